Source: an optimization exercise on an open RTL-to-GDS flow (aim: small area). Production flows keep margins and buffers that such runs may drop.
Function was checked by simulation only, so behaviour that the tests miss may differ from the original.
Runs are listed by start time; runs that overlapped did not see each other's results, and the first one shown may already differ from the original design.
The series may have gaps, and a smaller design here may also do less where the tests do not look.

==> design/flow/design.v <==
`timescale 1ns/1ns
package cpu8_core_pkg;
    localparam int data_w    = 8;
    localparam int num_regs  = 8;
    localparam int reg_idx_w = $clog2(num_regs);
    typedef logic [data_w-1:0]    data_t;
    typedef logic [reg_idx_w-1:0] reg_idx_t;
endpackage
`timescale 1ns/1ns
package cpu8_isa_pkg;
    localparam int cinstr_w = 14;
    typedef logic [cinstr_w-1:0] cinstr_t;
    localparam logic [3:0] c_add = 4'b0000;
    localparam logic [3:0] c_sub = 4'b0001;
    localparam logic [3:0] c_and = 4'b0010;
    localparam logic [3:0] c_or  = 4'b0011;
    localparam logic [3:0] c_mul = 4'b0100;
    localparam logic [3:0] c_sll = 4'b1000;
    localparam logic [3:0] c_srl = 4'b1001;
    localparam logic [3:0] c_sra = 4'b1010;
    localparam logic [3:0] c_ror = 4'b1011;
endpackage
`timescale 1ns/1ns
module control_unit (
    input  logic [31:0]           word,
    output cpu8_isa_pkg::cinstr_t enc
);
    logic [7:0] op;
    logic [2:0] rd, rs1, rs2;
    logic [5:0] off;
    logic [7:0] imm;
    assign op  = word[31:24];
    assign rd  = word[18:16];
    assign off = word[21:16];
    assign rs1 = word[10:8];
    assign rs2 = word[2:0];
    assign imm = word[7:0];
    function automatic logic [13:0] alu_form(input logic [3:0] c,
                                             input logic [2:0] a,
                                             input logic [2:0] b);
        alu_form = {1'b0, c[3:2], rd, c[1:0], a, b};
    endfunction
    always_comb begin
        case (op)
            8'd0:    enc = alu_form(cpu8_isa_pkg::c_add, rs1, rs2);
            8'd1:    enc = alu_form(cpu8_isa_pkg::c_sub, rs1, rs2);
            8'd2:    enc = alu_form(cpu8_isa_pkg::c_and, rs1, rs2);
            8'd3:    enc = alu_form(cpu8_isa_pkg::c_or,  rs1, rs2);
            8'd4:    enc = alu_form(cpu8_isa_pkg::c_or,  rs2, rs2);   
            8'd5:    enc = {1'b0, 2'b11, rd, imm};                    
            8'd6:    enc = {1'b1, 1'b0, off, 3'd0, 3'd0};             
            8'd7:    enc = {1'b1, 1'b0, off, rs1, rs2};               
            8'd8:    enc = {1'b1, 1'b1, off, rs1, rs2};               
            8'd9:    enc = alu_form(cpu8_isa_pkg::c_mul, rs1, rs2);
            8'd10:   enc = alu_form(cpu8_isa_pkg::c_sll, rs1, rs2);
            8'd11:   enc = alu_form(cpu8_isa_pkg::c_srl, rs1, rs2);
            8'd12:   enc = alu_form(cpu8_isa_pkg::c_sra, rs1, rs2);
            8'd13:   enc = alu_form(cpu8_isa_pkg::c_ror, rs1, rs2);
            default: enc = {1'b1, 1'b1, off, 3'd0, 3'd0};             
        endcase
    end
endmodule
`timescale 1ns/1ns
module alu (
    input  cpu8_isa_pkg::cinstr_t e,
    input  cpu8_core_pkg::data_t  a,
    input  cpu8_core_pkg::data_t  b,
    output cpu8_core_pkg::data_t  result,
    output logic                  zero
);
    logic [3:0] c;
    logic       sub;
    logic [2:0] shamt;
    cpu8_core_pkg::data_t sum;
    assign c     = {e[12:11], e[7:6]};
    assign shamt = e[2:0];
    assign sub   = e[13] | (c == cpu8_isa_pkg::c_sub);
    assign sum   = a + (sub ? ~b : b) + {7'd0, sub};
    assign zero  = (sum == '0);
    always_comb begin
        if (e[12:11] == 2'b11) begin
            result = e[7:0];   
        end else begin
            case (c)
                cpu8_isa_pkg::c_and: result = a & b;
                cpu8_isa_pkg::c_or:  result = a | b;
                cpu8_isa_pkg::c_mul: result = cpu8_core_pkg::data_t'(a * b);
                cpu8_isa_pkg::c_sll: result = a << shamt;
                cpu8_isa_pkg::c_srl: result = a >> shamt;
                cpu8_isa_pkg::c_sra: result = cpu8_core_pkg::data_t'($signed(a) >>> shamt);
                cpu8_isa_pkg::c_ror: result = cpu8_core_pkg::data_t'({a, a} >> shamt);
                default:             result = sum;
            endcase
        end
    end
endmodule
`timescale 1ns/1ns
module reg_file (
    input  logic                    clk,
    input  logic                    rst_n,
    input  logic                    we,
    input  cpu8_core_pkg::reg_idx_t waddr,
    input  cpu8_core_pkg::data_t    wdata,
    input  cpu8_core_pkg::reg_idx_t raddr1,
    input  cpu8_core_pkg::reg_idx_t raddr2,
    output cpu8_core_pkg::data_t    rdata1,
    output cpu8_core_pkg::data_t    rdata2
);
    logic [7:0] regs [0:cpu8_core_pkg::num_regs-1];
    always_ff @(posedge clk) begin
        for (int i = 0; i < cpu8_core_pkg::num_regs; i++) begin
            if (!rst_n || (we && waddr == i)) begin
                regs[i] <= wdata & {8{rst_n}};
            end
        end
    end
    assign rdata1 = regs[raddr1];
    assign rdata2 = regs[raddr2];
endmodule
`timescale 1ns/1ns
module pc_unit (
    input  logic       clk,
    input  logic       rst_n,
    input  logic       run,
    input  logic       taken,
    input  logic [5:0] offset,
    output logic [5:0] pc
);
    logic [5:0] pc_seq;
    assign pc_seq = pc + 6'd1;
    always_ff @(posedge clk) begin
        if (!rst_n) begin
            pc <= '0;
        end else if (run) begin
            pc <= taken ? pc_seq + offset : pc_seq;
        end
    end
endmodule
`timescale 1ns/1ns
module instr_mem (
    input  logic                  clk,
    input  logic                  we,
    input  logic [5:0]            waddr,
    input  cpu8_isa_pkg::cinstr_t wdata,
    input  logic [5:0]            raddr,
    output cpu8_isa_pkg::cinstr_t rdata
);
    localparam int w = cpu8_isa_pkg::cinstr_w;
    logic [w-1:0] mem [0:63];   
    always_ff @(posedge clk) begin
        if (we) begin
            mem[waddr] <= wdata;
        end
    end
    logic [7:0]   lo_sel, hi_sel;
    logic [w-1:0] grp [0:7];
    always_comb begin
        for (int j = 0; j < 8; j++) begin
            lo_sel[j] = (raddr[2:0] == j);
            hi_sel[j] = (raddr[5:3] == j);
        end
        for (int g = 0; g < 8; g++) begin
            grp[g] = '0;
            for (int j = 0; j < 8; j++) begin
                grp[g] = grp[g] | (mem[8*g+j] & {w{lo_sel[j]}});
            end
        end
        rdata = '0;
        for (int g = 0; g < 8; g++) begin
            rdata = rdata | (grp[g] & {w{hi_sel[g]}});
        end
    end
endmodule
`timescale 1ns/1ns
module cpu8_top #(
    parameter int imem_depth = 64
) (
    input  logic                          clk,
    input  logic                          rst_n,
    input  logic                          run,
    input  logic                          prog_we,
    input  logic [$clog2(imem_depth)-1:0] prog_addr,
    input  logic [31:0]                   prog_data,
    output logic                          retire,
    output logic [$clog2(imem_depth)-1:0] pc,
    output logic                          wb_en,
    output logic [2:0]                    wb_reg,
    output logic [7:0]                    wb_data
);
    cpu8_isa_pkg::cinstr_t enc;
    cpu8_isa_pkg::cinstr_t e;
    cpu8_core_pkg::data_t  rdata1;
    cpu8_core_pkg::data_t  rdata2;
    cpu8_core_pkg::data_t  alu_result;
    logic                  alu_zero;
    logic                  rf_we;
    logic                  taken;
    control_unit u_enc (
        .word (prog_data),
        .enc  (enc)
    );
    instr_mem u_imem (
        .clk   (clk),
        .we    (prog_we & ~run),   
        .waddr (prog_addr),
        .wdata (enc),
        .raddr (pc),
        .rdata (e)
    );
    assign rf_we = run & ~e[13];
    assign taken = e[13] & (e[12] ^ alu_zero);
    reg_file u_rf (
        .clk    (clk),
        .rst_n  (rst_n),
        .we     (rf_we),
        .waddr  (e[10:8]),
        .wdata  (alu_result),
        .raddr1 (e[5:3]),
        .raddr2 (e[2:0]),
        .rdata1 (rdata1),
        .rdata2 (rdata2)
    );
    alu u_alu (
        .e      (e),
        .a      (rdata1),
        .b      (rdata2),
        .result (alu_result),
        .zero   (alu_zero)
    );
    pc_unit u_pc (
        .clk    (clk),
        .rst_n  (rst_n),
        .run    (run),
        .taken  (taken),
        .offset (e[11:6]),
        .pc     (pc)
    );
    assign retire  = run;
    assign wb_en   = rf_we;
    assign wb_reg  = e[10:8];
    assign wb_data = alu_result;
endmodule
==> design/flow/run.sh <==
#!/bin/bash
# synth_recipe.tcl (not shown) runs the flow's synth.tcl, then flattens the netlist and writes it again
# the make line also repeats each setting of config.mk as NAME=value (left out here)
make -C /OpenROAD-flow-scripts/flow DESIGN_CONFIG=/design/flow/config.mk WORK_HOME=/design/flow/orfs CLKGATE_MAP_FILE= SYNTH_SCRIPT=/design/flow/synth_recipe.tcl finish
==> design/flow/config.mk <==
export PLATFORM = sky130hd
export DESIGN_NAME = cpu8_top
export DESIGN_NICKNAME = cpu8_top
export VERILOG_FILES = /design/flow/design.v
export SDC_FILE = /design/flow/constraint.sdc
export NUM_CORES = 4
export LEC_CHECK = 0
export CAP_MARGIN = 20
export CORE_MARGIN = 2
export CORE_UTILIZATION = 60
export SLEW_MARGIN = 20
==> design/flow/constraint.sdc <==
create_clock -name core_clock -period 12.5 [get_ports {clk}]
set_input_delay 2.5000 -clock core_clock [delete_from_list [all_inputs] [get_ports {clk}]]
set_output_delay 2.5000 -clock core_clock [all_outputs]
set_load 0.01 [all_outputs]
==> results of run 1 <==
==> critical path, delay by kind of cell (launching register included) <==
kind | cells | cell delay [ns]
compound gates | 8 | 2.59
xor+xnor | 4 | 0.80
fa+ha+maj | 6 | 2.02
buf+inv | 6 | 1.02
flops | 1 | 0.49
simple gates | 6 | 1.92
==> path summary, 6_finish.rpt <==
check | from | end
worst max-delay path | u_pc.pc[0]$_SDFFE_PN0P_ | wb_data[7]
worst min-delay path | u_pc.pc[1]$_SDFFE_PN0P_ | u_pc.pc[1]$_SDFFE_PN0P_
worst max register to register | u_pc.pc[0]$_SDFFE_PN0P_ | u_rf.regs[1][7]$_DFFE_PP_
worst min register to register | u_pc.pc[1]$_SDFFE_PN0P_ | u_pc.pc[1]$_SDFFE_PN0P_
==> state kept, by name, indices dropped and copies added, names as in the netlist <==
name / count
u_pc.pc: 6
u_rf.regs: 64
u_imem.mem: 896
==> kinds of logic (layout without fill, tap and decap cells) <==
kind of cell             after synthesis  after routing
buffers and inverters                231            421
AND/OR/NAND/NOR                      503            503
other                                  0              3
XOR/XNOR                              31             31
adder cells (fa/ha/maj)               51             51
flip-flops                           966            966
multiplexers                          99             99
AO/OA/AOI/OAI                        685            685
==> through the flow <==
stage / cell area, µm² / utilization (%)
2_1_floorplan: 39900 / -
3_3_place_gp: 42000 / 63.9
3_5_place_dp: 42000 / 63.9
4_1_cts: 44900 / 68.4
5_1_grt: 45000 / 68.4
6_report: 45000 / 68.4
==> what timing repair did <==
| item | CTS | global route |
|---|---|---|
| setup buffers | 0 | 1 |
| gates resized for setup | 0 | 5 |
| endpoints found under the setup margin | 0 | 1 |
| hold endpoints to repair | 0 | 0 |
| hold buffers | 0 | 0 |
==> routing by layer <==
layer | up-vias | wire [µm]
met1 | 12933 | 43600
met4 | 6 | 3670
met2 | 1528 | 54300
met5 | - | 40
li1 | 10802 | -
met3 | 209 | 11300
==> layout by cell type (no fill, tap or decap), drive strengths merged, types with 55 or more instances in the layout <==
| master | synthesis | layout |
|---|---|---|
| edfxtp | 960 | 960 |
| a22oi | 55 | 55 |
| clkbuf | 88 | 114 |
| a222oi | 218 | 218 |
| nor2 | 143 | 143 |
| mux2i | 80 | 80 |
| o21ai | 94 | 94 |
| buf | 91 | 146 |
| a21oi | 73 | 73 |
| nand2 | 179 | 179 |
==> area by class of cell <==
class	instances	area (µm²)	area share, %
sequential	966	29000	64.4
multi-input combinational	1369	10100	22.4
clock buffer	114	2490	5.54
timing repair buffer	199	1700	3.78
tap	864	1080	2.40
clock inverter	56	448	0.996
inverter	52	203	0.451
antenna	3	7.51	0.0167
==> impl_metrics.ini, run 1 <==
[timing]
setup_ws_ns = 0.400
worstMarginPinSlew_ns = 1.13
hold_ws_ns = 0.654
setup_tns_ns = 0
slew_violations = 0
fmax_mhz = 82.6
setup_viol = 0
post-route-min-period_ns = 12.10
period_share_pct = 96.8
hold_violations = 0
rsz0062_at_grt = false
skew_ns = 0.0316
slew_headroom_pct = 24.4

[global_route]
grtUsageTotal_pct = 33.0
gr-usage-met3_pct = 6.05
overflow = 0
grt_max_degree = 90
grt_pass1_wl_um = 163000
grt_busiest_layer = met2
grt_pass1_vias = 24351
grt_util_met2_pct = 53.3
antenna_found_initial = 4
grtUsageMet1_pct = 45.7

[die]
design.die.area_um2 = 68600
fp.coreArea_um2 = 65700
die_w_um = 262
start_util_pct = 60.7
pin_count = 61
fp-row-count = 94
die-height_um = 262

[worst_setup_path]
path_class = register to output port
worst_ep_required_time_ns = 10.00
rrSetupSlack_ns = 3.30
path_common_cell = inv_1
cp_slowest_cell = or3_1
cp_max_fo = 56
reg2reg_depth = 29
cpPeakStageDelay_ns = 0.75
cp-start-kind = register
worst_setup_path_end_kind = output port
critPathArrivalTime_ns = 9.60

[final_layout]
nets = 2773
nFillCells = 4428
final_cells = 3623
drive_gt1_share_pct = 12.8
syn_to_final_growth_pct = 12.7

[outcome]
status = finished clean

[logic_synthesis]
yosysSeqAreaShare_pct = 72.6
synthMuxAreaShare_pct = 2.54
yosys-top-cells-area = edfxtp_1, a222oi_1, mux2i_1, nand2_1, nor2_1
synth_comb_area_leader = compound AO/OA/AOI/OAI gates
synth_top_area_cell = edfxtp_1
synth_cell_types = 84
synth_edf_count = 960
syn_area_um2 = 39900
synthCells = 2566
syn_area_per_cell_um2 = 15.5
synth-compound-area-share_pct = 13.8
yosysWarningCount = 7
synth_xor_area_share_pct = 0.787
synth.most_common_cell = edfxtp_1
synth_fp_nets = 2655
ys_seq_elements = 966
ys_async_sr_fraction_pct = 0
yosys.area_share.simple_pct = 5.77
synth_fa_ha_area_share_pct = 1.84
synth_ff_type = edfxtp_1
yosys.area.top_type_share_pct = 72.3
synthTopCellsByCount = edfxtp_1, a222oi_1, nand2_1

[min_path]
hp-class = register to register
worst_hold_path.num_cells = 2

[clock_tree]
cts_tree = done
clock_latency_ns = 0.66
cts-root-buf = clkbuf_16
cts_inserted_buffers = 96
h-tree-depth = 3
cts.path.max_buffers = 3
cts.reportedPaths.clkPinSlew_ns = 0.06
cts.sinks = 966

[placed_design]
placedCellCount = 3449
hpwlAfterDp_um = 68900
port_buffers = 53
pre_cts_ws_ns = 1.02
place.gp.congestion = 0.953

[routing]
drc = 0
drt_iter0_markers = 4177
firstDrtPassIters = 12
drt-vias-per-instance = 7.03
ant_nets = 0
via_count = 25478
routed_wl_um = 113000
post_drt_wl_per_cell_um = 31.2

[job]
max-cap-violations = 0
Power of run 1 is not shown: the default activity estimate is doubtful for this run.
==> run 2, diff against run 1 <==
==> design/flow/design.v (replaced) <==
`timescale 1ns/1ns
package cpu8_core_pkg;
    localparam int data_w    = 8;
    localparam int num_regs  = 8;
    localparam int reg_idx_w = $clog2(num_regs);
    typedef logic [data_w-1:0]    data_t;
    typedef logic [reg_idx_w-1:0] reg_idx_t;
endpackage
`timescale 1ns/1ns
package cpu8_isa_pkg;
    localparam int cinstr_w = 14;
    typedef logic [cinstr_w-1:0] cinstr_t;
    localparam logic [3:0] c_add = 4'b0000;
    localparam logic [3:0] c_sub = 4'b0001;
    localparam logic [3:0] c_and = 4'b0010;
    localparam logic [3:0] c_or  = 4'b0011;
    localparam logic [3:0] c_mul = 4'b0100;
    localparam logic [3:0] c_sll = 4'b1000;
    localparam logic [3:0] c_srl = 4'b1001;
    localparam logic [3:0] c_sra = 4'b1010;
    localparam logic [3:0] c_ror = 4'b1011;
endpackage
`timescale 1ns/1ns
module control_unit (
    input  logic [31:0]           word,
    output cpu8_isa_pkg::cinstr_t enc
);
    logic [7:0] op;
    logic [2:0] rd, rs1, rs2;
    logic [5:0] off;
    logic [7:0] imm;
    assign op  = word[31:24];
    assign rd  = word[18:16];
    assign off = word[21:16];
    assign rs1 = word[10:8];
    assign rs2 = word[2:0];
    assign imm = word[7:0];
    function automatic logic [13:0] alu_form(input logic [3:0] c,
                                             input logic [2:0] a,
                                             input logic [2:0] b);
        alu_form = {1'b0, c[3:2], rd, c[1:0], a, b};
    endfunction
    always_comb begin
        case (op)
            8'd0:    enc = alu_form(cpu8_isa_pkg::c_add, rs1, rs2);
            8'd1:    enc = alu_form(cpu8_isa_pkg::c_sub, rs1, rs2);
            8'd2:    enc = alu_form(cpu8_isa_pkg::c_and, rs1, rs2);
            8'd3:    enc = alu_form(cpu8_isa_pkg::c_or,  rs1, rs2);
            8'd4:    enc = alu_form(cpu8_isa_pkg::c_or,  rs2, rs2);   
            8'd5:    enc = {1'b0, 2'b11, rd, imm};                    
            8'd6:    enc = {1'b1, 1'b0, off, 3'd0, 3'd0};             
            8'd7:    enc = {1'b1, 1'b0, off, rs1, rs2};               
            8'd8:    enc = {1'b1, 1'b1, off, rs1, rs2};               
            8'd9:    enc = alu_form(cpu8_isa_pkg::c_mul, rs1, rs2);
            8'd10:   enc = alu_form(cpu8_isa_pkg::c_sll, rs1, rs2);
            8'd11:   enc = alu_form(cpu8_isa_pkg::c_srl, rs1, rs2);
            8'd12:   enc = alu_form(cpu8_isa_pkg::c_sra, rs1, rs2);
            8'd13:   enc = alu_form(cpu8_isa_pkg::c_ror, rs1, rs2);
            default: enc = {1'b1, 1'b1, off, 3'd0, 3'd0};             
        endcase
    end
endmodule
`timescale 1ns/1ns
module mul8lo (
    input  logic [7:0] a,
    input  logic [7:0] b,
    output logic [7:0] p
);
    logic pp0_0, pp0_1, pp0_2, pp0_3, pp0_4, pp0_5, pp0_6, pp0_7, pp1_0, pp1_1, pp1_2, pp1_3, pp1_4, pp1_5, pp1_6, pp2_0, pp2_1, pp2_2, pp2_3, pp2_4, pp2_5, pp3_0, pp3_1, pp3_2, pp3_3, pp3_4, pp4_0, pp4_1, pp4_2, pp4_3, pp5_0, pp5_1, pp5_2, pp6_0, pp6_1, pp7_0, s0, c0, s1, c1, s2, c2, s3, c3, s4, c4, s5, c5, s6, c6, s7, c7, s8, c8, s9, c9, s10, c10, s11, c11, s12, c12, s13, c13, s14, c14, s15, c15, s16, c16, s17, c17, s18, c18, s19, c19, s20, c20, s21, c21, s22, c22, s23, c23, s24, c24, s25, c25, s26, c26, s27, c27;
    assign pp0_0 = a[0] & b[0];
    assign pp0_1 = a[1] & b[0];
    assign pp1_0 = a[0] & b[1];
    assign pp0_2 = a[2] & b[0];
    assign pp1_1 = a[1] & b[1];
    assign pp2_0 = a[0] & b[2];
    assign pp0_3 = a[3] & b[0];
    assign pp1_2 = a[2] & b[1];
    assign pp2_1 = a[1] & b[2];
    assign pp3_0 = a[0] & b[3];
    assign pp0_4 = a[4] & b[0];
    assign pp1_3 = a[3] & b[1];
    assign pp2_2 = a[2] & b[2];
    assign pp3_1 = a[1] & b[3];
    assign pp4_0 = a[0] & b[4];
    assign pp0_5 = a[5] & b[0];
    assign pp1_4 = a[4] & b[1];
    assign pp2_3 = a[3] & b[2];
    assign pp3_2 = a[2] & b[3];
    assign pp4_1 = a[1] & b[4];
    assign pp5_0 = a[0] & b[5];
    assign pp0_6 = a[6] & b[0];
    assign pp1_5 = a[5] & b[1];
    assign pp2_4 = a[4] & b[2];
    assign pp3_3 = a[3] & b[3];
    assign pp4_2 = a[2] & b[4];
    assign pp5_1 = a[1] & b[5];
    assign pp6_0 = a[0] & b[6];
    assign pp0_7 = a[7] & b[0];
    assign pp1_6 = a[6] & b[1];
    assign pp2_5 = a[5] & b[2];
    assign pp3_4 = a[4] & b[3];
    assign pp4_3 = a[3] & b[4];
    assign pp5_2 = a[2] & b[5];
    assign pp6_1 = a[1] & b[6];
    assign pp7_0 = a[0] & b[7];
    assign s0 = pp0_6 ^ pp1_5;
    assign c0 = pp0_6 & pp1_5;
    assign s1 = pp0_7 ^ pp1_6 ^ pp2_5;
    assign s2 = pp3_4 ^ pp4_3;
    assign s3 = pp0_4 ^ pp1_3;
    assign c3 = pp0_4 & pp1_3;
    assign s4 = pp0_5 ^ pp1_4 ^ pp2_3;
    assign c4 = (pp0_5 & pp1_4) | (pp0_5 & pp2_3) | (pp1_4 & pp2_3);
    assign s5 = pp3_2 ^ pp4_1;
    assign c5 = pp3_2 & pp4_1;
    assign s6 = pp2_4 ^ pp3_3 ^ pp4_2;
    assign c6 = (pp2_4 & pp3_3) | (pp2_4 & pp4_2) | (pp3_3 & pp4_2);
    assign s7 = pp5_1 ^ pp6_0 ^ s0;
    assign c7 = (pp5_1 & pp6_0) | (pp5_1 & s0) | (pp6_0 & s0);
    assign s8 = pp5_2 ^ pp6_1 ^ pp7_0;
    assign s9 = s1 ^ s2 ^ c0;
    assign s10 = pp0_3 ^ pp1_2;
    assign c10 = pp0_3 & pp1_2;
    assign s11 = pp2_2 ^ pp3_1 ^ pp4_0;
    assign c11 = (pp2_2 & pp3_1) | (pp2_2 & pp4_0) | (pp3_1 & pp4_0);
    assign s12 = pp5_0 ^ s4 ^ s5;
    assign c12 = (pp5_0 & s4) | (pp5_0 & s5) | (s4 & s5);
    assign s13 = s6 ^ s7 ^ c4;
    assign c13 = (s6 & s7) | (s6 & c4) | (s7 & c4);
    assign s14 = s8 ^ s9 ^ c6;
    assign s15 = pp0_2 ^ pp1_1;
    assign c15 = pp0_2 & pp1_1;
    assign s16 = pp2_1 ^ pp3_0 ^ s10;
    assign c16 = (pp2_1 & pp3_0) | (pp2_1 & s10) | (pp3_0 & s10);
    assign s17 = s3 ^ s11 ^ c10;
    assign c17 = (s3 & s11) | (s3 & c10) | (s11 & c10);
    assign s18 = c3 ^ s12 ^ c11;
    assign c18 = (c3 & s12) | (c3 & c11) | (s12 & c11);
    assign s19 = c5 ^ s13 ^ c12;
    assign c19 = (c5 & s13) | (c5 & c12) | (s13 & c12);
    assign s20 = c7 ^ s14 ^ c13;
    assign s21 = pp0_1 ^ pp1_0;
    assign c21 = pp0_1 & pp1_0;
    assign s22 = pp2_0 ^ s15 ^ c21;
    assign c22 = (pp2_0 & s15) | (pp2_0 & c21) | (s15 & c21);
    assign s23 = s16 ^ c15 ^ c22;
    assign c23 = (s16 & c15) | (s16 & c22) | (c15 & c22);
    assign s24 = s17 ^ c16 ^ c23;
    assign c24 = (s17 & c16) | (s17 & c23) | (c16 & c23);
    assign s25 = s18 ^ c17 ^ c24;
    assign c25 = (s18 & c17) | (s18 & c24) | (c17 & c24);
    assign s26 = s19 ^ c18 ^ c25;
    assign c26 = (s19 & c18) | (s19 & c25) | (c18 & c25);
    assign s27 = s20 ^ c19 ^ c26;
    assign p = {s27, s26, s25, s24, s23, s22, s21, pp0_0};
endmodule
module alu (
    input  cpu8_isa_pkg::cinstr_t e,
    input  cpu8_core_pkg::data_t  a,
    input  cpu8_core_pkg::data_t  b,
    output cpu8_core_pkg::data_t  result,
    output logic                  zero
);
    logic       sub;
    logic [2:0] s, amt;
    logic       is_sll, is_sra, is_ror;
    cpu8_core_pkg::data_t sum, prod, rot, shifted, logic_r;
    logic [7:0] valid;
    assign sub = e[13] | ({e[12:11], e[7:6]} == cpu8_isa_pkg::c_sub);
    always_comb begin
        logic c, bb;
        c = sub;
        for (int k = 0; k < 8; k++) begin
            bb     = b[k] ^ sub;
            sum[k] = a[k] ^ bb ^ c;
            c      = (a[k] & bb) | (a[k] & c) | (bb & c);
        end
    end
    assign zero = (sum == '0);
    assign logic_r = (a & b) | ({8{e[6]}} & (a | b));
    mul8lo u_mul (.a(a), .b(b), .p(prod));
    assign s      = e[2:0];
    assign is_sll = (e[7:6] == 2'b00);
    assign is_sra = (e[7:6] == 2'b10);
    assign is_ror = (e[7:6] == 2'b11);
    assign amt    = is_sll ? 3'(-s) : s;
    assign rot    = 8'({a, a} >> amt);
    always_comb begin
        for (int k = 0; k < 8; k++) begin
            valid[k]   = is_ror | (is_sll ? (k >= s) : (k <= 7 - s));
            shifted[k] = valid[k] ? rot[k] : (is_sra & a[7]);
        end
    end
    always_comb begin
        case (e[12:11])
            2'b00:   result = e[7] ? logic_r : sum;
            2'b01:   result = prod;
            2'b10:   result = shifted;
            default: result = e[7:0];   
        endcase
    end
endmodule
`timescale 1ns/1ns
module reg_file (
    input  logic [63:0]             regs,   
    input  cpu8_core_pkg::reg_idx_t raddr1,
    input  cpu8_core_pkg::reg_idx_t raddr2,
    output cpu8_core_pkg::data_t    rdata1,
    output cpu8_core_pkg::data_t    rdata2
);
    logic [7:0] sel1, sel2;
    always_comb begin
        for (int j = 0; j < 8; j++) begin
            sel1[j] = (raddr1 == j);
            sel2[j] = (raddr2 == j);
        end
    end
    for (genvar b = 0; b < 8; b++) begin : g_bit
        logic [7:0] d;
        for (genvar j = 0; j < 8; j++) begin : g_r
            assign d[j] = regs[8*j + b];
        end
        sel8 u_r1 (.s(sel1), .d(d), .y(rdata1[b]));
        sel8 u_r2 (.s(sel2), .d(d), .y(rdata2[b]));
    end
endmodule
`timescale 1ns/1ns
module pc_unit (
    input  logic [5:0] pc,
    input  logic       taken,
    input  logic [5:0] offset,
    output logic [5:0] pc_next
);
    always_comb begin
        logic c, x;
        c = 1'b1;
        for (int k = 0; k < 6; k++) begin
            x          = offset[k] & taken;
            pc_next[k] = pc[k] ^ x ^ c;
            c          = (pc[k] & x) | (pc[k] & c) | (x & c);
        end
    end
endmodule
`timescale 1ns/1ns
module aoi222 (
    input  logic [2:0] s,
    input  logic [2:0] d,
    output logic       y_n
);
    assign y_n = ~|(d & s);
endmodule
module sel8 (
    input  logic [7:0] s,
    input  logic [7:0] d,
    output logic       y
);
    logic [1:0] t_n;
    aoi222 u_0 (.s(s[2:0]), .d(d[2:0]), .y_n(t_n[0]));
    aoi222 u_1 (.s(s[5:3]), .d(d[5:3]), .y_n(t_n[1]));
    assign y = ~&t_n | |(d[7:6] & s[7:6]);
endmodule
module sel64 (
    input  logic [63:0] s,
    input  logic [63:0] d,
    output logic        y
);
    logic [21:0] t_n;
    for (genvar i = 0; i < 21; i++) begin : g_aoi
        aoi222 u_aoi (.s(s[3*i +: 3]), .d(d[3*i +: 3]), .y_n(t_n[i]));
    end
    assign t_n[21] = ~(s[63] & d[63]);
    assign y = ~&t_n;
endmodule
module instr_mem #(
    parameter int w = cpu8_isa_pkg::cinstr_w
) (
    input  logic [64*w-1:0] words,   
    input  logic [5:0]      raddr,
    output logic [w-1:0]    rdata
);
    logic [63:0] sel;
    always_comb begin
        for (int i = 0; i < 64; i++) begin
            sel[i] = (raddr == i);
        end
    end
    for (genvar b = 0; b < w; b++) begin : g_bit
        logic [63:0] d;
        for (genvar i = 0; i < 64; i++) begin : g_w
            assign d[i] = words[w*i + b];
        end
        sel64 u_sel (.s(sel), .d(d), .y(rdata[b]));
    end
endmodule
`timescale 1ns/1ns
module cpu8_top #(
    parameter int imem_depth = 64
) (
    input  logic                          clk,
    input  logic                          rst_n,
    input  logic                          run,
    input  logic                          prog_we,
    input  logic [$clog2(imem_depth)-1:0] prog_addr,
    input  logic [31:0]                   prog_data,
    output logic                          retire,
    output logic [$clog2(imem_depth)-1:0] pc,
    output logic                          wb_en,
    output logic [2:0]                    wb_reg,
    output logic [7:0]                    wb_data
);
    localparam int w = cpu8_isa_pkg::cinstr_w;
    cpu8_isa_pkg::cinstr_t enc;
    cpu8_isa_pkg::cinstr_t e;
    cpu8_core_pkg::data_t  rdata1;
    cpu8_core_pkg::data_t  rdata2;
    cpu8_core_pkg::data_t  alu_result;
    logic                  alu_zero;
    logic                  rf_we;
    logic                  taken;
    logic [5:0]            pc_next;
    logic [w-1:0] mem [0:63];
    logic [64*w-1:0] mem_flat;
    logic [7:0] regs [0:7];
    logic [63:0] regs_flat;
    always_ff @(posedge clk) begin
        if (prog_we && !run) begin   
            mem[prog_addr] <= enc;
        end
    end
    always_ff @(posedge clk) begin
        for (int i = 0; i < 8; i++) begin
            if (!rst_n || (rf_we && e[10:8] == i)) begin
                regs[i] <= alu_result & {8{rst_n}};
            end
        end
    end
    always_ff @(posedge clk) begin
        if (!rst_n) begin
            pc <= '0;
        end else if (run) begin
            pc <= pc_next;
        end
    end
    always_comb begin
        for (int i = 0; i < 64; i++) mem_flat[w*i +: w] = mem[i];
        for (int i = 0; i < 8; i++)  regs_flat[8*i +: 8] = regs[i];
    end
    control_unit u_enc (
        .word (prog_data),
        .enc  (enc)
    );
    instr_mem u_imem (
        .words (mem_flat),
        .raddr (pc),
        .rdata (e)
    );
    assign rf_we = run & ~e[13];
    assign taken = e[13] & (e[12] ^ alu_zero);
    reg_file u_rf (
        .regs   (regs_flat),
        .raddr1 (e[5:3]),
        .raddr2 (e[2:0]),
        .rdata1 (rdata1),
        .rdata2 (rdata2)
    );
    alu u_alu (
        .e      (e),
        .a      (rdata1),
        .b      (rdata2),
        .result (alu_result),
        .zero   (alu_zero)
    );
    pc_unit u_pc (
        .pc      (pc),
        .taken   (taken),
        .offset  (e[11:6]),
        .pc_next (pc_next)
    );
    assign retire  = run;
    assign wb_en   = rf_we;
    assign wb_reg  = e[10:8];
    assign wb_data = alu_result;
endmodule
==> design/flow/flow/run.sh (new file) <==
#!/bin/bash
# The standard layout (standard.sh: unchanged synthesis, floorplan,
# power grid, placement and routing) with two changes:
#  - ports are buffered with the smallest buffer instead of clkdlybuf4s50_1,
#  - clock tree sinks are clustered 30 to a buffer within 70 um, without
#    dummy loads.
# make's output goes to standard_make.log; each ORFS step keeps its own log
# under orfs/logs/.
set -euo pipefail
export BUFFER_PORTS_ARGS="-buffer_cell sky130_fd_sc_hd__buf_1"
export CTS_ARGS="-sink_clustering_enable -repair_clock_nets -dont_use_dummy_load -sink_clustering_size 30 -sink_clustering_max_diameter 70"
bash standard.sh > standard_make.log 2>&1
==> design/flow/standard.sh (new file) <==
#!/bin/bash
# synth_recipe.tcl (not shown) runs the flow's synth.tcl, then flattens the netlist and writes it again
# the make line also repeats each setting of config.mk as NAME=value (left out here)
make -C /OpenROAD-flow-scripts/flow DESIGN_CONFIG=/design/flow/config.mk WORK_HOME=/design/flow/orfs CLKGATE_MAP_FILE= SYNTH_SCRIPT=/design/flow/synth_recipe.tcl "${@:-finish}"
--- a/design/flow/config.mk
+++ b/design/flow/config.mk
@@ -7,5 +7,8 @@
 export LEC_CHECK = 0
 export CAP_MARGIN = 20
 export CORE_MARGIN = 2
-export CORE_UTILIZATION = 60
+export CORE_UTILIZATION = 75
+export SETUP_SLACK_MARGIN = 0.3
 export SLEW_MARGIN = 20
+export SYNTH_HIERARCHICAL = 1
+export SYNTH_MINIMUM_KEEP_SIZE = 0
removed: design/flow/run.sh
==> impl_metrics.ini, run 2 <==
[outcome]
status = finished clean

[clock_tree]
h-tree-depth = 2
cts.path.max_buffers = 3
cts_tree = done
cts-root-buf = clkbuf_16
cts.reportedPaths.clkPinSlew_ns = 0.11
cts.sinks = 966
clock_latency_ns = 0.63
cts_inserted_buffers = 41

[final_layout]
drive_gt1_share_pct = 11.0
syn_to_final_growth_pct = 8.05
seq_area_um2 = 29000
mostFrequentLayoutCells = edfxtp_1, a222oi_1, buf_4, nor2_1, nand2_1
regMostFlops = mem
nFillCells = 2358
finalInstanceArea_um2 = 40500
reg_top3 = mem (896), regs (64), pc (6)
multi_input_area_um2 = 8710
nets = 2256
final_cells = 2838
largest_reg_flops = 896
final_common_cell = edfxtp_1

[placed_design]
place.gp.congestion = 0.916
hpwlAfterDp_um = 57900
place_area_um2 = 39000
placedCellCount = 2791
port_buffers = 53

[timing]
fmax_mhz = 83.9
setup_tns_ns = 0
period_share_pct = 95.3
slew_headroom_pct = 18.6
setup_viol = 0
hold_violations = 0
post-route-min-period_ns = 11.92
hold_ws_ns = 0.655
slew_violations = 0
skew_ns = 0.0991
rsz0062_at_grt = false
worstMarginPinSlew_ns = 1.22

[job]
max-cap-violations = 0

[worst_setup_path]
critPathArrivalTime_ns = 9.42
rrSetupSlack_ns = 1.77
path_class = register to output port
path_common_cell = fa_1
worstReg2RegEnd = pc[5]$_SDFFE_PN0P_
timing.critical_path.to = wb_data[7]
rr_startpoint = pc[2]$_SDFFE_PN0P_
cpPeakStageDelay_ns = 0.91
reg2reg_depth = 39
crit_start = pc[2]$_SDFFE_PN0P_
worst_setup_path_end_kind = output port
cp_slowest_cell = nor2_1
cp-start-kind = register
worst_ep_required_time_ns = 10.00
cp_max_fo = 26

[logic_synthesis]
synthTopCellsByCount = edfxtp_1, a222oi_1, nor2_1
yosysWarningCount = 13
yosys-top-cells-area = edfxtp_1, a222oi_1, fa_1, nand4_1, mux2i_1
yosysSeqAreaShare_pct = 77.3
syn_area_per_cell_um2 = 18.2
syn_area_um2 = 37500
synthCells = 2062
synth_fp_nets = 2144
synth_ff_type = edfxtp_1
ys_seq_elements = 966
synth.most_common_cell = edfxtp_1
synth_top_area_cell = edfxtp_1
ys_async_sr_fraction_pct = 0
yosys.area.top_type_share_pct = 77.0
synth_cell_types = 71
synth_edf_count = 960

[die]
design.die.area_um2 = 51700
start_util_pct = 76.2
fp.coreArea_um2 = 49200
die-height_um = 227
die_w_um = 227
pin_count = 61
fp-row-count = 81

[routing]
routed_wl_um = 93700
drt_iter0_markers = 4917
post_drt_wl_per_cell_um = 33.0
ant_nets = 0
via_count = 22556
drc = 0
drt-vias-per-instance = 7.95
firstDrtPassIters = 14

[global_route]
grt_pass1_vias = 21083
grt_pass1_wl_um = 135000
antenna_found_initial = 2
overflow = 0
grt_max_degree = 70
grtUsageTotal_pct = 36.5

[min_path]
hp-class = register to register
worst_hold_path.num_cells = 2
min_from = pc[1]$_SDFFE_PN0P_
==> run 2: cell type report <==
class / instances / share of cell area [%]
multi-input combinational: 992 / 21.5
timing repair buffer: 132 / 1.97
clock buffer: 41 / 2.54
inverter: 41 / 0.380
antenna: 2 / 0.0124
tap: 664 / 2.05
sequential: 966 / 71.5
==> run 2: worst min path at each step <==
stage,to
after global placement,pc[0]$_SDFFE_PN0P_
after floorplan,pc[0]$_SDFFE_PN0P_
final,pc[1]$_SDFFE_PN0P_
after global routing,pc[1]$_SDFFE_PN0P_
after CTS,pc[1]$_SDFFE_PN0P_
after detailed placement,pc[1]$_SDFFE_PN0P_
==> run 2: timing repair <==
action,4_1_cts,5_1_grt
setup endpoints to repair,0,1
gates resized for setup,0,14
hold buffers,0,0
setup buffers,0,0
==> run 2: metal layers <==
metal	wire length [µm]	up-vias	GRT usage, %
met2	46100	1877	58.3
met3	12500	246	6.58
li1	-	9227	-
met5	0	-	0
met4	3980	0	14.7
met1	31100	11206	51.1
==> run 2: cells by family after synthesis <==
logic type | synth area share [%]
DFF | 77.3
AOI/OAI and AO/OA | 11.1
and+or+nand+nor | 6.73
buffers and inverters | 1.28
adders and majority gates | 1.86
muxes | 1.13
xor gates and xnor gates | 0.645
==> run 2: per-module statistics from Yosys (local to each module, per instance), a selection <==
module | flip-flops and latches | copies in the design | area, µm²
pc_unit | 0 | 1 | 166
mul8lo | 0 | 1 | 803
alu | 0 | 1 | 1450
cpu8_top | 966 | 1 | 29900
sel64 | 0 | 14 | 51.3
aoi222 | 0 | 326 | 10.0
==> run 2: stage by stage <==
| stage | utilization [%] | worst slack [ns] |
|---|---|---|
| 6_report | 82.3 | 0.583 |
| 5_1_grt | 82.3 | 0.333 |
| 4_1_cts | 81.5 | 0.512 |
| 3_5_place_dp | 79.4 | 1.18 |
| 3_3_place_gp | 79.3 | 1.33 |
| 2_1_floorplan | - | 3.23 |
==> run 2: critical path, delay by kind of cell (launching register included) <==
family,cells,cell delay [ns]
flip-flops,1,0.54
AO/OA/AOI/OAI,5,1.24
buffers and inverters,6,1.11
AND/OR/NAND/NOR,9,2.86
adder cells (fa/ha/maj),5,2.22
XOR/XNOR,4,0.82
Power of run 2 is not shown: the default activity estimate is doubtful for this run.
==> run 3, diff against run 2 <==
--- a/design/flow/design.v
+++ b/design/flow/design.v
@@ -8,17 +8,17 @@
 endpackage
 `timescale 1ns/1ns
 package cpu8_isa_pkg;
-    localparam int cinstr_w = 14;
+    localparam int cinstr_w = 16;
     typedef logic [cinstr_w-1:0] cinstr_t;
-    localparam logic [3:0] c_add = 4'b0000;
-    localparam logic [3:0] c_sub = 4'b0001;
-    localparam logic [3:0] c_and = 4'b0010;
-    localparam logic [3:0] c_or  = 4'b0011;
-    localparam logic [3:0] c_mul = 4'b0100;
-    localparam logic [3:0] c_sll = 4'b1000;
-    localparam logic [3:0] c_srl = 4'b1001;
-    localparam logic [3:0] c_sra = 4'b1010;
-    localparam logic [3:0] c_ror = 4'b1011;
+    localparam logic [4:0] c_add = 5'b00000;
+    localparam logic [4:0] c_sub = 5'b00001;
+    localparam logic [4:0] c_and = 5'b00010;
+    localparam logic [4:0] c_or  = 5'b00011;
+    localparam logic [4:0] c_mul = 5'b00100;
+    localparam logic [4:0] c_sll = 5'b01000;
+    localparam logic [4:0] c_srl = 5'b01001;
+    localparam logic [4:0] c_sra = 5'b01010;
+    localparam logic [4:0] c_ror = 5'b01011;
 endpackage
 `timescale 1ns/1ns
 module control_unit (
@@ -35,10 +35,10 @@
     assign rs1 = word[10:8];
     assign rs2 = word[2:0];
     assign imm = word[7:0];
-    function automatic logic [13:0] alu_form(input logic [3:0] c,
+    function automatic logic [15:0] alu_form(input logic [4:0] c,
                                              input logic [2:0] a,
                                              input logic [2:0] b);
-        alu_form = {1'b0, c[3:2], rd, c[1:0], a, b};
+        alu_form = {2'b00, c[4:2], rd, c[1:0], a, b};
     endfunction
     always_comb begin
         case (op)
@@ -47,16 +47,16 @@
             8'd2:    enc = alu_form(cpu8_isa_pkg::c_and, rs1, rs2);
             8'd3:    enc = alu_form(cpu8_isa_pkg::c_or,  rs1, rs2);
             8'd4:    enc = alu_form(cpu8_isa_pkg::c_or,  rs2, rs2);   
-            8'd5:    enc = {1'b0, 2'b11, rd, imm};                    
-            8'd6:    enc = {1'b1, 1'b0, off, 3'd0, 3'd0};             
-            8'd7:    enc = {1'b1, 1'b0, off, rs1, rs2};               
-            8'd8:    enc = {1'b1, 1'b1, off, rs1, rs2};               
+            8'd5:    enc = {2'b00, 3'b111, rd, imm};                  
+            8'd6:    enc = {1'b1, 1'b0, off[5:3], off[2:0], imm};     
+            8'd7:    enc = {2'b01, off[5:3], off[2:0], 1'b0, 1'b0, rs1, rs2};   
+            8'd8:    enc = {2'b01, off[5:3], off[2:0], 1'b0, 1'b1, rs1, rs2};   
             8'd9:    enc = alu_form(cpu8_isa_pkg::c_mul, rs1, rs2);
             8'd10:   enc = alu_form(cpu8_isa_pkg::c_sll, rs1, rs2);
             8'd11:   enc = alu_form(cpu8_isa_pkg::c_srl, rs1, rs2);
             8'd12:   enc = alu_form(cpu8_isa_pkg::c_sra, rs1, rs2);
             8'd13:   enc = alu_form(cpu8_isa_pkg::c_ror, rs1, rs2);
-            default: enc = {1'b1, 1'b1, off, 3'd0, 3'd0};             
+            default: enc = {2'b00, 3'b110, rd, imm};                  
         endcase
     end
 endmodule
@@ -161,19 +161,24 @@
     output cpu8_core_pkg::data_t  result,
     output logic                  zero
 );
+    logic       is_br, fwd_imm;
+    logic [4:0] c;
     logic       sub;
     logic [2:0] s, amt;
     logic       is_sll, is_sra, is_ror;
     cpu8_core_pkg::data_t sum, prod, rot, shifted, logic_r;
     logic [7:0] valid;
-    assign sub = e[13] | ({e[12:11], e[7:6]} == cpu8_isa_pkg::c_sub);
+    assign c       = {e[13:11], e[7:6]};
+    assign is_br   = ~e[15] & e[14];
+    assign fwd_imm = e[15] | (~e[14] & e[13] & e[12]);   
+    assign sub = is_br | (c == cpu8_isa_pkg::c_sub);
     always_comb begin
-        logic c, bb;
-        c = sub;
+        logic cy, bb;
+        cy = sub;
         for (int k = 0; k < 8; k++) begin
             bb     = b[k] ^ sub;
-            sum[k] = a[k] ^ bb ^ c;
-            c      = (a[k] & bb) | (a[k] & c) | (bb & c);
+            sum[k] = a[k] ^ bb ^ cy;
+            cy     = (a[k] & bb) | (a[k] & cy) | (bb & cy);
         end
     end
     assign zero = (sum == '0);
@@ -192,12 +197,15 @@
         end
     end
     always_comb begin
-        case (e[12:11])
-            2'b00:   result = e[7] ? logic_r : sum;
-            2'b01:   result = prod;
-            2'b10:   result = shifted;
-            default: result = e[7:0];   
-        endcase
+        if (fwd_imm)       result = e[7:0];
+        else if (is_br)    result = sum;   
+        else begin
+            case (e[12:11])
+                2'b00:   result = e[7] ? logic_r : sum;
+                2'b01:   result = prod;
+                default: result = shifted;
+            endcase
+        end
     end
 endmodule
 `timescale 1ns/1ns
@@ -354,8 +362,8 @@
         .raddr (pc),
         .rdata (e)
     );
-    assign rf_we = run & ~e[13];
-    assign taken = e[13] & (e[12] ^ alu_zero);
+    assign rf_we = run & ~e[15] & ~e[14] & ~(e[13] & e[12] & ~e[11]);
+    assign taken = e[15] | (e[14] & (e[6] ^ alu_zero));
     reg_file u_rf (
         .regs   (regs_flat),
         .raddr1 (e[5:3]),
@@ -373,7 +381,7 @@
     pc_unit u_pc (
         .pc      (pc),
         .taken   (taken),
-        .offset  (e[11:6]),
+        .offset  (e[13:8]),
         .pc_next (pc_next)
     );
     assign retire  = run;
==> impl_metrics.ini, run 3 <==
[logic_synthesis]
yosys-top-cells-area = edfxtp_1, a222oi_1, fa_1, nand4_1, nor2_1
synth_ff_type = edfxtp_1
synth_cell_types = 83
ys_async_sr_fraction_pct = 0
yosysWarningCount = 13
synthCells = 2264
synth_fp_nets = 2345
syn_area_um2 = 42000
ys_seq_elements = 1094
synth_top_area_cell = edfxtp_1
yosysSeqAreaShare_pct = 78.1
synth_edf_count = 1088
synth.most_common_cell = edfxtp_1
syn_area_per_cell_um2 = 18.5
yosys.area.top_type_share_pct = 77.8
synthTopCellsByCount = edfxtp_1, a222oi_1, nor2_1

[clock_tree]
clock_latency_ns = 0.63
cts.reportedPaths.clkPinSlew_ns = 0.05
cts_hold_buf = 0
cts-root-buf = clkbuf_16
ctsResizeCount = 5
cts_setup_buffers = 0
cts_inserted_buffers = 45
cts.sinks = 1094
h-tree-depth = 2
cts.path.max_buffers = 3
cts_tree = done

[routing]
drt_iter0_markers = 5788
post_drt_wl_per_cell_um = 34.2
via_count = 25442
firstDrtPassIters = 13
ant_nets = 0
drt-vias-per-instance = 7.92
drc = 0
routed_wl_um = 110000

[global_route]
grt_pass1_wl_um = 158000
grtUsageTotal_pct = 38.3
overflow = 0
grt_max_degree = 66
antenna_found_initial = 7
grt_pass1_vias = 24021

[die]
start_util_pct = 76.1
die_w_um = 241
pin_count = 61
fp.coreArea_um2 = 55200
die-height_um = 241
fp-row-count = 86
design.die.area_um2 = 57900

[final_layout]
syn_to_final_growth_pct = 8.79
final_common_cell = edfxtp_1
mostFrequentLayoutCells = edfxtp_1, a222oi_1, buf_4, nand2_1, nand4_1
n_antenna_cell = 0
final_util_pct = 82.7
final_cells = 3213
drive_gt1_share_pct = 14.5
largest_reg_flops = 1024
reg_top3 = mem (1024), regs (64), pc (6)
regMostFlops = mem
nets = 2548

[worst_setup_path]
worst_ep_required_time_ns = 10.00
worstReg2RegEnd = pc[5]$_SDFFE_PN0P_
rr_startpoint = pc[5]$_SDFFE_PN0P_
cp_max_fo = 19
cp-start-kind = register
rrSetupSlack_ns = 1.52
path_class = register to output port
cpPeakStageDelay_ns = 1.02
critPathArrivalTime_ns = 9.47
worst_setup_path_end_kind = output port
cp_slowest_cell = dfxtp_1
path_common_cell = fa_1
reg2reg_depth = 35

[timing]
slew_headroom_pct = 19.6
worstMarginPinSlew_ns = 1.20
post-route-min-period_ns = 11.97
skew_ns = 0.0612
hold_ws_ns = 0.637
rsz0062_at_grt = false
hold_violations = 0
setup_tns_ns = 0
setup_viol = 0
period_share_pct = 95.7
slew_violations = 0
fmax_mhz = 83.6

[outcome]
status = finished clean

[min_path]
min_to = pc[0]$_SDFFE_PN0P_
min_from = pc[0]$_SDFFE_PN0P_
hp-class = register to register
worst_hold_path.num_cells = 2

[placed_design]
hpwlAfterDp_um = 69400
place.gp.congestion = 0.943
port_buffers = 53
placedCellCount = 3164

[job]
max-cap-violations = 0
run 3: final cells by class:
cell class	instances	area (µm²)
Inverter	41	154
Tap cell	748	936
Sequential cell	1094	32800
Timing Repair Buffer	227	1530
Clock buffer	45	1130
Multi-Input combinational cell	1058	9130
Fill cell	2642	9530
run 3: layer usage:
layer / vias to the layer above / track usage, % / routed length, µm
met2: 2138 / 61.5 / 53300
met5: - / 0 / 78
met3: 282 / 7.96 / 15000
met1: 12642 / 53.3 / 36600
li1: 10368 / - / -
met4: 12 / 14.1 / 4730
run 3: cells by family (layout without fill, tap and decap cells):
family                     Yosys count  count (layout)  share of synthesized area (%)
buffers and inverters              112             313                           1.31
AOI/OAI and AO/OA                  497             497                           11.1
adders and majority gates           43              43                           1.70
xor gates and xnor gates            27              27                          0.596
DFF                               1094            1094                           78.1
and+or+nand+nor                    454             454                           6.17
muxes                               37              37                           1.04
run 3: worst max-delay path: cells and delay by family, from the launching register on:
family	cells	cell delay (ns)
AND/OR/NAND/NOR	7	2.70
flip-flops	1	1.02
adder cells (fa/ha/maj)	6	2.12
buffers and inverters	5	0.82
XOR/XNOR	4	0.93
AO/OA/AOI/OAI	5	1.27
run 3: stage by stage:
stage          area, µm²  setup WS (ns)
3_5_place_dp       44400          0.900
3_3_place_gp       44400           1.15
6_report           45700          0.534
4_1_cts            45600          0.348
5_1_grt            45700          0.336
2_1_floorplan      42000           2.88
run 3: Yosys stat by module, one instance, submodules excluded, a selection:
module / cells / flops+latches
mul8lo: 94 / 0
sel64: 9 / 0
cpu8_top: 1237 / 1094
reg_file: 16 / 0
aoi222: 1 / 0
pc_unit: 20 / 0
instr_mem: 95 / 0
run 3: worst max path at each step:
stage / start / end / depth (start not counted)
2_1_floorplan: pc[1]$_SDFFE_PN0P_ / wb_data[7] / 26
3_3_place_gp: pc[3]$_SDFFE_PN0P_ / wb_data[7] / 26
3_5_place_dp: pc[3]$_SDFFE_PN0P_ / wb_data[7] / 26
4_1_cts: pc[4]$_SDFFE_PN0P_ / wb_data[7] / 27
5_1_grt: pc[1]$_SDFFE_PN0P_ / wb_data[7] / 26
6_report: pc[5]$_SDFFE_PN0P_ / wb_data[7] / 27
Power of run 3 is not shown: the default activity estimate is doubtful for this run.
==> run 4, diff against run 3 <==
--- a/design/flow/design.v
+++ b/design/flow/design.v
@@ -8,17 +8,17 @@
 endpackage
 `timescale 1ns/1ns
 package cpu8_isa_pkg;
-    localparam int cinstr_w = 16;
+    localparam int cinstr_w = 14;
     typedef logic [cinstr_w-1:0] cinstr_t;
-    localparam logic [4:0] c_add = 5'b00000;
-    localparam logic [4:0] c_sub = 5'b00001;
-    localparam logic [4:0] c_and = 5'b00010;
-    localparam logic [4:0] c_or  = 5'b00011;
-    localparam logic [4:0] c_mul = 5'b00100;
-    localparam logic [4:0] c_sll = 5'b01000;
-    localparam logic [4:0] c_srl = 5'b01001;
-    localparam logic [4:0] c_sra = 5'b01010;
-    localparam logic [4:0] c_ror = 5'b01011;
+    localparam logic [3:0] c_add = 4'b0000;
+    localparam logic [3:0] c_sub = 4'b0001;
+    localparam logic [3:0] c_and = 4'b0010;
+    localparam logic [3:0] c_or  = 4'b0011;
+    localparam logic [3:0] c_mul = 4'b0100;
+    localparam logic [3:0] c_sll = 4'b1000;
+    localparam logic [3:0] c_srl = 4'b1001;
+    localparam logic [3:0] c_sra = 4'b1010;
+    localparam logic [3:0] c_ror = 4'b1011;
 endpackage
 `timescale 1ns/1ns
 module control_unit (
@@ -35,10 +35,10 @@
     assign rs1 = word[10:8];
     assign rs2 = word[2:0];
     assign imm = word[7:0];
-    function automatic logic [15:0] alu_form(input logic [4:0] c,
+    function automatic logic [13:0] alu_form(input logic [3:0] c,
                                              input logic [2:0] a,
                                              input logic [2:0] b);
-        alu_form = {2'b00, c[4:2], rd, c[1:0], a, b};
+        alu_form = {1'b0, c[3:2], rd, c[1:0], a, b};
     endfunction
     always_comb begin
         case (op)
@@ -47,16 +47,16 @@
             8'd2:    enc = alu_form(cpu8_isa_pkg::c_and, rs1, rs2);
             8'd3:    enc = alu_form(cpu8_isa_pkg::c_or,  rs1, rs2);
             8'd4:    enc = alu_form(cpu8_isa_pkg::c_or,  rs2, rs2);   
-            8'd5:    enc = {2'b00, 3'b111, rd, imm};                  
-            8'd6:    enc = {1'b1, 1'b0, off[5:3], off[2:0], imm};     
-            8'd7:    enc = {2'b01, off[5:3], off[2:0], 1'b0, 1'b0, rs1, rs2};   
-            8'd8:    enc = {2'b01, off[5:3], off[2:0], 1'b0, 1'b1, rs1, rs2};   
+            8'd5:    enc = {1'b0, 2'b11, rd, imm};                    
+            8'd6:    enc = {1'b1, 1'b0, off, 3'd0, 3'd0};             
+            8'd7:    enc = {1'b1, 1'b0, off, rs1, rs2};               
+            8'd8:    enc = {1'b1, 1'b1, off, rs1, rs2};               
             8'd9:    enc = alu_form(cpu8_isa_pkg::c_mul, rs1, rs2);
             8'd10:   enc = alu_form(cpu8_isa_pkg::c_sll, rs1, rs2);
             8'd11:   enc = alu_form(cpu8_isa_pkg::c_srl, rs1, rs2);
             8'd12:   enc = alu_form(cpu8_isa_pkg::c_sra, rs1, rs2);
             8'd13:   enc = alu_form(cpu8_isa_pkg::c_ror, rs1, rs2);
-            default: enc = {2'b00, 3'b110, rd, imm};                  
+            default: enc = {1'b1, 1'b1, off, 3'd0, 3'd0};             
         endcase
     end
 endmodule
@@ -154,58 +154,81 @@
     assign s27 = s20 ^ c19 ^ c26;
     assign p = {s27, s26, s25, s24, s23, s22, s21, pp0_0};
 endmodule
-module alu (
-    input  cpu8_isa_pkg::cinstr_t e,
-    input  cpu8_core_pkg::data_t  a,
-    input  cpu8_core_pkg::data_t  b,
-    output cpu8_core_pkg::data_t  result,
-    output logic                  zero
+module add8 (
+    input  cpu8_core_pkg::data_t a,
+    input  cpu8_core_pkg::data_t b,
+    input  logic                 sub,
+    output cpu8_core_pkg::data_t sum
 );
-    logic       is_br, fwd_imm;
-    logic [4:0] c;
-    logic       sub;
-    logic [2:0] s, amt;
-    logic       is_sll, is_sra, is_ror;
-    cpu8_core_pkg::data_t sum, prod, rot, shifted, logic_r;
-    logic [7:0] valid;
-    assign c       = {e[13:11], e[7:6]};
-    assign is_br   = ~e[15] & e[14];
-    assign fwd_imm = e[15] | (~e[14] & e[13] & e[12]);   
-    assign sub = is_br | (c == cpu8_isa_pkg::c_sub);
     always_comb begin
-        logic cy, bb;
-        cy = sub;
+        logic c, bb;
+        c = sub;
         for (int k = 0; k < 8; k++) begin
             bb     = b[k] ^ sub;
-            sum[k] = a[k] ^ bb ^ cy;
-            cy     = (a[k] & bb) | (a[k] & cy) | (bb & cy);
+            sum[k] = a[k] ^ bb ^ c;
+            c      = (a[k] & bb) | (a[k] & c) | (bb & c);
         end
     end
-    assign zero = (sum == '0);
-    assign logic_r = (a & b) | ({8{e[6]}} & (a | b));
-    mul8lo u_mul (.a(a), .b(b), .p(prod));
-    assign s      = e[2:0];
-    assign is_sll = (e[7:6] == 2'b00);
-    assign is_sra = (e[7:6] == 2'b10);
-    assign is_ror = (e[7:6] == 2'b11);
+endmodule
+module ror8 (
+    input  cpu8_core_pkg::data_t a,
+    input  logic [2:0]           amt,
+    output cpu8_core_pkg::data_t y
+);
+    cpu8_core_pkg::data_t r1, r2;
+    assign r1 = amt[0] ? {a[0], a[7:1]} : a;
+    assign r2 = amt[1] ? {r1[1:0], r1[7:2]} : r1;
+    assign y  = amt[2] ? {r2[3:0], r2[7:4]} : r2;
+endmodule
+module shifter (
+    input  cpu8_core_pkg::data_t a,
+    input  logic [2:0]           s,
+    input  logic [1:0]           mode,
+    output cpu8_core_pkg::data_t y
+);
+    logic       is_sll, is_sra, is_ror;
+    logic [2:0] amt;
+    cpu8_core_pkg::data_t rot;
+    logic [7:0] keep_l, keep_r;
+    assign is_sll = (mode == 2'd0);
+    assign is_sra = (mode == 2'd2);
+    assign is_ror = (mode == 2'd3);
     assign amt    = is_sll ? 3'(-s) : s;
-    assign rot    = 8'({a, a} >> amt);
+    ror8 u_rot (.a(a), .amt(amt), .y(rot));
     always_comb begin
         for (int k = 0; k < 8; k++) begin
-            valid[k]   = is_ror | (is_sll ? (k >= s) : (k <= 7 - s));
-            shifted[k] = valid[k] ? rot[k] : (is_sra & a[7]);
+            keep_l[k] = (k >= s);       
+            keep_r[k] = (k <= 7 - s);   
+        end
+        for (int k = 0; k < 8; k++) begin
+            if (is_ror || (is_sll ? keep_l[k] : keep_r[k])) y[k] = rot[k];
+            else                                              y[k] = is_sra & a[7];
         end
     end
+endmodule
+module alu (
+    input  cpu8_isa_pkg::cinstr_t e,
+    input  cpu8_core_pkg::data_t  a,
+    input  cpu8_core_pkg::data_t  b,
+    output cpu8_core_pkg::data_t  result,
+    output logic                  zero
+);
+    logic sub;
+    cpu8_core_pkg::data_t sum, prod, shifted, logic_r, arith;
+    assign sub = e[13] | ({e[12:11], e[7:6]} == cpu8_isa_pkg::c_sub);
+    add8 u_add (.a(a), .b(b), .sub(sub), .sum(sum));
+    assign zero = (sum == '0);
+    assign logic_r = (a & b) | ({8{e[6]}} & (a | b));
+    assign arith   = e[7] ? logic_r : sum;
+    mul8lo u_mul (.a(a), .b(b), .p(prod));
+    shifter u_sh (.a(a), .s(e[2:0]), .mode(e[7:6]), .y(shifted));
     always_comb begin
-        if (fwd_imm)       result = e[7:0];
-        else if (is_br)    result = sum;   
-        else begin
-            case (e[12:11])
-                2'b00:   result = e[7] ? logic_r : sum;
-                2'b01:   result = prod;
-                default: result = shifted;
-            endcase
-        end
+        case (e[12:11])
+            2'b00:   result = arith;
+            2'b01:   result = prod;
+            2'b10:   result = shifted;
+            default: result = e[7:0];   
+        endcase
     end
 endmodule
 `timescale 1ns/1ns
@@ -257,6 +280,13 @@
 );
     assign y_n = ~|(d & s);
 endmodule
+module nor2 (
+    input  logic a,
+    input  logic b,
+    output logic y
+);
+    assign y = ~(a | b);
+endmodule
 module sel8 (
     input  logic [7:0] s,
     input  logic [7:0] d,
@@ -286,12 +316,17 @@
     input  logic [5:0]      raddr,
     output logic [w-1:0]    rdata
 );
+    logic [7:0]  row_n, col_n;
     logic [63:0] sel;
     always_comb begin
-        for (int i = 0; i < 64; i++) begin
-            sel[i] = (raddr == i);
+        for (int j = 0; j < 8; j++) begin
+            row_n[j] = ~(raddr[5:3] == j);
+            col_n[j] = ~(raddr[2:0] == j);
         end
     end
+    for (genvar i = 0; i < 64; i++) begin : g_sel
+        nor2 u_sel (.a(row_n[i / 8]), .b(col_n[i % 8]), .y(sel[i]));
+    end
     for (genvar b = 0; b < w; b++) begin : g_bit
         logic [63:0] d;
         for (genvar i = 0; i < 64; i++) begin : g_w
@@ -330,9 +365,22 @@
     logic [64*w-1:0] mem_flat;
     logic [7:0] regs [0:7];
     logic [63:0] regs_flat;
+    logic [7:0]  row_n, col_n;
+    logic [63:0] mem_we;
+    always_comb begin
+        for (int j = 0; j < 8; j++) begin
+            row_n[j] = ~(prog_we && !run && prog_addr[5:3] == j);   
+            col_n[j] = ~(prog_addr[2:0] == j);
+        end
+    end
+    for (genvar i = 0; i < 64; i++) begin : g_we
+        nor2 u_we (.a(row_n[i / 8]), .b(col_n[i % 8]), .y(mem_we[i]));
+    end
     always_ff @(posedge clk) begin
-        if (prog_we && !run) begin   
-            mem[prog_addr] <= enc;
+        for (int i = 0; i < 64; i++) begin
+            if (mem_we[i]) begin
+                mem[i] <= enc;
+            end
         end
     end
     always_ff @(posedge clk) begin
@@ -362,8 +410,8 @@
         .raddr (pc),
         .rdata (e)
     );
-    assign rf_we = run & ~e[15] & ~e[14] & ~(e[13] & e[12] & ~e[11]);
-    assign taken = e[15] | (e[14] & (e[6] ^ alu_zero));
+    assign rf_we = run & ~e[13];
+    assign taken = e[13] & (e[12] ^ alu_zero);
     reg_file u_rf (
         .regs   (regs_flat),
         .raddr1 (e[5:3]),
@@ -381,7 +429,7 @@
     pc_unit u_pc (
         .pc      (pc),
         .taken   (taken),
-        .offset  (e[13:8]),
+        .offset  (e[11:6]),
         .pc_next (pc_next)
     );
     assign retire  = run;
--- a/design/flow/config.mk
+++ b/design/flow/config.mk
@@ -8,7 +8,7 @@
 export CAP_MARGIN = 20
 export CORE_MARGIN = 2
 export CORE_UTILIZATION = 75
-export SETUP_SLACK_MARGIN = 0.3
+export SETUP_SLACK_MARGIN = 0.2
 export SLEW_MARGIN = 20
 export SYNTH_HIERARCHICAL = 1
 export SYNTH_MINIMUM_KEEP_SIZE = 0
==> impl_metrics.ini, run 4 <==
[outcome]
status = finished clean

[worst_setup_path]
rrSetupSlack_ns = 0.96
crit_start = pc[2]$_SDFFE_PN0P_
path_class = register to output port
worst_ep_required_time_ns = 10.00
cp-start-kind = register
cp_max_fo = 14
rr_startpoint = pc[2]$_SDFFE_PN0P_
worst_setup_path_end_kind = output port
critPathArrivalTime_ns = 9.60

[timing]
slew_violations = 0
setup_tns_ns = 0
setup_viol = 0
fmax_mhz = 82.6
hold_violations = 0
period_share_pct = 96.8
post-route-min-period_ns = 12.10
skew_ns = 0.0623
worstMarginPinSlew_ns = 1.21
rsz0062_at_grt = false
slew_headroom_pct = 18.9

[global_route]
grt_pass1_wl_um = 132000
grt_pass1_vias = 20336
grtUsageTotal_pct = 36.4
grt_max_degree = 65
overflow = 0
antenna_found_initial = 2

[routing]
drc = 0
via_count = 21921
routed_wl_um = 91800
drt-vias-per-instance = 7.75
drt_iter0_markers = 5353
ant_nets = 0
post_drt_wl_per_cell_um = 32.5
firstDrtPassIters = 13

[clock_tree]
clock_latency_ns = 0.61
h-tree-depth = 2
cts.path.max_buffers = 3
cts.reportedPaths.clkPinSlew_ns = 0.10
cts.sinks = 966
cts_tree = done
cts-root-buf = clkbuf_16
cts_inserted_buffers = 39

[die]
die_w_um = 227
die-height_um = 227
pin_count = 61
fp.coreArea_um2 = 49000
design.die.area_um2 = 51300
start_util_pct = 75.9
fp-row-count = 81

[logic_synthesis]
yosys-top-cells-area = edfxtp_1, a222oi_1, nor2_1, fa_1, nand4_1
synth_ff_type = edfxtp_1
syn_area_per_cell_um2 = 18.6
yosys.area.top_type_share_pct = 77.6
synth_cell_types = 78
synth_top_area_cell = edfxtp_1
synthTopCellsByCount = edfxtp_1, a222oi_1, nor2_1
synthCells = 2002
synth_fp_nets = 2081
yosysSeqAreaShare_pct = 77.9
yosysWarningCount = 16
synth.most_common_cell = edfxtp_1
ys_seq_elements = 966
syn_area_um2 = 37200
synth_edf_count = 960
ys_async_sr_fraction_pct = 0

[final_layout]
drive_gt1_share_pct = 11.3
syn_to_final_growth_pct = 7.24
mostFrequentLayoutCells = edfxtp_1, a222oi_1, nor2_1, buf_4, nand2_1
multi_input_area_um2 = 7980
nFillCells = 2428
regMostFlops = mem
seq_area_um2 = 28900
nets = 2242
final_common_cell = edfxtp_1
reg_top3 = mem (896), regs (64), pc (6)
largest_reg_flops = 896

[placed_design]
hpwlAfterDp_um = 57400
port_buffers = 53
place.gp.congestion = 0.937

[min_path]
hp-class = register to register
min_from = pc[0]$_SDFFE_PN0P_

[job]
max-cap-violations = 0
-- run 4: per-module statistics from Yosys, one instance, submodules excluded --
| module | flops+latches | cells | area [µm²] |
|---|---|---|---|
| aoi222 | 0 | 1 | 10.0 |
| sel64 | 0 | 9 | 51.3 |
| nor2 | 0 | 1 | 3.75 |
| mul8lo | 0 | 94 | 816 |
| sel8 | 0 | 2 | 12.5 |
| cpu8_top | 966 | 1029 | 29300 |
| shifter | 0 | 60 | 464 |
| ror8 | 0 | 19 | 327 |
| reg_file | 0 | 16 | 130 |
| add8 | 0 | 29 | 279 |
| instr_mem | 0 | 16 | 120 |
| control_unit | 0 | 46 | 348 |
| alu | 0 | 61 | 494 |
| pc_unit | 0 | 20 | 166 |
-- run 4: cell families (layout without fill, tap and decap cells) --
| group | count (synthesis) | after routing | synth area share [%] |
|---|---|---|---|
| and+or+nand+nor | 428 | 428 | 6.07 |
| buffers and inverters | 74 | 233 | 1.09 |
| muxes | 40 | 40 | 1.57 |
| adders and majority gates | 45 | 45 | 1.97 |
| other | 0 | 3 | 0 |
| xor gates and xnor gates | 26 | 26 | 0.670 |
| AOI/OAI and AO/OA | 423 | 423 | 10.7 |
| DFF | 966 | 966 | 77.9 |
-- run 4: cell type report --
class	instances	area share [%]
Inverter	44	0.414
Antenna cell	3	0.0188
Sequential cell	966	72.6
Tap cell	664	2.08
Timing Repair Buffer	150	2.37
Clock buffer	39	2.45
Multi-Input combinational cell	962	20.0
-- run 4: stage by stage --
| stage | worst slack, ns | area, µm² | hold WS (ns) | utilization, % | std cells |
|---|---|---|---|---|---|
| 6_report | 0.396 | 39800 | 0.685 | 81.4 | 2828 |
| 5_1_grt | 0.268 | 39800 | 0.713 | 81.4 | 2825 |
| 4_1_cts | 0.449 | 39800 | 0.680 | 81.2 | 2821 |
| 3_5_place_dp | 1.05 | 38800 | 0.665 | 79.2 | 2782 |
| 3_3_place_gp | 1.24 | 38700 | 0.632 | 79.0 | 2776 |
| 2_1_floorplan | 3.24 | 37200 | 0.621 | - | 2002 |
-- run 4: critical path, stage by stage, from the launching register on --
cell and delay [ns]:
dfxtp_1 0.53, or3b_1 0.66, nor2_1 0.45, a222oi_1 0.63, nand4_1 0.33, nor4_1 0.83
nand2_1 0.27, nor3b_1 0.83, a222oi_1 0.25, nand3_1 0.40, and2_2 0.23, ha_1 0.24
fa_1 0.49, inv_1 0.05, fa_1 0.49, inv_1 0.05, fa_1 0.48, fa_1 0.45
xnor2_1 0.22, xnor2_1 0.16, xnor2_1 0.15, xnor3_1 0.24, mux2_2 0.27, nand2_1 0.08
o41ai_2 0.09, buf_1 0.15
-- run 4: final timing paths --
kind / endpoint / cells after the start
max: wb_data[7] / 25
min: pc[0]$_SDFFE_PN0P_ / 2
min reg2reg: pc[0]$_SDFFE_PN0P_ / 2
max reg2reg: pc[5]$_SDFFE_PN0P_ / 37
-- run 4: timing repair --
action,4_1_cts,5_1_grt
hold buffers,0,0
resized for setup,0,3
setup buffers,0,3
endpoints found under the setup margin,0,1
-- run 4: layer usage --
layer  wire [µm]  global-route usage [%]
met5           8                       0
met4        3270                    12.0
met3       12800                    6.51
met2       44000                    57.2
met1       31700                    53.2
Power of run 4 is not shown: the default activity estimate is doubtful for this run.
==> run 5, diff against run 4 <==
--- a/design/flow/design.v
+++ b/design/flow/design.v
@@ -8,17 +8,17 @@
 endpackage
 `timescale 1ns/1ns
 package cpu8_isa_pkg;
-    localparam int cinstr_w = 14;
+    localparam int cinstr_w = 16;
     typedef logic [cinstr_w-1:0] cinstr_t;
-    localparam logic [3:0] c_add = 4'b0000;
-    localparam logic [3:0] c_sub = 4'b0001;
-    localparam logic [3:0] c_and = 4'b0010;
-    localparam logic [3:0] c_or  = 4'b0011;
-    localparam logic [3:0] c_mul = 4'b0100;
-    localparam logic [3:0] c_sll = 4'b1000;
-    localparam logic [3:0] c_srl = 4'b1001;
-    localparam logic [3:0] c_sra = 4'b1010;
-    localparam logic [3:0] c_ror = 4'b1011;
+    localparam logic [4:0] c_add = 5'b00000;
+    localparam logic [4:0] c_sub = 5'b00001;
+    localparam logic [4:0] c_and = 5'b00010;
+    localparam logic [4:0] c_or  = 5'b00011;
+    localparam logic [4:0] c_mul = 5'b00100;
+    localparam logic [4:0] c_sll = 5'b01000;
+    localparam logic [4:0] c_srl = 5'b01001;
+    localparam logic [4:0] c_sra = 5'b01010;
+    localparam logic [4:0] c_ror = 5'b01011;
 endpackage
 `timescale 1ns/1ns
 module control_unit (
@@ -35,10 +35,10 @@
     assign rs1 = word[10:8];
     assign rs2 = word[2:0];
     assign imm = word[7:0];
-    function automatic logic [13:0] alu_form(input logic [3:0] c,
+    function automatic logic [15:0] alu_form(input logic [4:0] c,
                                              input logic [2:0] a,
                                              input logic [2:0] b);
-        alu_form = {1'b0, c[3:2], rd, c[1:0], a, b};
+        alu_form = {2'b00, c[4:2], rd, c[1:0], a, b};
     endfunction
     always_comb begin
         case (op)
@@ -47,16 +47,16 @@
             8'd2:    enc = alu_form(cpu8_isa_pkg::c_and, rs1, rs2);
             8'd3:    enc = alu_form(cpu8_isa_pkg::c_or,  rs1, rs2);
             8'd4:    enc = alu_form(cpu8_isa_pkg::c_or,  rs2, rs2);   
-            8'd5:    enc = {1'b0, 2'b11, rd, imm};                    
-            8'd6:    enc = {1'b1, 1'b0, off, 3'd0, 3'd0};             
-            8'd7:    enc = {1'b1, 1'b0, off, rs1, rs2};               
-            8'd8:    enc = {1'b1, 1'b1, off, rs1, rs2};               
+            8'd5:    enc = {2'b00, 3'b111, rd, imm};                  
+            8'd6:    enc = {1'b1, 1'b0, off[5:3], off[2:0], imm};     
+            8'd7:    enc = {2'b01, off[5:3], off[2:0], 1'b0, 1'b0, rs1, rs2};   
+            8'd8:    enc = {2'b01, off[5:3], off[2:0], 1'b0, 1'b1, rs1, rs2};   
             8'd9:    enc = alu_form(cpu8_isa_pkg::c_mul, rs1, rs2);
             8'd10:   enc = alu_form(cpu8_isa_pkg::c_sll, rs1, rs2);
             8'd11:   enc = alu_form(cpu8_isa_pkg::c_srl, rs1, rs2);
             8'd12:   enc = alu_form(cpu8_isa_pkg::c_sra, rs1, rs2);
             8'd13:   enc = alu_form(cpu8_isa_pkg::c_ror, rs1, rs2);
-            default: enc = {1'b1, 1'b1, off, 3'd0, 3'd0};             
+            default: enc = {2'b00, 3'b110, rd, imm};                  
         endcase
     end
 endmodule
@@ -154,81 +154,58 @@
     assign s27 = s20 ^ c19 ^ c26;
     assign p = {s27, s26, s25, s24, s23, s22, s21, pp0_0};
 endmodule
-module add8 (
-    input  cpu8_core_pkg::data_t a,
-    input  cpu8_core_pkg::data_t b,
-    input  logic                 sub,
-    output cpu8_core_pkg::data_t sum
+module alu (
+    input  cpu8_isa_pkg::cinstr_t e,
+    input  cpu8_core_pkg::data_t  a,
+    input  cpu8_core_pkg::data_t  b,
+    output cpu8_core_pkg::data_t  result,
+    output logic                  zero
 );
+    logic       is_br, fwd_imm;
+    logic [4:0] c;
+    logic       sub;
+    logic [2:0] s, amt;
+    logic       is_sll, is_sra, is_ror;
+    cpu8_core_pkg::data_t sum, prod, rot, shifted, logic_r;
+    logic [7:0] valid;
+    assign c       = {e[13:11], e[7:6]};
+    assign is_br   = ~e[15] & e[14];
+    assign fwd_imm = e[15] | (~e[14] & e[13] & e[12]);   
+    assign sub = is_br | (c == cpu8_isa_pkg::c_sub);
     always_comb begin
-        logic c, bb;
-        c = sub;
+        logic cy, bb;
+        cy = sub;
         for (int k = 0; k < 8; k++) begin
             bb     = b[k] ^ sub;
-            sum[k] = a[k] ^ bb ^ c;
-            c      = (a[k] & bb) | (a[k] & c) | (bb & c);
+            sum[k] = a[k] ^ bb ^ cy;
+            cy     = (a[k] & bb) | (a[k] & cy) | (bb & cy);
         end
     end
-endmodule
-module ror8 (
-    input  cpu8_core_pkg::data_t a,
-    input  logic [2:0]           amt,
-    output cpu8_core_pkg::data_t y
-);
-    cpu8_core_pkg::data_t r1, r2;
-    assign r1 = amt[0] ? {a[0], a[7:1]} : a;
-    assign r2 = amt[1] ? {r1[1:0], r1[7:2]} : r1;
-    assign y  = amt[2] ? {r2[3:0], r2[7:4]} : r2;
-endmodule
-module shifter (
-    input  cpu8_core_pkg::data_t a,
-    input  logic [2:0]           s,
-    input  logic [1:0]           mode,
-    output cpu8_core_pkg::data_t y
-);
-    logic       is_sll, is_sra, is_ror;
-    logic [2:0] amt;
-    cpu8_core_pkg::data_t rot;
-    logic [7:0] keep_l, keep_r;
-    assign is_sll = (mode == 2'd0);
-    assign is_sra = (mode == 2'd2);
-    assign is_ror = (mode == 2'd3);
+    assign zero = (sum == '0);
+    assign logic_r = (a & b) | ({8{e[6]}} & (a | b));
+    mul8lo u_mul (.a(a), .b(b), .p(prod));
+    assign s      = e[2:0];
+    assign is_sll = (e[7:6] == 2'b00);
+    assign is_sra = (e[7:6] == 2'b10);
+    assign is_ror = (e[7:6] == 2'b11);
     assign amt    = is_sll ? 3'(-s) : s;
-    ror8 u_rot (.a(a), .amt(amt), .y(rot));
+    assign rot    = 8'({a, a} >> amt);
     always_comb begin
         for (int k = 0; k < 8; k++) begin
-            keep_l[k] = (k >= s);       
-            keep_r[k] = (k <= 7 - s);   
-        end
-        for (int k = 0; k < 8; k++) begin
-            if (is_ror || (is_sll ? keep_l[k] : keep_r[k])) y[k] = rot[k];
-            else                                              y[k] = is_sra & a[7];
+            valid[k]   = is_ror | (is_sll ? (k >= s) : (k <= 7 - s));
+            shifted[k] = valid[k] ? rot[k] : (is_sra & a[7]);
         end
     end
-endmodule
-module alu (
-    input  cpu8_isa_pkg::cinstr_t e,
-    input  cpu8_core_pkg::data_t  a,
-    input  cpu8_core_pkg::data_t  b,
-    output cpu8_core_pkg::data_t  result,
-    output logic                  zero
-);
-    logic sub;
-    cpu8_core_pkg::data_t sum, prod, shifted, logic_r, arith;
-    assign sub = e[13] | ({e[12:11], e[7:6]} == cpu8_isa_pkg::c_sub);
-    add8 u_add (.a(a), .b(b), .sub(sub), .sum(sum));
-    assign zero = (sum == '0);
-    assign logic_r = (a & b) | ({8{e[6]}} & (a | b));
-    assign arith   = e[7] ? logic_r : sum;
-    mul8lo u_mul (.a(a), .b(b), .p(prod));
-    shifter u_sh (.a(a), .s(e[2:0]), .mode(e[7:6]), .y(shifted));
     always_comb begin
-        case (e[12:11])
-            2'b00:   result = arith;
-            2'b01:   result = prod;
-            2'b10:   result = shifted;
-            default: result = e[7:0];   
-        endcase
+        if (fwd_imm)       result = e[7:0];
+        else if (is_br)    result = sum;   
+        else begin
+            case (e[12:11])
+                2'b00:   result = e[7] ? logic_r : sum;
+                2'b01:   result = prod;
+                default: result = shifted;
+            endcase
+        end
     end
 endmodule
 `timescale 1ns/1ns
@@ -410,8 +387,8 @@
         .raddr (pc),
         .rdata (e)
     );
-    assign rf_we = run & ~e[13];
-    assign taken = e[13] & (e[12] ^ alu_zero);
+    assign rf_we = run & ~e[15] & ~e[14] & ~(e[13] & e[12] & ~e[11]);
+    assign taken = e[15] | (e[14] & (e[6] ^ alu_zero));
     reg_file u_rf (
         .regs   (regs_flat),
         .raddr1 (e[5:3]),
@@ -429,7 +406,7 @@
     pc_unit u_pc (
         .pc      (pc),
         .taken   (taken),
-        .offset  (e[11:6]),
+        .offset  (e[13:8]),
         .pc_next (pc_next)
     );
     assign retire  = run;
==> impl_metrics.ini, run 5 <==
[timing]
fmax_mhz = 82.8
period_share_pct = 96.6
setup_tns_ns = 0
worstMarginPinSlew_ns = 1.22
rsz0062_at_grt = false
setup_viol = 0
slew_violations = 0
setup_ws_ns = 0.426
hold_violations = 0
slew_headroom_pct = 17.8
skew_ns = 0.0961
post-route-min-period_ns = 12.07

[placed_design]
place.gp.congestion = 0.904
port_buffers = 53
hpwlAfterDp_um = 68000
pre_cts_ws_ns = 0.751

[global_route]
grt_pass1_vias = 24059
overflow = 0
grt_pass1_wl_um = 157000
antenna_found_initial = 3
grt_max_degree = 66
grtUsageTotal_pct = 38.1

[routing]
via_count = 25574
drt-vias-per-instance = 7.86
drt_iter0_markers = 5624
post_drt_wl_per_cell_um = 33.4
drc = 0
firstDrtPassIters = 17
ant_nets = 0
routed_wl_um = 109000

[logic_synthesis]
syn_area_um2 = 41800
synthCells = 2271
synthTopCellsByCount = edfxtp_1, a222oi_1, nor2_1
synth_top_area_cell = edfxtp_1
synth_edf_count = 1088
synth_fp_nets = 2353
ys_seq_elements = 1094
yosys.area.top_type_share_pct = 78.2
syn_area_per_cell_um2 = 18.4
synth.most_common_cell = edfxtp_1
ys_async_sr_fraction_pct = 0
yosysWarningCount = 14
yosysSeqAreaShare_pct = 78.5
yosys-top-cells-area = edfxtp_1, a222oi_1, nor2_1, fa_1, nand4_1
synth_cell_types = 78
synth_ff_type = edfxtp_1

[die]
start_util_pct = 75.8
fp-row-count = 86
die_w_um = 240
pin_count = 61
design.die.area_um2 = 57600
die-height_um = 240
fp.coreArea_um2 = 55100

[final_layout]
largest_reg_flops = 1024
multi_input_area_um2 = 8710
seq_area_um2 = 32800
nets = 2586
reg_top3 = mem (1024), regs (64), pc (6)
drive_gt1_share_pct = 12.0
regMostFlops = mem
nFillCells = 2736
mostFrequentLayoutCells = edfxtp_1, a222oi_1, buf_4, nor2_1, nand2_1
final_common_cell = edfxtp_1
syn_to_final_growth_pct = 8.35

[clock_tree]
clock_latency_ns = 0.64
cts.sinks = 1094
cts_tree = done
cts.reportedPaths.clkPinSlew_ns = 0.09
cts_inserted_buffers = 45
cts.path.max_buffers = 3
cts-root-buf = clkbuf_16
h-tree-depth = 2

[worst_setup_path]
critPathArrivalTime_ns = 9.57
path_class = register to output port
cp_max_fo = 16
path_common_cell = fa_1
worst_setup_path_end_kind = output port
worst_ep_required_time_ns = 10.00
cp_slowest_cell = nor4_1
cp-start-kind = register
cpPeakStageDelay_ns = 0.76

[outcome]
status = finished clean

[min_path]
hp-class = register to register

[job]
max-cap-violations = 0
-- run 5: changes by cell type after synthesis, moves of 9 or more --
cell,delta
clkbuf_1,+10
o21ai_1,-9
edfxtp_1,+128
a21oi_1,+20
nand3_1,+9
o21ai_0,-9
a222oi_1,+42
mux2i_1,+18
nand2_1,+24
-- run 5: metrics by stage --
stage	std cells	hold slack [ns]	util (%)	area (µm²)
floorplan	2271	0.621	-	41800
global placement	3197	0.638	79.8	44000
detailed placement	3197	0.668	79.8	44000
CTS	3242	0.697	81.9	45100
global route	3250	0.772	82.2	45300
finish	3252	0.688	82.2	45300
-- run 5: kinds of logic (layout without fill, tap and decap cells) --
logic type / Yosys count / count (layout) / synth area share, %
XOR/XNOR: 27 / 27 / 0.599
flip-flops: 1094 / 1094 / 78.5
AO/OA/AOI/OAI: 502 / 502 / 11.2
buffers and inverters: 82 / 313 / 0.973
AND/OR/NAND/NOR: 485 / 485 / 6.07
other: 0 / 2 / 0
adder cells (fa/ha/maj): 46 / 46 / 1.79
multiplexers: 35 / 35 / 0.889
-- run 5: modules after synthesis (local to each module, per instance) --
module | copies in the design | area (µm²) | flops+latches
alu | 1 | 1630 | 0
aoi222 | 368 | 10.0 | 0
control_unit | 1 | 457 | 0
cpu8_top | 1 | 33300 | 1094
instr_mem | 1 | 120 | 0
mul8lo | 1 | 816 | 0
nor2 | 128 | 3.75 | 0
pc_unit | 1 | 166 | 0
reg_file | 1 | 130 | 0
sel64 | 16 | 51.3 | 0
sel8 | 16 | 12.5 | 0
-- run 5: final cells by class --
class                           instances  share of cell area (%)
Sequential cell                      1094                    72.4
Multi-Input combinational cell       1095                    19.2
Timing Repair Buffer                  229                    3.43
Clock buffer                           45                    2.49
Tap cell                              748                    2.07
Inverter                               39                   0.323
Antenna cell                            2                  0.0111
-- run 5: repair_timing --
action	4_1_cts	5_1_grt
setup endpoints to repair	2	2
gates resized for setup	1	6
setup buffers	0	8
hold buffers	0	0
-- run 5: final timing paths --
path | from | endpoint | slack [ns] | cells after the start
setup / recovery | pc[0]$_SDFFE_PN0P_ | wb_data[7] | 0.43 | 29
hold / removal | pc[0]$_SDFFE_PN0P_ | pc[0]$_SDFFE_PN0P_ | 0.69 | 2
setup reg to reg | pc[0]$_SDFFE_PN0P_ | pc[5]$_SDFFE_PN0P_ | 1.34 | 40
hold reg to reg | pc[0]$_SDFFE_PN0P_ | pc[0]$_SDFFE_PN0P_ | 0.69 | 2
-- run 5: routing by layer --
metal | share of wire [%] | wire length [µm] | up-vias | track usage [%]
met5 | 0 | 0 | - | 0
met4 | 3.9 | 4220 | 0 | 12.4
met3 | 15 | 16800 | 241 | 7.41
met2 | 47 | 51600 | 2258 | 59.6
met1 | 33 | 36100 | 12680 | 55.5
li1 | - | - | 10395 | -
-- run 5: worst max-delay path: cells and delay by family (launching register included) --
kind                     cells  cell delay (ns)
AO/OA/AOI/OAI                4             1.20
AND/OR/NAND/NOR             10             3.30
buffers and inverters        6             0.97
flip-flops                   1             0.54
adder cells (fa/ha/maj)      5             2.21
XOR/XNOR                     4             0.76
Power of run 5 is not shown: the default activity estimate is doubtful for this run.
==> run 6, diff against run 5 <==
--- a/design/flow/design.v
+++ b/design/flow/design.v
@@ -8,17 +8,17 @@
 endpackage
 `timescale 1ns/1ns
 package cpu8_isa_pkg;
-    localparam int cinstr_w = 16;
+    localparam int cinstr_w = 14;
     typedef logic [cinstr_w-1:0] cinstr_t;
-    localparam logic [4:0] c_add = 5'b00000;
-    localparam logic [4:0] c_sub = 5'b00001;
-    localparam logic [4:0] c_and = 5'b00010;
-    localparam logic [4:0] c_or  = 5'b00011;
-    localparam logic [4:0] c_mul = 5'b00100;
-    localparam logic [4:0] c_sll = 5'b01000;
-    localparam logic [4:0] c_srl = 5'b01001;
-    localparam logic [4:0] c_sra = 5'b01010;
-    localparam logic [4:0] c_ror = 5'b01011;
+    localparam logic [3:0] c_add = 4'b0000;
+    localparam logic [3:0] c_sub = 4'b0001;
+    localparam logic [3:0] c_and = 4'b0010;
+    localparam logic [3:0] c_or  = 4'b0011;
+    localparam logic [3:0] c_mul = 4'b0100;
+    localparam logic [3:0] c_sll = 4'b1000;
+    localparam logic [3:0] c_srl = 4'b1001;
+    localparam logic [3:0] c_sra = 4'b1010;
+    localparam logic [3:0] c_ror = 4'b1011;
 endpackage
 `timescale 1ns/1ns
 module control_unit (
@@ -35,10 +35,10 @@
     assign rs1 = word[10:8];
     assign rs2 = word[2:0];
     assign imm = word[7:0];
-    function automatic logic [15:0] alu_form(input logic [4:0] c,
+    function automatic logic [13:0] alu_form(input logic [3:0] c,
                                              input logic [2:0] a,
                                              input logic [2:0] b);
-        alu_form = {2'b00, c[4:2], rd, c[1:0], a, b};
+        alu_form = {1'b0, c[3:2], rd, c[1:0], a, b};
     endfunction
     always_comb begin
         case (op)
@@ -47,16 +47,16 @@
             8'd2:    enc = alu_form(cpu8_isa_pkg::c_and, rs1, rs2);
             8'd3:    enc = alu_form(cpu8_isa_pkg::c_or,  rs1, rs2);
             8'd4:    enc = alu_form(cpu8_isa_pkg::c_or,  rs2, rs2);   
-            8'd5:    enc = {2'b00, 3'b111, rd, imm};                  
-            8'd6:    enc = {1'b1, 1'b0, off[5:3], off[2:0], imm};     
-            8'd7:    enc = {2'b01, off[5:3], off[2:0], 1'b0, 1'b0, rs1, rs2};   
-            8'd8:    enc = {2'b01, off[5:3], off[2:0], 1'b0, 1'b1, rs1, rs2};   
+            8'd5:    enc = {1'b0, 2'b11, rd, imm};                    
+            8'd6:    enc = {1'b1, 1'b0, off, 3'd0, 3'd0};             
+            8'd7:    enc = {1'b1, 1'b0, off, rs1, rs2};               
+            8'd8:    enc = {1'b1, 1'b1, off, rs1, rs2};               
             8'd9:    enc = alu_form(cpu8_isa_pkg::c_mul, rs1, rs2);
             8'd10:   enc = alu_form(cpu8_isa_pkg::c_sll, rs1, rs2);
             8'd11:   enc = alu_form(cpu8_isa_pkg::c_srl, rs1, rs2);
             8'd12:   enc = alu_form(cpu8_isa_pkg::c_sra, rs1, rs2);
             8'd13:   enc = alu_form(cpu8_isa_pkg::c_ror, rs1, rs2);
-            default: enc = {2'b00, 3'b110, rd, imm};                  
+            default: enc = {1'b1, 1'b1, off, 3'd0, 3'd0};             
         endcase
     end
 endmodule
@@ -154,58 +154,73 @@
     assign s27 = s20 ^ c19 ^ c26;
     assign p = {s27, s26, s25, s24, s23, s22, s21, pp0_0};
 endmodule
-module alu (
-    input  cpu8_isa_pkg::cinstr_t e,
-    input  cpu8_core_pkg::data_t  a,
-    input  cpu8_core_pkg::data_t  b,
-    output cpu8_core_pkg::data_t  result,
-    output logic                  zero
+module add8 (
+    input  cpu8_core_pkg::data_t a,
+    input  cpu8_core_pkg::data_t b,
+    input  logic                 sub,
+    output cpu8_core_pkg::data_t sum
 );
-    logic       is_br, fwd_imm;
-    logic [4:0] c;
-    logic       sub;
-    logic [2:0] s, amt;
-    logic       is_sll, is_sra, is_ror;
-    cpu8_core_pkg::data_t sum, prod, rot, shifted, logic_r;
-    logic [7:0] valid;
-    assign c       = {e[13:11], e[7:6]};
-    assign is_br   = ~e[15] & e[14];
-    assign fwd_imm = e[15] | (~e[14] & e[13] & e[12]);   
-    assign sub = is_br | (c == cpu8_isa_pkg::c_sub);
     always_comb begin
-        logic cy, bb;
-        cy = sub;
+        logic c, bb;
+        c = sub;
         for (int k = 0; k < 8; k++) begin
             bb     = b[k] ^ sub;
-            sum[k] = a[k] ^ bb ^ cy;
-            cy     = (a[k] & bb) | (a[k] & cy) | (bb & cy);
+            sum[k] = a[k] ^ bb ^ c;
+            c      = (a[k] & bb) | (a[k] & c) | (bb & c);
         end
     end
-    assign zero = (sum == '0);
-    assign logic_r = (a & b) | ({8{e[6]}} & (a | b));
-    mul8lo u_mul (.a(a), .b(b), .p(prod));
-    assign s      = e[2:0];
-    assign is_sll = (e[7:6] == 2'b00);
-    assign is_sra = (e[7:6] == 2'b10);
-    assign is_ror = (e[7:6] == 2'b11);
-    assign amt    = is_sll ? 3'(-s) : s;
-    assign rot    = 8'({a, a} >> amt);
+endmodule
+module shifter (
+    input  cpu8_core_pkg::data_t a,
+    input  logic [2:0]           s,
+    input  logic [1:0]           mode,
+    output cpu8_core_pkg::data_t y
+);
+    logic is_sll, is_ror, fill;
+    cpu8_core_pkg::data_t x, r1, r2, r3;
+    assign is_sll = (mode == 2'd0);
+    assign is_ror = (mode == 2'd3);
+    assign fill   = (mode == 2'd2) & a[7];
     always_comb begin
+        for (int k = 0; k < 8; k++) x[k] = is_sll ? a[7-k] : a[k];
+        for (int k = 0; k < 8; k++) begin
+            if (k < 7) r1[k] = s[0] ? x[k+1] : x[k];
+            else       r1[k] = s[0] ? ((is_ror & x[0]) | fill) : x[k];
+        end
+        for (int k = 0; k < 8; k++) begin
+            if (k < 6) r2[k] = s[1] ? r1[k+2] : r1[k];
+            else       r2[k] = s[1] ? ((is_ror & r1[k-6]) | fill) : r1[k];
+        end
         for (int k = 0; k < 8; k++) begin
-            valid[k]   = is_ror | (is_sll ? (k >= s) : (k <= 7 - s));
-            shifted[k] = valid[k] ? rot[k] : (is_sra & a[7]);
+            if (k < 4) r3[k] = s[2] ? r2[k+4] : r2[k];
+            else       r3[k] = s[2] ? ((is_ror & r2[k-4]) | fill) : r2[k];
         end
+        for (int k = 0; k < 8; k++) y[k] = is_sll ? r3[7-k] : r3[k];
     end
+endmodule
+module alu (
+    input  cpu8_isa_pkg::cinstr_t e,
+    input  cpu8_core_pkg::data_t  a,
+    input  cpu8_core_pkg::data_t  b,
+    output cpu8_core_pkg::data_t  result,
+    output logic                  zero
+);
+    logic sub;
+    cpu8_core_pkg::data_t sum, prod, shifted, logic_r, arith;
+    assign sub = e[13] | ({e[12:11], e[7:6]} == cpu8_isa_pkg::c_sub);
+    add8 u_add (.a(a), .b(b), .sub(sub), .sum(sum));
+    assign zero = (sum == '0);
+    assign logic_r = (a & b) | ({8{e[6]}} & (a | b));
+    assign arith   = e[7] ? logic_r : sum;
+    mul8lo u_mul (.a(a), .b(b), .p(prod));
+    shifter u_sh (.a(a), .s(e[2:0]), .mode(e[7:6]), .y(shifted));
     always_comb begin
-        if (fwd_imm)       result = e[7:0];
-        else if (is_br)    result = sum;   
-        else begin
-            case (e[12:11])
-                2'b00:   result = e[7] ? logic_r : sum;
-                2'b01:   result = prod;
-                default: result = shifted;
-            endcase
-        end
+        case (e[12:11])
+            2'b00:   result = arith;
+            2'b01:   result = prod;
+            2'b10:   result = shifted;
+            default: result = e[7:0];   
+        endcase
     end
 endmodule
 `timescale 1ns/1ns
@@ -387,8 +402,8 @@
         .raddr (pc),
         .rdata (e)
     );
-    assign rf_we = run & ~e[15] & ~e[14] & ~(e[13] & e[12] & ~e[11]);
-    assign taken = e[15] | (e[14] & (e[6] ^ alu_zero));
+    assign rf_we = run & ~e[13];
+    assign taken = e[13] & (e[12] ^ alu_zero);
     reg_file u_rf (
         .regs   (regs_flat),
         .raddr1 (e[5:3]),
@@ -406,7 +421,7 @@
     pc_unit u_pc (
         .pc      (pc),
         .taken   (taken),
-        .offset  (e[13:8]),
+        .offset  (e[11:6]),
         .pc_next (pc_next)
     );
     assign retire  = run;
--- a/design/flow/config.mk
+++ b/design/flow/config.mk
@@ -8,7 +8,7 @@
 export CAP_MARGIN = 20
 export CORE_MARGIN = 2
 export CORE_UTILIZATION = 75
-export SETUP_SLACK_MARGIN = 0.2
+export SETUP_SLACK_MARGIN = 0.15
 export SLEW_MARGIN = 20
 export SYNTH_HIERARCHICAL = 1
 export SYNTH_MINIMUM_KEEP_SIZE = 0
==> impl_metrics.ini, run 6 <==
[final_layout]
syn_to_final_growth_pct = 7.88
nFillCells = 2477
final_cells = 2866
drive_gt1_share_pct = 11.4
reg_top3 = mem (896), regs (64), pc (6)
largest_reg_flops = 896
nets = 2275
regMostFlops = mem
mostFrequentLayoutCells = edfxtp_1, a222oi_1, nor2_1, buf_4, nand2_1
final_common_cell = edfxtp_1

[global_route]
antenna_found_initial = 7
grt_pass1_vias = 20882
grtUsageTotal_pct = 37.1
grt_max_degree = 70
overflow = 0
grt_pass1_wl_um = 135000

[die]
fp.coreArea_um2 = 48800
die_w_um = 226
pin_count = 61
design.die.area_um2 = 51200
fp-row-count = 81
die-height_um = 226
start_util_pct = 75.8

[timing]
slew_violations = 0
fmax_mhz = 82.2
hold_violations = 0
hold_ws_ns = 0.661
skew_ns = 0.0641
setup_tns_ns = 0
setup_viol = 0
post-route-min-period_ns = 12.16
period_share_pct = 97.3
rsz0062_at_grt = false
worstMarginPinSlew_ns = 1.15
slew_headroom_pct = 23.3

[clock_tree]
cts_tree = done
cts-root-buf = clkbuf_16
cts.sinks = 966
cts_hold_buf = 0
cts.path.max_buffers = 3
h-tree-depth = 2
cts.reportedPaths.clkPinSlew_ns = 0.11
clock_latency_ns = 0.61
cts_inserted_buffers = 40

[logic_synthesis]
synth_fa_ha_area_share_pct = 1.81
synth_top_area_cell = edfxtp_1
yosysSeqAreaShare_pct = 78.1
synth_comb_area_leader = compound AO/OA/AOI/OAI gates
yosys-top-cells-area = edfxtp_1, a222oi_1, nor2_1, fa_1, nand4_1
ys_seq_elements = 966
ys_async_sr_fraction_pct = 0
synth_fp_nets = 2097
synth_xor_area_share_pct = 0.672
syn_area_per_cell_um2 = 18.3
synth-compound-area-share_pct = 11.1
synthTopCellsByCount = edfxtp_1, a222oi_1, nor2_1
synthMuxAreaShare_pct = 1.16
syn_area_um2 = 37000
synth_cell_types = 72
synth_ff_type = edfxtp_1
synth_edf_count = 960
synth.most_common_cell = edfxtp_1
yosysWarningCount = 16
synthCells = 2023
yosys.area.top_type_share_pct = 77.8
yosys.area_share.simple_pct = 6.20

[worst_setup_path]
path_class = register to output port
worst_ep_required_time_ns = 10.00
rr_startpoint = pc[2]$_SDFFE_PN0P_
cpPeakStageDelay_ns = 0.66
cp-start-kind = register
cp_max_fo = 20
critPathArrivalTime_ns = 9.66
cp_top_family = simple AND/OR/NAND/NOR gates
worst_setup_path_end_kind = output port
cp_slowest_cell = nor4_1
rrSetupSlack_ns = 1.23
reg2reg_depth = 39
critPathBufInv = 5
worstReg2RegEnd = pc[5]$_SDFFE_PN0P_
path_common_cell = fa_1

[routing]
routed_wl_um = 94300
post_drt_wl_per_cell_um = 32.9
drc = 0
drt-vias-per-instance = 7.80
drt_iter0_markers = 4689
ant_nets = 0
firstDrtPassIters = 13
via_count = 22343

[min_path]
min_from = pc[0]$_SDFFE_PN0P_
min_to = pc[0]$_SDFFE_PN0P_
worst_hold_path.num_cells = 2
hp-class = register to register

[placed_design]
place.gp.congestion = 0.933
port_buffers = 53
placedCellCount = 2818
hpwlAfterDp_um = 60000

[outcome]
status = finished clean

[job]
max-cap-violations = 0
-- run 6: changes by cell type after synthesis, moves of 12 or more --
cell / change
o21ai_0: +12
a21oi_1: -13
edfxtp_1: -128
a222oi_1: -42
mux2i_1: -14
nand2_1: -24
-- run 6: cell families (layout without fill, tap and decap cells) --
group | Yosys count | after routing
other | 0 | 3
buffers and inverters | 73 | 249
and+or+nand+nor | 442 | 442
muxes | 33 | 33
xor gates and xnor gates | 26 | 26
AOI/OAI and AO/OA | 443 | 443
adders and majority gates | 40 | 40
DFF | 966 | 966
-- run 6: area by class of cell --
type	instances	area, µm²	area share [%]
sequential	966	28900	72.4
inverter	41	154	0.385
multi-input combinational	984	7950	19.9
clock buffer	40	1000	2.50
antenna	3	7.51	0.0188
timing repair buffer	168	1070	2.69
tap	664	831	2.08
-- run 6: what timing repair did --
| item | in CTS | in global routing |
|---|---|---|
| endpoints found under the setup margin | 0 | 2 |
| gates resized for setup | 0 | 10 |
| setup buffers | 0 | 5 |
-- run 6: worst register-to-register path, delay by kind of cell (launching register included) --
family | cells | cell delay, ns
and+or+nand+nor | 12 | 4.22
adders and majority gates | 11 | 3.68
buffers and inverters | 7 | 1.03
xor gates and xnor gates | 5 | 0.85
AOI/OAI and AO/OA | 2 | 0.64
DFF | 1 | 0.54
muxes | 2 | 0.25
-- run 6: worst max path at each step --
stage	start	end	slack (ns)	cells past startpoint
2_1_floorplan	pc[1]$_SDFFE_PN0P_	wb_data[7]	3.13	25
3_3_place_gp	pc[1]$_SDFFE_PN0P_	wb_data[7]	1.01	25
3_5_place_dp	pc[1]$_SDFFE_PN0P_	wb_data[7]	0.87	25
4_1_cts	pc[1]$_SDFFE_PN0P_	wb_data[7]	0.24	27
5_1_grt	pc[2]$_SDFFE_PN0P_	wb_data[7]	0.16	27
6_report	pc[2]$_SDFFE_PN0P_	wb_data[7]	0.34	27
-- run 6: through the flow --
| step | utilization [%] | setup WS, ns | instance area, µm² |
|---|---|---|---|
| 6_report | 81.8 | 0.342 | 40000 |
| 5_1_grt | 81.8 | 0.161 | 40000 |
| 4_1_cts | 81.6 | 0.238 | 39800 |
| 3_5_place_dp | 79.5 | 0.867 | 38800 |
| 3_3_place_gp | 79.4 | 1.01 | 38800 |
| 2_1_floorplan | - | 3.13 | 37000 |
-- run 6: per-module statistics from Yosys (local to each module, per instance), a selection --
| module | cells inside | times used |
|---|---|---|
| cpu8_top | 1029 | 1 |
| mul8lo | 94 | 1 |
| shifter | 101 | 1 |
| pc_unit | 20 | 1 |
| reg_file | 16 | 1 |
| instr_mem | 16 | 1 |
| sel64 | 9 | 14 |
| sel8 | 2 | 16 |
| aoi222 | 1 | 326 |
| nor2 | 1 | 128 |
-- run 6: routing by layer --
layer  wire length, µm  up-vias  GRT usage, %
li1                  -     9166             -
met1             32200    11006          52.3
met2             44400     1907          57.8
met3             13900      258          9.63
met4              3820        6          12.9
met5                28        -             0
Power of run 6 is not shown: the default activity estimate is doubtful for this run.
==> run 7, diff against run 6 <==
--- a/design/flow/design.v
+++ b/design/flow/design.v
@@ -170,32 +170,40 @@
         end
     end
 endmodule
+module ror8 (
+    input  cpu8_core_pkg::data_t a,
+    input  logic [2:0]           amt,
+    output cpu8_core_pkg::data_t y
+);
+    cpu8_core_pkg::data_t r1, r2;
+    assign r1 = amt[0] ? {a[0], a[7:1]} : a;
+    assign r2 = amt[1] ? {r1[1:0], r1[7:2]} : r1;
+    assign y  = amt[2] ? {r2[3:0], r2[7:4]} : r2;
+endmodule
 module shifter (
     input  cpu8_core_pkg::data_t a,
     input  logic [2:0]           s,
     input  logic [1:0]           mode,
     output cpu8_core_pkg::data_t y
 );
-    logic is_sll, is_ror, fill;
-    cpu8_core_pkg::data_t x, r1, r2, r3;
+    logic       is_sll, is_sra, is_ror;
+    logic [2:0] amt;
+    cpu8_core_pkg::data_t rot;
+    logic [7:0] keep_l, keep_r;
     assign is_sll = (mode == 2'd0);
+    assign is_sra = (mode == 2'd2);
     assign is_ror = (mode == 2'd3);
-    assign fill   = (mode == 2'd2) & a[7];
+    assign amt    = is_sll ? 3'(-s) : s;
+    ror8 u_rot (.a(a), .amt(amt), .y(rot));
     always_comb begin
-        for (int k = 0; k < 8; k++) x[k] = is_sll ? a[7-k] : a[k];
-        for (int k = 0; k < 8; k++) begin
-            if (k < 7) r1[k] = s[0] ? x[k+1] : x[k];
-            else       r1[k] = s[0] ? ((is_ror & x[0]) | fill) : x[k];
-        end
         for (int k = 0; k < 8; k++) begin
-            if (k < 6) r2[k] = s[1] ? r1[k+2] : r1[k];
-            else       r2[k] = s[1] ? ((is_ror & r1[k-6]) | fill) : r1[k];
+            keep_l[k] = (k >= s);       
+            keep_r[k] = (k <= 7 - s);   
         end
         for (int k = 0; k < 8; k++) begin
-            if (k < 4) r3[k] = s[2] ? r2[k+4] : r2[k];
-            else       r3[k] = s[2] ? ((is_ror & r2[k-4]) | fill) : r2[k];
+            if (is_ror || (is_sll ? keep_l[k] : keep_r[k])) y[k] = rot[k];
+            else                                              y[k] = is_sra & a[7];
         end
-        for (int k = 0; k < 8; k++) y[k] = is_sll ? r3[7-k] : r3[k];
     end
 endmodule
 module alu (
==> design/flow/config.mk (replaced) <==
export PLATFORM = sky130hd
export DESIGN_NAME = cpu8_top
export DESIGN_NICKNAME = cpu8_top
export VERILOG_FILES = /design/flow/design.v
export SDC_FILE = /design/flow/constraint.sdc
export NUM_CORES = 4
export LEC_CHECK = 0
export CAP_MARGIN = 5
export CORE_MARGIN = 2
export CORE_UTILIZATION = 75
export SETUP_SLACK_MARGIN = 0.2
export SLEW_MARGIN = 5
export SYNTH_HIERARCHICAL = 1
export SYNTH_MINIMUM_KEEP_SIZE = 0
==> impl_metrics.ini, run 7 <==
[logic_synthesis]
synth.most_common_cell = edfxtp_1
synth_fp_nets = 2081
synth_top_area_cell = edfxtp_1
syn_area_per_cell_um2 = 18.6
yosys-top-cells-area = edfxtp_1, a222oi_1, nor2_1, fa_1, nand4_1
synth_cell_types = 78
synthCells = 2002
yosysWarningCount = 16
yosysSeqAreaShare_pct = 77.9
synth_edf_count = 960
synthTopCellsByCount = edfxtp_1, a222oi_1, nor2_1
syn_area_um2 = 37200
yosys.area.top_type_share_pct = 77.6
synth_ff_type = edfxtp_1
ys_seq_elements = 966
ys_async_sr_fraction_pct = 0

[clock_tree]
cts.sinks = 966
cts.path.max_buffers = 3
clock_latency_ns = 0.61
h-tree-depth = 2
cts_hold_buf = 0
cts_inserted_buffers = 39
cts-root-buf = clkbuf_16
cts.reportedPaths.clkPinSlew_ns = 0.09
cts_tree = done

[timing]
period_share_pct = 96.3
skew_ns = 0.0549
slew_headroom_pct = 13.4
post-route-min-period_ns = 12.03
setup_tns_ns = 0
slew_violations = 0
rsz0062_at_grt = false
setup_viol = 0
fmax_mhz = 83.1
hold_violations = 0
worstMarginPinSlew_ns = 1.29

[placed_design]
placedCellCount = 2776
place.gp.congestion = 0.937
hpwlAfterDp_um = 57400
place_area_um2 = 38700
port_buffers = 53

[die]
fp.coreArea_um2 = 49000
pin_count = 61
die-height_um = 227
start_util_pct = 75.9
design.die.area_um2 = 51300
fp-row-count = 81
die_w_um = 227

[final_layout]
mostFrequentLayoutCells = edfxtp_1, a222oi_1, nor2_1, buf_4, nand2_1
drive_gt1_share_pct = 10.1
multi_input_area_um2 = 7930
regMostFlops = mem
seq_area_um2 = 28900
final_cells = 2824
reg_top3 = mem (896), regs (64), pc (6)
final_util_pct = 81.2
final_common_cell = edfxtp_1
nets = 2236
largest_reg_flops = 896
finalInstanceArea_um2 = 39800
nFillCells = 2478
syn_to_final_growth_pct = 6.99

[min_path]
hp-class = register to register

[global_route]
grt_max_degree = 65
overflow = 0
antenna_found_initial = 2
grt_pass1_vias = 20252
grtUsageTotal_pct = 36.3
grt_pass1_wl_um = 132000

[worst_setup_path]
path_class = register to output port
cp-start-kind = register
cp_max_fo = 14
critPathArrivalTime_ns = 9.53
worst_setup_path_end_kind = output port
worst_ep_required_time_ns = 10.00

[routing]
drc = 0
via_count = 21864
ant_nets = 0
drt_iter0_markers = 5006
drt-vias-per-instance = 7.74
routed_wl_um = 91700
firstDrtPassIters = 14
post_drt_wl_per_cell_um = 32.5

[job]
max-cap-violations = 0

[outcome]
status = finished clean
[run 7: changes by cell type after synthesis, sizes merged, moves of 3 or more]
cell / previous run / this run
mux2i: 13 / 9
clkbuf: 11 / 7
ha: 7 / 12
mux4: 4 / 8
inv: 41 / 44
mux2: 16 / 23
o21ai: 33 / 30
nor3: 8 / 5
a32oi: 4 / 0
nand3: 42 / 37
nand4b: 0 / 3
a21oi: 11 / 4
and2: 38 / 35
nor2: 150 / 142
[run 7: per-layer routing]
| metal | global-route usage [%] | up-vias | wire [µm] |
|---|---|---|---|
| li1 | - | 9040 | - |
| met1 | 53.4 | 10862 | 31600 |
| met2 | 56.2 | 1763 | 43900 |
| met3 | 7.24 | 199 | 12900 |
| met4 | 11.5 | 0 | 3240 |
| met5 | 0 | - | 0 |
[run 7: stage by stage]
| stage | setup slack, ns | hold slack [ns] |
|---|---|---|
| floorplan | 3.24 | 0.621 |
| global placement | 1.24 | 0.632 |
| detailed placement | 1.07 | 0.675 |
| CTS | 0.433 | 0.687 |
| global route | 0.283 | 0.723 |
| finish | 0.467 | 0.694 |
[run 7: cell type report]
type                       instances  area share [%]
clock buffer                      39            2.46
multi-input combinational        962            19.9
tap                              664            2.09
inverter                          44           0.415
sequential                       966            72.8
antenna                            5          0.0315
timing repair buffer             144            2.25
[run 7: per-module statistics from Yosys (local to each module, per instance), excerpt]
module,times used,area (µm²),flip-flops and latches,cells inside
sel8,16,12.5,0,2
nor2,128,3.75,0,1
reg_file,1,130,0,16
sel64,14,51.3,0,9
add8,1,279,0,29
shifter,1,464,0,60
control_unit,1,348,0,46
instr_mem,1,120,0,16
aoi222,326,10.0,0,1
cpu8_top,1,29300,966,1029
mul8lo,1,816,0,94
[run 7: final timing paths]
check                                         from                  to  slack (ns)  cells after the start
worst max-delay path            pc[2]$_SDFFE_PN0P_          wb_data[7]        0.47                     25
worst min-delay path            pc[2]$_SDFFE_PN0P_  pc[2]$_SDFFE_PN0P_        0.69                      2
worst max register to register  pc[0]$_SDFFE_PN0P_  pc[5]$_SDFFE_PN0P_        1.12                     37
worst min register to register  pc[2]$_SDFFE_PN0P_  pc[2]$_SDFFE_PN0P_        0.69                      2
[run 7: cells by family (layout without fill, tap and decap cells)]
| kind of cell | Yosys count | after routing | share of synthesized area [%] |
|---|---|---|---|
| and+or+nand+nor | 428 | 428 | 6.07 |
| AOI/OAI and AO/OA | 423 | 423 | 10.7 |
| buffers and inverters | 74 | 227 | 1.09 |
| other | 0 | 5 | 0 |
| xor gates and xnor gates | 26 | 26 | 0.670 |
| adders and majority gates | 45 | 45 | 1.97 |
| muxes | 40 | 40 | 1.57 |
| DFF | 966 | 966 | 77.9 |
[run 7: timing repair]
item / 4_1_cts / 5_1_grt
resized for setup: 0 / 5
setup buffers: 0 / 1
endpoints found under the hold margin: 0 / 0
endpoints found under the setup margin: 0 / 2
[run 7: worst max-delay path, stage by stage (launching register included)]
cell and delay, ns:
dfxtp_1 0.53, or3b_1 0.65, nor2_1 0.43, a222oi_1 0.64, nand4_1 0.33, nor4_1 0.65, nand2_1 0.42, and3b_2 0.44
a222oi_1 0.39, nand3_1 0.45, and2_1 0.33, ha_1 0.28, fa_1 0.49, inv_1 0.05, fa_1 0.49, inv_1 0.06
fa_1 0.48, fa_1 0.45, xnor2_1 0.22, xnor2_1 0.16, xnor2_1 0.15, xnor3_1 0.24, mux2_2 0.27, nand2_1 0.08
o41ai_2 0.09, buf_1 0.15
Power of run 7 is not shown: the default activity estimate is doubtful for this run.

[afterwards: timing with drivers on the ports]
The results above use ideal ports. As a check the final layouts listed here were re-extracted and re-timed, cells and wires unchanged.
Step 1 assumes that a clkbuf_16 drives the clock port and a buf_2 every other input.
Step 2 also shifts input and output timing later by t, the mid clock arrival at the registers, as if the neighbouring blocks saw the same clock.
Slacks: ideal ports / drivers / drivers and shift; pairs: ideal ports / drivers.
| run | t, ns | setup slack, ns | worst hold slack (ns) | worst register clock-pin slew, ns | pins driven straight from the clock port |
|---|---|---|---|---|---|
| run 1 | 0.716 | 0.400 / 0.331 / 1.047 | 0.654 / 0.654 / 0.654 | 0.07 / 0.07 | 1 |
| run 2 | 0.639 | 0.583 / 0.521 / 1.160 | 0.655 / 0.655 / 0.655 | 0.11 / 0.11 | 1 |
| run 3 | 0.660 | 0.534 / 0.471 / 1.132 | 0.637 / 0.637 / 0.637 | 0.12 / 0.12 | 1 |
| run 4 | 0.645 | 0.396 / 0.335 / 0.956 | 0.685 / 0.685 / 0.685 | 0.11 / 0.11 | 1 |
| run 5 | 0.655 | 0.426 / 0.364 / 1.019 | 0.688 / 0.688 / 0.688 | 0.12 / 0.12 | 1 |
| run 6 | 0.646 | 0.342 / 0.278 / 0.924 | 0.661 / 0.661 / 0.661 | 0.11 / 0.11 | 1 |
| run 7 | 0.645 | 0.467 / 0.409 / 1.053 | 0.694 / 0.694 / 0.694 | 0.11 / 0.11 | 1 |
After both steps every run listed still meets setup and hold.
